Context: an optimization exercise on an open-source flow, tuned for small area, a short achievable clock period and few clock cycles per item. The choices shown serve that exercise and are no tape-out recipe. At most, simulation tests tie the RTL to the original design; equivalence was not proved. Runs are listed by start time; runs that overlapped did not see each other's results, and the first one shown may already differ from the original design. Not every run is shown, and edits may drop behaviour that the tests do not exercise. For runs 3 and 5, only the layout was checked, not whether the RTL still works.

<file path="design.v">
package inv_salsa20_core_pkg;
  typedef logic [31:0] word_t;
  localparam int ROT_A = 18;
  localparam int ROT_D = 13;
  localparam int ROT_C = 9;
  localparam int ROT_B = 7;
  localparam logic [63:0] ROW_IDX = {4'd14, 4'd13, 4'd12, 4'd15, 4'd9, 4'd8, 4'd11, 4'd10,
                                          4'd4, 4'd7, 4'd6, 4'd5, 4'd3, 4'd2, 4'd1, 4'd0};
  localparam logic [63:0] COL_IDX = {4'd11, 4'd7, 4'd3, 4'd15, 4'd6, 4'd2, 4'd14, 4'd10,
                                          4'd1, 4'd13, 4'd9, 4'd5, 4'd12, 4'd8, 4'd4, 4'd0};
  function automatic [3:0] row_idx(input integer j);
    row_idx = ROW_IDX[4*j +: 4];
  endfunction
  function automatic [3:0] col_idx(input integer j);
    col_idx = COL_IDX[4*j +: 4];
  endfunction
  function automatic [31:0] rotl(input [31:0] x, input integer n);
    rotl = (x << n) | (x >> (32 - n));
  endfunction
endpackage
module inv_quarter_round
(
  input  logic [31:0] i_a,
  input  logic [31:0] i_b,
  input  logic [31:0] i_c,
  input  logic [31:0] i_d,
  output logic [31:0] o_a,
  output logic [31:0] o_b,
  output logic [31:0] o_c,
  output logic [31:0] o_d
);
  logic [31:0] w_a, w_c, w_d;
  assign w_a = i_a ^ inv_salsa20_core_pkg::rotl(i_d + i_c, inv_salsa20_core_pkg::ROT_A);
  assign w_d = i_d ^ inv_salsa20_core_pkg::rotl(i_c + i_b, inv_salsa20_core_pkg::ROT_D);
  assign w_c = i_c ^ inv_salsa20_core_pkg::rotl(i_b + w_a, inv_salsa20_core_pkg::ROT_C);
  assign o_b = i_b ^ inv_salsa20_core_pkg::rotl(w_a + w_d, inv_salsa20_core_pkg::ROT_B);
  assign o_a = w_a;
  assign o_c = w_c;
  assign o_d = w_d;
endmodule
module inv_salsa20_core
#(
  parameter int ROUNDS = 20
) (
  input  logic         clk,
  input  logic         rst_n,
  input  logic         in_valid,
  output logic         in_ready,
  input  logic [511:0] data_in,
  output logic         out_valid,
  input  logic         out_ready,
  output logic [511:0] data_out,
  output logic         busy
);
  localparam int CW = $clog2(ROUNDS + 1);
  localparam logic [CW-1:0] LAST = CW'(ROUNDS - 1);
  localparam logic [1:0] IDLE = 2'd0, RUN = 2'd1, DONE = 2'd2;
  logic [1:0]        r_fsm;
  logic [511:0]      r_st, r_out;
  logic [CW-1:0]     r_cnt;
  logic              r_in_ready, r_out_valid, r_busy;
  logic [15:0][31:0] w_cur, w_nxt;
  logic [15:0][31:0] w_qi, w_qo;
  assign w_cur = r_st;
  always_comb begin
    for (int j = 0; j < 16; j++)
      w_qi[j] = w_cur[r_cnt[0] ? inv_salsa20_core_pkg::col_idx(j) : inv_salsa20_core_pkg::row_idx(j)];
  end
  for (genvar g = 0; g < 4; g++) begin : g_qr
    inv_quarter_round u_qr (
      .i_a(w_qi[4*g+0]), .i_b(w_qi[4*g+1]), .i_c(w_qi[4*g+2]), .i_d(w_qi[4*g+3]),
      .o_a(w_qo[4*g+0]), .o_b(w_qo[4*g+1]), .o_c(w_qo[4*g+2]), .o_d(w_qo[4*g+3])
    );
  end
  always_comb begin
    w_nxt = w_cur;
    for (int j = 0; j < 16; j++)
      w_nxt[r_cnt[0] ? inv_salsa20_core_pkg::col_idx(j) : inv_salsa20_core_pkg::row_idx(j)] = w_qo[j];
  end
  always_ff @(posedge clk or negedge rst_n) begin
    if (!rst_n) begin
      r_fsm       <= IDLE;
      r_cnt       <= '0;
      r_in_ready  <= 1'b1;
      r_out_valid <= 1'b0;
      r_busy      <= 1'b0;
    end else begin
      case (r_fsm)
        IDLE: if (in_valid) begin
          r_cnt      <= '0;
          r_fsm      <= RUN;
          r_in_ready <= 1'b0;
          r_busy     <= 1'b1;
        end
        RUN: begin
          r_cnt <= r_cnt + CW'(1);
          if (r_cnt == LAST) begin
            r_fsm       <= DONE;
            r_out_valid <= 1'b1;
            r_busy      <= 1'b0;
          end
        end
        DONE: if (out_ready) begin
          r_fsm       <= IDLE;
          r_out_valid <= 1'b0;
          r_in_ready  <= 1'b1;
        end
        default: r_fsm <= IDLE;
      endcase
    end
  end
  always_ff @(posedge clk) begin
    case (r_fsm)
      IDLE: if (in_valid) r_st <= data_in;
      RUN: begin
        r_st <= w_nxt;
        if (r_cnt == LAST) r_out <= w_nxt;
      end
      default: ;
    endcase
  end
  assign in_ready  = r_in_ready;
  assign out_valid = r_out_valid;
  assign data_out  = r_out;
  assign busy      = r_busy;
endmodule
</file>
<file path="run.sh">
#!/bin/bash
# synth_recipe.tcl (not shown) runs the flow's synth.tcl, then flattens the netlist and writes it again
# the make line also repeats each setting of config.mk as NAME=value (left out here)
make -C /OpenROAD-flow-scripts/flow DESIGN_CONFIG=/design/flow/config.mk WORK_HOME=/design/flow/orfs CLKGATE_MAP_FILE= SYNTH_SCRIPT=/design/flow/synth_recipe.tcl finish
</file>
<file path="config.mk">
export PLATFORM = sky130hd
export DESIGN_NAME = inv_salsa20_core
export DESIGN_NICKNAME = inv_salsa20_core
export VERILOG_FILES = /design/flow/design.v
export SDC_FILE = /design/flow/constraint.sdc
export NUM_CORES = 4
export LEC_CHECK = 0
export CAP_MARGIN = 20
export CORE_MARGIN = 2
export CORE_UTILIZATION = 40
export SLEW_MARGIN = 20
</file>
<file path="constraint.sdc">
create_clock -name core_clock -period 11.0 [get_ports {clk}]
set_input_delay 2.2000 -clock core_clock [delete_from_list [all_inputs] [get_ports {clk}]]
set_output_delay 2.2000 -clock core_clock [all_outputs]
set_load 0.01 [all_outputs]
</file>
==> results of run 1 <==
[final cells by class]
class,count,area [um2]
fill,17400,96000
multi-input combinational,5757,43700
sequential,1034,31000
timing repair buffer,1155,11400
tap,2511,3140
clock buffer,136,3000
clock inverter,82,796
inverter,183,698
antenna,26,65.1
[kinds of logic (layout without fill, tap and decap cells)]
family	count (synthesis)	in the layout	share of synthesized area
fa+ha+maj	513	513	0.0856
other cells	0	26	0
flops	1034	1034	0.406
mux	684	684	0.0985
compound gates	1457	1457	0.123
xor+xnor	973	973	0.147
simple gates	2130	2130	0.118
buf+inv	440	1556	0.0221
[registers in the layout, indices dropped and copies added, names as in the netlist]
register     count
r_fsm            2
r_out_valid      1
r_in_ready       1
r_st           512
r_cnt            5
r_busy           1
r_out          512
[cells in the final DEF (no fill, tap or decap), types with 21 or more instances in the layout]
cell type and n:
sky130_fd_sc_hd__ha_1 493, sky130_fd_sc_hd__nor3_1 92, sky130_fd_sc_hd__o211ai_1 30, sky130_fd_sc_hd__o21ai_0 306
sky130_fd_sc_hd__o21bai_1 62, sky130_fd_sc_hd__clkdlybuf4s50_1 1030, sky130_fd_sc_hd__xnor3_1 137, sky130_fd_sc_hd__a21o_1 230
sky130_fd_sc_hd__and3_1 44, sky130_fd_sc_hd__o31ai_1 21, sky130_fd_sc_hd__o21a_1 63, sky130_fd_sc_hd__mux2_2 537
sky130_fd_sc_hd__diode_2 26, sky130_fd_sc_hd__or3_1 40, sky130_fd_sc_hd__and2_1 28, sky130_fd_sc_hd__a211oi_1 27
sky130_fd_sc_hd__a31oi_1 100, sky130_fd_sc_hd__edfxtp_1 1024, sky130_fd_sc_hd__xor3_1 55, sky130_fd_sc_hd__xnor2_1 512
sky130_fd_sc_hd__buf_4 115, sky130_fd_sc_hd__nand2_1 1325, sky130_fd_sc_hd__nand3_1 86, sky130_fd_sc_hd__nor2b_1 45
sky130_fd_sc_hd__nand2b_1 49, sky130_fd_sc_hd__xor2_1 264, sky130_fd_sc_hd__or2_2 27, sky130_fd_sc_hd__nand4_1 21
sky130_fd_sc_hd__a21oi_1 399, sky130_fd_sc_hd__mux2i_1 147, sky130_fd_sc_hd__inv_1 181, sky130_fd_sc_hd__clkbuf_16 117
sky130_fd_sc_hd__nor2_1 336
[how the worst max path moves through the flow]
stage                                     from                   to  slack, ns  cells past startpoint
after floorplan                       in_valid    r_st[0]$_DFFE_PP_       0.20                      2
after global placement    r_cnt[0]$_DFFE_PN0P_  r_st[390]$_DFFE_PP_       1.40                     27
after detailed placement  r_cnt[0]$_DFFE_PN0P_  r_st[423]$_DFFE_PP_       1.37                     27
after CTS                 r_cnt[0]$_DFFE_PN0P_  r_st[423]$_DFFE_PP_       1.28                     27
after global routing      r_cnt[0]$_DFFE_PN0P_  r_st[102]$_DFFE_PP_       0.74                     29
final                     r_cnt[0]$_DFFE_PN0P_  r_st[423]$_DFFE_PP_       0.94                     27
[critical path: stages (launching register included)]
cell and delay, ns:
sky130_fd_sc_hd__dfrtp_4 0.90, sky130_fd_sc_hd__buf_12 0.44, sky130_fd_sc_hd__mux2_2 0.44, sky130_fd_sc_hd__ha_1 0.25, sky130_fd_sc_hd__fa_1 0.51, sky130_fd_sc_hd__a21o_1 0.20
sky130_fd_sc_hd__a21oi_1 0.41, sky130_fd_sc_hd__o21ai_1 0.19, sky130_fd_sc_hd__a221o_1 0.38, sky130_fd_sc_hd__a21oi_1 0.37, sky130_fd_sc_hd__o21ai_0 0.22, sky130_fd_sc_hd__o21ai_1 0.26
sky130_fd_sc_hd__o21ai_1 0.24, sky130_fd_sc_hd__o41ai_2 0.47, sky130_fd_sc_hd__o21ai_1 0.24, sky130_fd_sc_hd__xnor2_1 0.57, sky130_fd_sc_hd__ha_1 0.40, sky130_fd_sc_hd__and4_1 0.21
sky130_fd_sc_hd__and3_1 0.18, sky130_fd_sc_hd__a221o_1 0.39, sky130_fd_sc_hd__a211oi_1 0.48, sky130_fd_sc_hd__o31ai_1 0.22, sky130_fd_sc_hd__o41ai_1 0.58, sky130_fd_sc_hd__o21ai_0 0.16
sky130_fd_sc_hd__a21oi_1 0.22, sky130_fd_sc_hd__xor2_1 0.34, sky130_fd_sc_hd__mux2i_1 0.15, sky130_fd_sc_hd__mux2_2 0.30
[per-layer routing]
layer,part of all wire,wire [um],track usage,up-vias
met5,0.00030,127,0,-
met3,0.084,35400,0.0701,848
met1,0.39,166000,0.545,33000
li1,-,-,-,28400
met4,0.085,35700,0.293,18
met2,0.44,184000,0.640,4107
[metrics by stage]
stage                     hold WS [ns]  utilization  area [um2]  worst slack, ns
after global routing             0.559        0.494       93700            0.737
after detailed placement         0.521        0.474       89900             1.37
final                            0.524        0.494       93800            0.944
after floorplan                  0.486            -       76300            0.204
after CTS                        0.529        0.494       93700             1.28
after global placement           0.490        0.474       89900             1.40
==> metrics.md, run 1 <==
| Metric | Value |
|---|---|
| Initial antenna violation count | `58` |
| DRC marker count from the first detailed-route iteration | `8742` |
| Final hold violations | `0` |
| Resize count post-CTS | `0` |
| Die height | `441 um` |
| Total via count after detailed routing | `66300` |
| Total of buffers placed on input and output ports | `1030` |
| Most frequent cell after synthesis | `sky130_fd_sc_hd__nand2_1` |
| Distinct cell type count of the synthesized netlist | `90` |
| Number of synthesized flops with an enable pin | `1024` |
| Rel. slew slack | `0.0975` |
| Top cells by area in the synthesized netlist | `sky130_fd_sc_hd__edfxtp_1 (40%), sky130_fd_sc_hd__ha_1 (8.1%), sky130_fd_sc_hd__mux2_2 (7.9%)` |
| CTS hold repair buffers | `0` |
| Avg WL per Cell | `38.8 um` |
| Max_cap viols | `0` |
| Clock transition time at the flip-flop clock pins of the worst setup and hold paths | `0.06 ns` |
| Sequential cell area fraction in the yosys report | `0.406` |
| Data required, critical path | `11.54 ns` |
| Reg-to-reg setup timing slack | `0.94 ns` |
| CP Data Arrival Time | `10.59 ns` |
| # DRC | `0` |
| # setup viols final | `0` |
| CP endpoint kind | `register` |
| Total number of nets in the final design | `9272` |
| Vias/cell | `6.10` |
| Final Skew | `0.0379 ns` |
| Final GP Congestion | `1.11` |
| Via count of the first global-routing pass | `61800` |
| Overall routed net length | `422000 um` |
| Post-Layout Cell Count | `10900` |
| Syn-to-layout area delta | `22.9%` |
| Area of the core | `190000 um2` |
| Hold Startpoint | `r_in_ready$_DFFE_PN1P_` |
| Number of cells traversed by the worst hold path | `2` |
| Launch instance of the worst register-to-register path | `r_cnt[0]$_DFFE_PN0P_` |
| Count of antenna-violating nets left after detailed routing | `0` |
| Root buf cell | `sky130_fd_sc_hd__clkbuf_16` |
| Syn_area_per_cell | `10.6 um2` |
| Sort of element at the start of the critical path | `register` |
| Number of detailed-route iterations in the first pass | `8` |
| Post-Route Setup TNS | `0 ns` |
| Clock network latency to the later pin of the worst-skew pair | `0.81 ns` |
| Transition time at the pin with the least slew margin | `1.34 ns` |
| Syn Nets | `8256` |
| Yosys top cell by area | `sky130_fd_sc_hd__edfxtp_1` |
| Synthesized area | `76300 um2` |
| Unrepaired setup endpoints after global routing | `false` |
| Max Slew Vio Count | `0` |
| Fraction of final layout cells with drive strength greater than 1 | `0.111` |
| Status | `finished clean` |
| Number of clock buffers inserted by TritonCTS | `116` |
| Depth of the most critical reg-to-reg path | `27` |
| End point of the worst hold path | `r_in_ready$_DFFE_PN1P_` |
| Initial Utilization | `0.402` |
| Horizontal die dimension | `441 um` |
| GRT Overall Usage | `0.420` |
| Fraction of registers with async set/reset | `0.00967` |
| Flip-flop and latch count after synthesis | `1034` |
| Most instantiated cells after synthesis | `sky130_fd_sc_hd__nand2_1 (1326), sky130_fd_sc_hd__edfxtp_1 (1024), sky130_fd_sc_hd__mux2_2 (537), sky130_fd_sc_hd__xnor2_1 (514), sky130_fd_sc_hd__ha_1 (493)` |
| Worst min-delay path category | `reg -> reg` |
| Die Footprint | `194000 um2` |
| Achievable Freq | `99.4 MHz` |
| Maximum number of pins on one net before global-route repair | `131` |
| Period minus WS final | `10.06 ns` |
| Num rows | `160` |
| Placed wire-length estimate after detailed placement | `358000 um` |
| Type of the setup path with the least slack | `reg -> reg` |
| Area share of the largest cell type after synthesis | `0.403` |
| # IOs | `1031` |
| Global-route wire length before repair | `547000 um` |
| Count of H-tree levels built during CTS | `3` |
| Ratio of final minimum period to clock period | `0.914` |
| Sink Count | `1034` |
| Critical path peak fanout | `60` |
| Congestion Overflow GR | `0` |
| Ys Warns | `2` |
| Clock tree from TritonCTS | `done` |
| Post-Synthesis Cells | `7231` |
| Dominant register cell in the synthesized netlist | `sky130_fd_sc_hd__edfxtp_1` |
| Clock buffer depth | `3` |
| Placed cell count | `10600` |
| Setup Fix Bufs, Post-CTS | `0` |
| Reg-to-reg critical path endpoint | `r_st[423]$_DFFE_PP_` |
Testbench counts, summed over its fixed seeds: cycles 8,448, items 384.
Power of run 1 is left out: the tool's default activity adds up to more than one toggle a clock period on the data nets, which glitch-free logic cannot reach.
==> run 2, diff against run 1 <==
==> design.v (replaced) <==
package inv_salsa20_core_pkg;
  typedef logic [31:0] word_t;
  localparam int ROT_A = 18;
  localparam int ROT_D = 13;
  localparam int ROT_C = 9;
  localparam int ROT_B = 7;
  localparam logic [63:0] ROW_IDX = {4'd14, 4'd13, 4'd12, 4'd15, 4'd9, 4'd8, 4'd11, 4'd10,
                                          4'd4, 4'd7, 4'd6, 4'd5, 4'd3, 4'd2, 4'd1, 4'd0};
  localparam logic [63:0] COL_IDX = {4'd11, 4'd7, 4'd3, 4'd15, 4'd6, 4'd2, 4'd14, 4'd10,
                                          4'd1, 4'd13, 4'd9, 4'd5, 4'd12, 4'd8, 4'd4, 4'd0};
  function automatic [3:0] row_idx(input integer j);
    row_idx = ROW_IDX[4*j +: 4];
  endfunction
  function automatic [3:0] col_idx(input integer j);
    col_idx = COL_IDX[4*j +: 4];
  endfunction
  function automatic [31:0] rotl(input [31:0] x, input integer n);
    rotl = (x << n) | (x >> (32 - n));
  endfunction
endpackage
module inv_qr_lo
(
  input  logic [31:0] i_a,
  input  logic [31:0] i_b,
  input  logic [31:0] i_c,
  input  logic [31:0] i_d,
  output logic [31:0] o_a,
  output logic [31:0] o_d
);
  assign o_a = i_a ^ inv_salsa20_core_pkg::rotl(i_d + i_c, inv_salsa20_core_pkg::ROT_A);
  assign o_d = i_d ^ inv_salsa20_core_pkg::rotl(i_c + i_b, inv_salsa20_core_pkg::ROT_D);
endmodule
module inv_qr_hi
(
  input  logic        i_en,
  input  logic [31:0] i_a,
  input  logic [31:0] i_b,
  input  logic [31:0] i_c,
  input  logic [31:0] i_d,
  output logic [31:0] o_b,
  output logic [31:0] o_c
);
  logic [31:0] w_sc, w_sb;
  assign w_sc = (i_b + i_a) & {32{i_en}};
  assign w_sb = (i_a + i_d) & {32{i_en}};
  assign o_c = i_c ^ inv_salsa20_core_pkg::rotl(w_sc, inv_salsa20_core_pkg::ROT_C);
  assign o_b = i_b ^ inv_salsa20_core_pkg::rotl(w_sb, inv_salsa20_core_pkg::ROT_B);
endmodule
module inv_salsa20_core
#(
  parameter int ROUNDS = 20
) (
  input  logic         clk,
  input  logic         rst_n,
  input  logic         in_valid,
  output logic         in_ready,
  input  logic [511:0] data_in,
  output logic         out_valid,
  input  logic         out_ready,
  output logic [511:0] data_out,
  output logic         busy
);
  logic [15:0][31:0] r_s0, r_s1;
  logic [15:0][31:0] w_q0, w_lo, w_q1, w_hi, w_din;
  logic [4:0]        r_c0, r_c1;
  logic              r_v0, r_d0, r_v1, r_raw1, r_rdy;
  logic              w_adv, w_load;
  always_comb begin
    for (int j = 0; j < 16; j++)
      w_q0[j] = r_s0[inv_salsa20_core_pkg::row_idx(j)];
  end
  for (genvar g = 0; g < 4; g++) begin : g_lo
    inv_qr_lo u_lo (
      .i_a(w_q0[4*g+0]), .i_b(w_q0[4*g+1]), .i_c(w_q0[4*g+2]), .i_d(w_q0[4*g+3]),
      .o_a(w_lo[4*g+0]), .o_d(w_lo[4*g+3])
    );
    assign w_lo[4*g+1] = w_q0[4*g+1];
    assign w_lo[4*g+2] = w_q0[4*g+2];
  end
  for (genvar g = 0; g < 4; g++) begin : g_hi
    inv_qr_hi u_hi (
      .i_en(!r_raw1),
      .i_a(r_s1[4*g+0]), .i_b(r_s1[4*g+1]), .i_c(r_s1[4*g+2]), .i_d(r_s1[4*g+3]),
      .o_b(w_hi[4*g+1]), .o_c(w_hi[4*g+2])
    );
    assign w_hi[4*g+0] = r_s1[4*g+0];
    assign w_hi[4*g+3] = r_s1[4*g+3];
  end
  always_comb begin
    for (int j = 0; j < 16; j++) begin
      w_q1[4*(inv_salsa20_core_pkg::row_idx(j) % 4) + inv_salsa20_core_pkg::row_idx(j) / 4] = w_hi[j];
      w_din[j] = data_in[32*(4*(inv_salsa20_core_pkg::row_idx(j) % 4) + inv_salsa20_core_pkg::row_idx(j) / 4) +: 32];
    end
  end
  assign w_adv  = !r_d0 || out_ready;
  assign w_load = r_rdy && in_valid;
  always_ff @(posedge clk or negedge rst_n) begin
    if (!rst_n) begin
      r_v0   <= 1'b0;
      r_d0   <= 1'b0;
      r_c0   <= '0;
      r_v1   <= 1'b0;
      r_raw1 <= 1'b0;
      r_c1   <= '0;
      r_rdy  <= 1'b1;
    end else begin
      if (w_adv) begin
        r_v0 <= r_v1;
        r_c0 <= r_raw1 ? 5'd0 : r_c1 + 5'd1;
        r_d0 <= r_v1 && !r_raw1 && (r_c1 == 5'(ROUNDS - 1));
      end
      if (w_load) begin
        r_v1   <= 1'b1;
        r_raw1 <= 1'b1;
      end else if (w_adv) begin
        r_v1   <= r_v0 && !r_d0;
        r_raw1 <= 1'b0;
        r_c1   <= r_c0;
      end else if (r_rdy) begin
        r_v1   <= 1'b0;
      end
      if (w_adv) r_rdy <= !r_v1 || (r_v1 && !r_raw1 && (r_c1 == 5'(ROUNDS - 1)) && !(w_load || (r_v0 && !r_d0)));
      else       r_rdy <= !(w_load || r_v1);
    end
  end
  always_ff @(posedge clk) begin
    if (w_adv) r_s0 <= w_q1;
    if (r_rdy) r_s1 <= w_din;
    else if (w_adv) r_s1 <= w_lo;
  end
  assign in_ready  = r_rdy;
  assign out_valid = r_d0;
  assign data_out  = r_s0;
  assign busy      = (r_v0 && !r_d0) || r_v1;
endmodule
==> run 2 against run 1 <==
Effect of this change:
- largest cell class unchanged
- still clean
- highest routed layer unchanged
- worst hold slack got worse by 0.056 ns
- critical path depth fell by 26
- die area shrank 12%
- routed wire length fell by 13%
- count of clock-buffer cells in the layout is 11 higher
- synthesized area fell by 12%
- cell area decreased by 10%
==> metrics.md, run 2 <==
| Metric | Value |
|---|---|
| Area of the core | `167000 um2 (-12%)` |
| Congestion Overflow GR | `0 (unchanged)` |
| Critical path peak fanout | `7 (-88%)` |
| Worst path bufs/invs | `1 (unchanged)` |
| DR top layer | `met5` |
| Vias/cell | `6.18 (+1.3%)` |
| Rel. slew slack | `0.234 (+0.136)` |
| Post-synthesis share of cell area spent on xor and xnor gates | `0.124 (-0.0231)` |
| Syn Nets | `6880 (-17%)` |
| Sort of element at the start of the critical path | `register` |
| Avg WL per Cell | `39.7 um (+2.4%)` |
| Via count of the first global-routing pass | `52600 (-15%)` |
| Count of antenna-violating nets left after detailed routing | `0 (unchanged)` |
| Flip-flop and latch count after synthesis | `1039 (+0.48%)` |
| Overall routed net length | `367000 um (-13%)` |
| Syn_area_per_cell | `11.4 um2 (+8.3%)` |
| Period minus WS final | `4.77 ns (-5.29 ns)` |
| Post-synthesis simple-gate area fraction | `0.0871 (-0.0306)` |
| Total via count after detailed routing | `57100 (-14%)` |
| Maximum number of pins on one net before global-route repair | `154 (+18%)` |
| Initial Utilization | `0.401 (-0.000674)` |
| Cell breakdown of the critical path | `clkdlybuf4s50_1` |
| Total length of routed met2 wires | `160000 um (-13%)` |
| Ys Warns | `3 (+1)` |
| Start point of the critical path | `r_s0[439]$_DFFE_PP_` |
| DRC marker count from the first detailed-route iteration | `7939 (-9.2%)` |
| Routed metal-1 wire length | `146000 um (-12%)` |
| Type of the setup path with the least slack | `reg -> out` |
| # setup viols final | `0 (unchanged)` |
| Unrepaired setup endpoints after global routing | `false` |
| Commonest cells after routing, fill and taps aside | `sky130_fd_sc_hd__clkdlybuf4s50_1 (1030), sky130_fd_sc_hd__edfxtp_1 (1024), sky130_fd_sc_hd__ha_1 (497), sky130_fd_sc_hd__xnor2_1 (496), sky130_fd_sc_hd__xor2_1 (453)` |
| Worst min-delay path category | `reg -> reg` |
| Distinct cell type count of the synthesized netlist | `88 (-2.2%)` |
| Fraction of the mapped netlist area in compound gates | `0.135 (+0.0120)` |
| Ratio of final minimum period to clock period | `0.433 (-0.481)` |
| Root buf cell | `sky130_fd_sc_hd__clkbuf_16` |
| Setup Fix Bufs, Post-CTS | `0 (unchanged)` |
| Multiplexer share of the synthesized area | `0.0757 (-0.0228)` |
| Top cells by area in the synthesized netlist | `sky130_fd_sc_hd__edfxtp_1 (46%), sky130_fd_sc_hd__ha_1 (9.3%), sky130_fd_sc_hd__mux2_2 (7.4%)` |
| Post-Route Setup TNS | `0 ns (unchanged)` |
| CTS hold repair buffers | `0 (unchanged)` |
| Num rows | `150 (-6.3%)` |
| Sink Count | `1039 (+0.48%)` |
| Total of buffers placed on input and output ports | `1030 (unchanged)` |
| Max Slew Vio Count | `0 (unchanged)` |
| CP endpoint kind | `output port` |
| Die Footprint | `171000 um2 (-12%)` |
| Fraction of registers with async set/reset | `0.0144 (+0.00477)` |
| Main combinational cell family by area after synthesis | `compound AO/OA/AOI/OAI gates` |
| CP Data Arrival Time | `2.57 ns (-8.02 ns)` |
| Cell with the largest stage delay on the worst path | `sky130_fd_sc_hd__edfxtp_1` |
| # DRC | `0 (unchanged)` |
| Adder and majority cell fraction of the synthesized area | `0.0977 (+0.0122)` |
| Critical path's largest stage delay | `1.09 ns (+0.19 ns)` |
| Final hold violations | `0 (unchanged)` |
| Clock buffer depth | `3 (unchanged)` |
| Clock transition time at the flip-flop clock pins of the worst setup and hold paths | `0.07 ns (about the same)` |
| Launch instance of the worst register-to-register path | `r_s0[38]$_DFFE_PP_` |
| Post-Synthesis Cells | `5851 (-19%)` |
| Dominant register cell in the synthesized netlist | `sky130_fd_sc_hd__edfxtp_1` |
| Cell type group with the largest total delay on the critical path | `flip-flops` |
| Wire length on met3 | `35900 um (+1.4%)` |
| Most frequent cell after synthesis | `sky130_fd_sc_hd__edfxtp_1` |
| Number of detailed-route iterations in the first pass | `6 (-2)` |
| Fraction of final layout cells with drive strength greater than 1 | `0.108 (-0.00244)` |
| Synthesized area | `66900 um2 (-12%)` |
| Number of clock buffers inserted by TritonCTS | `121 (+4.3%)` |
| Most instantiated cells after synthesis | `sky130_fd_sc_hd__edfxtp_1 (1024), sky130_fd_sc_hd__ha_1 (497), sky130_fd_sc_hd__xnor2_1 (496), sky130_fd_sc_hd__xor2_1 (453), sky130_fd_sc_hd__mux2_2 (442)` |
| Total number of nets in the final design | `7945 (-14%)` |
| Achievable Freq | `210 MHz (+110%)` |
| # IOs | `1031 (unchanged)` |
| Number of synthesized flops with an enable pin | `1024 (unchanged)` |
| Hold Startpoint | `r_c0[1]$_DFFE_PN0P_` |
| Global-route wire length before repair | `472000 um (-14%)` |
| Max_cap viols | `0 (unchanged)` |
| Final GP Congestion | `1.03 (-7.4%)` |
| GRT Overall Usage | `0.416 (-0.00424)` |
| Initial antenna violation count | `62 (+6.9%)` |
| Count of H-tree levels built during CTS | `3 (unchanged)` |
| Largest registers in the final layout | `r_s0 (512), r_s1 (512)` |
| Final Skew | `0.0236 ns (-0.0143 ns)` |
| Clock tree from TritonCTS | `done` |
| Die height | `413 um (-6.3%)` |
| Yosys top cell by area | `sky130_fd_sc_hd__edfxtp_1` |
| Syn-to-layout area delta | `25.9%` |
| Data required, critical path | `8.80 ns (-2.74 ns)` |
| Placed wire-length estimate after detailed placement | `298000 um (-17%)` |
| Most frequent standard cell in the layout excluding fill and tap cells | `sky130_fd_sc_hd__clkdlybuf4s50_1` |
| Area share of the largest cell type after synthesis | `0.460 (+0.0567)` |
| Transition time at the pin with the least slew margin | `1.15 ns (-0.195 ns)` |
| Resize count post-CTS | `0 (unchanged)` |
| Horizontal die dimension | `413 um (-6.3%)` |
| Sequential cell area fraction in the yosys report | `0.465 (+0.0590)` |
| Clock network latency to the later pin of the worst-skew pair | `0.76 ns (-0.05 ns)` |
| Status | `finished clean` |
## run 2: changes by cell type after synthesis, moves of 50 or more
cell,before,now
sky130_fd_sc_hd__a21o_1,230,284
sky130_fd_sc_hd__a31oi_1,100,50
sky130_fd_sc_hd__inv_1,183,120
sky130_fd_sc_hd__mux2_2,537,442
sky130_fd_sc_hd__mux2i_1,147,9
sky130_fd_sc_hd__nand2_1,1326,291
sky130_fd_sc_hd__nor2_1,340,413
sky130_fd_sc_hd__xnor3_1,137,0
sky130_fd_sc_hd__xor2_1,266,453
sky130_fd_sc_hd__xor3_1,55,0
## run 2: path summary, 6_finish.rpt
check	end	slack, ns	cells past startpoint
worst min-delay path	r_c0[1]$_DFFE_PN0P_	0.47	2
min in group asynchronous	r_c0[0]$_DFFE_PN0P_	1.89	1
worst max-delay path	data_out[439]	6.23	1
worst max register to register	r_s1[102]$_DFFE_PP_	6.24	13
max in group asynchronous	r_raw1$_DFFE_PN0P_	8.57	1
worst min register to register	r_c0[1]$_DFFE_PN0P_	0.47	2
## run 2: final cells by class
type	instances	area [um2]
Fill cell	15200	82400
Sequential cell	1039	31100
Clock buffer	147	3280
Inverter	120	462
Antenna cell	24	60.1
Clock inverter	82	918
Multi-Input combinational cell	4539	34800
Timing Repair Buffer	1095	10900
Tap cell	2204	2760
## run 2: kinds of logic after synthesis
group / count (synthesis)
simple gates: 1233
flops: 1039
compound gates: 1393
buf+inv: 273
xor+xnor: 949
fa+ha+maj: 513
mux: 451
## run 2: metal layers
metal,GRT usage,up-vias
met4,0.249,16
li1,-,23900
met2,0.627,3646
met5,0,-
met3,0.0821,722
met1,0.553,28800
## run 2: worst reg2reg max path: cells and delay by family, from the launching register on
kind / cells / cell delay, ns
compound gates: 11 / 3.17
xor+xnor: 1 / 0.16
fa+ha+maj: 1 / 0.43
flops: 1 / 0.75
## run 2: stage by stage
stage / utilization / cells / setup slack, ns / hold slack (ns) / instance area [um2]
after CTS: 0.505 / 9226 / 6.22 / 0.467 / 84200
after detailed placement: 0.480 / 8997 / 5.92 / 0.452 / 80000
final: 0.506 / 9250 / 6.23 / 0.467 / 84300
after global routing: 0.505 / 9230 / 6.15 / 0.480 / 84200
after floorplan: - / 5851 / 0.163 / 0.431 / 66900
after global placement: 0.480 / 8997 / 5.94 / 0.457 / 80000
Testbench counts for the RTL of run 2, summed over its fixed seeds: cycles 8,264, items 384.
Power of run 2 is left out for the same reason.
==> run 3, diff against run 2 <==
==> design.v (replaced) <==
package inv_salsa20_core_pkg;
  typedef logic [31:0] word_t;
  localparam int ROT_A = 18;
  localparam int ROT_D = 13;
  localparam int ROT_C = 9;
  localparam int ROT_B = 7;
  localparam logic [63:0] ROW_IDX = {4'd14, 4'd13, 4'd12, 4'd15, 4'd9, 4'd8, 4'd11, 4'd10,
                                          4'd4, 4'd7, 4'd6, 4'd5, 4'd3, 4'd2, 4'd1, 4'd0};
  localparam logic [63:0] COL_IDX = {4'd11, 4'd7, 4'd3, 4'd15, 4'd6, 4'd2, 4'd14, 4'd10,
                                          4'd1, 4'd13, 4'd9, 4'd5, 4'd12, 4'd8, 4'd4, 4'd0};
  function automatic [3:0] row_idx(input integer j);
    row_idx = ROW_IDX[4*j +: 4];
  endfunction
  function automatic [3:0] col_idx(input integer j);
    col_idx = COL_IDX[4*j +: 4];
  endfunction
  function automatic [31:0] rotl(input [31:0] x, input integer n);
    rotl = (x << n) | (x >> (32 - n));
  endfunction
endpackage
module inv_quarter_round
(
  input  logic [31:0] i_a,
  input  logic [31:0] i_b,
  input  logic [31:0] i_c,
  input  logic [31:0] i_d,
  output logic [31:0] o_a,
  output logic [31:0] o_b,
  output logic [31:0] o_c,
  output logic [31:0] o_d
);
  logic [31:0] w_a, w_c, w_d;
  assign w_a = i_a ^ inv_salsa20_core_pkg::rotl(i_d + i_c, inv_salsa20_core_pkg::ROT_A);
  assign w_d = i_d ^ inv_salsa20_core_pkg::rotl(i_c + i_b, inv_salsa20_core_pkg::ROT_D);
  assign w_c = i_c ^ inv_salsa20_core_pkg::rotl(i_b + w_a, inv_salsa20_core_pkg::ROT_C);
  assign o_b = i_b ^ inv_salsa20_core_pkg::rotl(w_a + w_d, inv_salsa20_core_pkg::ROT_B);
  assign o_a = w_a;
  assign o_c = w_c;
  assign o_d = w_d;
endmodule
module inv_salsa20_core
#(
  parameter int ROUNDS = 20
) (
  input  logic         clk,
  input  logic         rst_n,
  input  logic         in_valid,
  output logic         in_ready,
  input  logic [511:0] data_in,
  output logic         out_valid,
  input  logic         out_ready,
  output logic [511:0] data_out,
  output logic         busy
);
  logic [511:0]      r_st;
  logic [4:0]        r_cnt;
  logic              r_full, r_done;
  logic [15:0][31:0] w_cur, w_qi, w_qo, w_nxt;
  logic              w_free, w_load, w_run;
  assign w_cur = r_st;
  always_comb begin
    for (int j = 0; j < 16; j++)
      w_qi[j] = w_cur[inv_salsa20_core_pkg::row_idx(j)];
  end
  for (genvar g = 0; g < 4; g++) begin : g_qr
    inv_quarter_round u_qr (
      .i_a(w_qi[4*g+0]), .i_b(w_qi[4*g+1]), .i_c(w_qi[4*g+2]), .i_d(w_qi[4*g+3]),
      .o_a(w_qo[4*g+0]), .o_b(w_qo[4*g+1]), .o_c(w_qo[4*g+2]), .o_d(w_qo[4*g+3])
    );
  end
  always_comb begin
    for (int j = 0; j < 16; j++)
      w_nxt[4*(inv_salsa20_core_pkg::row_idx(j) % 4) + inv_salsa20_core_pkg::row_idx(j) / 4] = w_qo[j];
  end
  assign w_free = !r_full || (r_done && out_ready);
  assign w_load = w_free && in_valid;
  assign w_run  = r_full && !r_done;
  always_ff @(posedge clk or negedge rst_n) begin
    if (!rst_n) begin
      r_full <= 1'b0;
      r_done <= 1'b0;
      r_cnt  <= '0;
    end else if (w_load) begin
      r_full <= 1'b1;
      r_done <= 1'b0;
      r_cnt  <= '0;
    end else if (w_run) begin
      r_cnt  <= r_cnt + 5'd1;
      r_done <= (r_cnt == 5'(ROUNDS - 1));
    end else if (w_free) begin
      r_full <= 1'b0;
      r_done <= 1'b0;
    end
  end
  always_ff @(posedge clk) begin
    if (w_free) r_st <= data_in;
    else if (w_run) r_st <= w_nxt;
  end
  assign in_ready  = w_free;
  assign out_valid = r_done;
  assign data_out  = r_st;
  assign busy      = w_run;
endmodule
==> flow/run.sh (new file) <==
#!/bin/bash
set -euo pipefail
export BUFFER_PORTS_ARGS="-buffer_cell sky130_fd_sc_hd__buf_2"
export SETUP_SLACK_MARGIN=${FLOW_SETUP_MARGIN:-6.3}
bash standard.sh > standard_make.log 2>&1
==> standard.sh (new file) <==
#!/bin/bash
# synth_recipe.tcl (not shown) runs the flow's synth.tcl, then flattens the netlist and writes it again
# the make line also repeats each setting of config.mk as NAME=value (left out here)
make -C /OpenROAD-flow-scripts/flow DESIGN_CONFIG=/design/flow/config.mk WORK_HOME=/design/flow/orfs CLKGATE_MAP_FILE= SYNTH_SCRIPT=/design/flow/synth_recipe.tcl "${@:-finish}"
removed: run.sh
==> run 3 against run 2 <==
Effect of this change:
- sequential share of layout area decreased by 16 points
- final cell count up 1.2%
- register-to-register slack got worse by 1.7 ns
- critical path type is now reg -> reg
- highest routed layer unchanged
- sequential cell count is 520 lower
- cell area is 12% lower
- global-route usage is 11 points higher
- maximum frequency decreased by 26%
- synthesized cell count rose by 0.36%
- clock skew increased by 0.016 ns
- still clean
==> metrics.md, run 3 <==
| Metric | Value |
|---|---|
| Horizontal die dimension | `361 um (-13%)` |
| Number of synthesized flops with an enable pin | `512 (-50%)` |
| Yosys top cell by area | `sky130_fd_sc_hd__edfxtp_1` |
| Sequential cell area fraction in the yosys report | `0.305 (-0.161)` |
| Number of clock buffers inserted by TritonCTS | `73 (-40%)` |
| Die Footprint | `131000 um2 (-23%)` |
| Root buf cell | `sky130_fd_sc_hd__clkbuf_16` |
| Data required, critical path | `11.42 ns (+2.62 ns)` |
| # setup viols final | `0 (unchanged)` |
| Post-Synthesis Cells | `5872 (+0.36%)` |
| Area share of the largest cell type after synthesis | `0.301 (-0.158)` |
| Achievable Freq | `154 MHz (-26%)` |
| Commonest cells after routing, fill and taps aside | `sky130_fd_sc_hd__nand2_1 (1066), sky130_fd_sc_hd__buf_2 (1028), sky130_fd_sc_hd__xnor2_1 (564), sky130_fd_sc_hd__buf_4 (558), sky130_fd_sc_hd__edfxtp_1 (512)` |
| Avg WL per Cell | `38.3 um (-3.6%)` |
| Overall routed net length | `359000 um (-2.4%)` |
| Initial antenna violation count | `36 (-42%)` |
| GRT Overall Usage | `0.523 (+0.107)` |
| Largest registers in the final layout | `r_st (512), r_cnt (5)` |
| Type of the setup path with the least slack | `reg -> reg` |
| Final hold violations | `0 (unchanged)` |
| Number of filler cells placed in the layout | `11500 (-25%)` |
| Depth of the most critical reg-to-reg path | `28 (+15)` |
| Rel. slew slack | `0.0876 (-0.146)` |
| Cell with the largest stage delay on the worst path | `sky130_fd_sc_hd__edfxtp_1` |
| Dominant register cell in the synthesized netlist | `sky130_fd_sc_hd__edfxtp_1` |
| Syn-to-layout area delta | `44.6%` |
| Total via count after detailed routing | `59900 (+4.9%)` |
| Clock tree from TritonCTS | `done` |
| Area of the core | `127000 um2 (-24%)` |
| Distinct cell type count of the synthesized netlist | `111 (+26%)` |
| # IOs | `1031 (unchanged)` |
| Total of buffers placed on input and output ports | `1030 (unchanged)` |
| Top cells by area in the synthesized netlist | `sky130_fd_sc_hd__edfxtp_1 (30%), sky130_fd_sc_hd__xnor2_1 (13%), sky130_fd_sc_hd__ha_1 (12%)` |
| Die height | `361 um (-13%)` |
| Status | `finished clean` |
| Most Used Layer, Global Route | `met2` |
| Period minus WS final | `6.48 ns (+1.72 ns)` |
| Ratio of final minimum period to clock period | `0.589 (+0.156)` |
| Reg-to-reg critical path endpoint | `r_st[232]$_DFFE_PP_` |
| # DRC | `0 (unchanged)` |
| Final GP Congestion | `1.15 (+12%)` |
| Sort of element at the start of the critical path | `register` |
| Num rows | `131 (-13%)` |
| Max_cap viols | `0 (unchanged)` |
| Synthesized area | `51100 um2 (-24%)` |
| Global-route wire length before repair | `464000 um (-1.7%)` |
| Placed wire-length estimate after detailed placement | `280000 um (-6.3%)` |
| Syn Nets | `6879 (-0.015%)` |
| Number of cells traversed by the worst hold path | `2 (unchanged)` |
| Reg with most FFs | `r_st` |
| Unrepaired setup endpoints after global routing | `true` |
| End point of the worst hold path | `r_done$_DFFE_PN0P_` |
| Most frequent cell after synthesis | `sky130_fd_sc_hd__nand2_1` |
| Clock buffer depth | `3 (unchanged)` |
| Number of detailed-route iterations in the first pass | `6 (unchanged)` |
| Max Slew Vio Count | `0 (unchanged)` |
| Clock transition time at the flip-flop clock pins of the worst setup and hold paths | `0.06 ns (about the same)` |
| Fraction of registers with async set/reset | `0.0135 (-0.000949)` |
| Launch instance of the worst register-to-register path | `r_st[448]$_DFFE_PP_` |
| Total number of nets in the final design | `8625 (+8.6%)` |
| Placed cell count | `8493 (-5.6%)` |
| Most frequent standard cell in the layout excluding fill and tap cells | `sky130_fd_sc_hd__nand2_1` |
| Ys Warns | `2 (-1)` |
| Maximum number of pins on one net before global-route repair | `147 (-4.5%)` |
| DRC marker count from the first detailed-route iteration | `8188 (+3.1%)` |
| CP endpoint kind | `register` |
| Reg-to-reg setup timing slack | `4.52 ns (-1.72 ns)` |
| Final Skew | `0.0397 ns (+0.0160 ns)` |
| Number of flip-flops in the largest register | `512` |
| Post-Layout Cell Count | `9364 (+1.2%)` |
| Final Worst Setup Slack | `4.52 ns (-1.72 ns)` |
| Fraction of final layout cells with drive strength greater than 1 | `0.370 (+0.262)` |
| Clock network latency to the later pin of the worst-skew pair | `0.71 ns (-0.05 ns)` |
| Met1 usage | `0.621 (+0.0677)` |
| Post-Route Setup TNS | `0 ns (unchanged)` |
| Most instantiated cells after synthesis | `sky130_fd_sc_hd__nand2_1 (1094), sky130_fd_sc_hd__xnor2_1 (742), sky130_fd_sc_hd__edfxtp_1 (512), sky130_fd_sc_hd__o21ai_0 (483), sky130_fd_sc_hd__ha_1 (475)` |
| Vias/cell | `6.40 (+3.6%)` |
| Count of H-tree levels built during CTS | `3 (unchanged)` |
| Critical path's most frequent cell | `sky130_fd_sc_hd__a21o_1` |
| Critical path's largest stage delay | `0.56 ns (-0.53 ns)` |
| Transition time at the pin with the least slew margin | `1.36 ns (+0.210 ns)` |
| Met3 routing resource usage after global routing | `0.163 (+0.0804)` |
| Syn_area_per_cell | `8.69 um2 (-24%)` |
| Flip-flop and latch count after synthesis | `519 (-50%)` |
| Worst min-delay path category | `reg -> reg` |
| Sink Count | `519 (-50%)` |
| Congestion Overflow GR | `0 (unchanged)` |
| Critical path peak fanout | `4 (-3)` |
| Global routing usage on met2 | `0.752 (+0.125)` |
| Via count of the first global-routing pass | `54800 (+4.2%)` |
| Hold Startpoint | `r_cnt[4]$_DFFE_PN0P_` |
| CP Data Arrival Time | `6.91 ns (+4.34 ns)` |
| Count of antenna-violating nets left after detailed routing | `0 (unchanged)` |
| Initial Utilization | `0.402 (+0.000452)` |
| Worst-case setup slack after placement | `3.81 ns (-2.11 ns)` |
## run 3: cell count changes after synthesis, moves of 29 or more
| cell | delta |
|---|---|
| sky130_fd_sc_hd__o21ai_1 | +29 |
| sky130_fd_sc_hd__edfxtp_1 | -512 |
| sky130_fd_sc_hd__inv_1 | +46 |
| sky130_fd_sc_hd__mux2_2 | -436 |
| sky130_fd_sc_hd__o21ai_0 | +225 |
| sky130_fd_sc_hd__nand2_1 | +803 |
| sky130_fd_sc_hd__xor2_1 | -180 |
| sky130_fd_sc_hd__nand2b_1 | -31 |
| sky130_fd_sc_hd__a21o_1 | -69 |
| sky130_fd_sc_hd__xnor2_1 | +246 |
| sky130_fd_sc_hd__nor2_1 | -219 |
## run 3: metrics by stage
stage               utilization  instance area (um2)  hold WS, ns
global route              0.581                73700        0.614
detailed placement        0.466                59200        0.573
finish                    0.581                73800        0.579
CTS                       0.555                70500        0.584
floorplan                     -                51800        0.526
global placement          0.466                59100        0.563
## run 3: cell families (layout without fill, tap and decap cells)
family	after synthesis	after routing	share of synthesized area
simple gates	1815	1816	0.157
xor+xnor	1023	1023	0.178
buf+inv	338	2142	0.0251
compound gates	1664	1664	0.208
fa+ha+maj	505	505	0.125
mux	8	8	0.00172
flops	519	519	0.305
other cells	0	25	0
## run 3: cell type report
class	instances	area (um2)	area share
multi-input cells	5016	40600	0.550
flip-flops and latches	519	15500	0.211
repair buffers	1834	12300	0.167
well taps	1662	2080	0.0282
clock buffers	86	1960	0.0265
inverters	170	672	0.00910
clock inverters	48	505	0.00685
repair inverters	4	65.1	0.000882
diodes	25	62.6	0.000848
## run 3: worst max-delay path by stage
stage                              startpoint  depth (start not counted)  slack [ns]             endpoint
after floorplan           r_st[416]$_DFFE_PP_                         32        5.20  r_st[232]$_DFFE_PP_
after global placement    r_st[431]$_DFFE_PP_                         23        3.73  r_st[232]$_DFFE_PP_
after detailed placement  r_st[429]$_DFFE_PP_                         22        3.81  r_st[232]$_DFFE_PP_
after CTS                 r_st[448]$_DFFE_PP_                         32        4.62  r_st[232]$_DFFE_PP_
after global routing      r_st[448]$_DFFE_PP_                         33        4.39  r_st[229]$_DFFE_PP_
final                     r_st[448]$_DFFE_PP_                         28        4.52  r_st[232]$_DFFE_PP_
## run 3: per-layer routing
layer  routed length (um)  vias to the layer above
li1                     -                    24700
met1               125000                    29000
met2               145000                     4786
met3                45700                     1453
met4                42400                       26
met5                  177                        -
## run 3: what timing repair did
action,CTS,global route
gates cloned,5,0
endpoints found under the setup margin,281,226
hold buffers,0,0
setup buffers,555,152
resized for setup,860,446
pin swaps,471,351
## run 3: critical path: cells and delay by family (launching register included)
kind,cells,cell delay (ns)
buffers and inverters,4,0.52
DFF,1,0.56
xor gates and xnor gates,2,0.45
AOI/OAI and AO/OA,17,3.62
adders and majority gates,3,0.84
and+or+nand+nor,2,0.18
Power of run 3 is left out for the same reason.
==> run 4, diff against run 3 <==
==> design.v: back to that of run 2 <==
==> flow/run.sh (replaced) <==
#!/bin/bash
set -euo pipefail
export BUFFER_PORTS_ARGS="-buffer_cell sky130_fd_sc_hd__buf_2"
export SETUP_SLACK_MARGIN=${FLOW_SETUP_MARGIN:-7.2}
bash standard.sh > standard_make.log 2>&1
==> run 4 against run 3 <==
Effect of this change:
- still clean
- die area increased by 31%
- sequential cell count up 520
- maximum frequency up 65%
- final cell count is 4.1% higher
- global-route usage fell by 9.6 points
- count of clock-buffer cells in the layout up 49
- sequential share of layout area grew 15 points
- clock skew down 0.016 ns
- worst hold slack worse by 0.10 ns
- cell area rose by 16%
- first-iteration DRC count increased by 7.0%
- critical endpoint is now data_out[225]
- largest cell class unchanged
==> metrics.md, run 4 <==
| Metric | Value |
|---|---|
| Worst-case setup slack after placement | `5.84 ns (+2.03 ns)` |
| Area share of the largest cell type after synthesis | `0.460 (+0.158)` |
| Die height | `413 um (+14%)` |
| Top cells by area in the synthesized netlist | `sky130_fd_sc_hd__edfxtp_1 (46%), sky130_fd_sc_hd__ha_1 (9.3%), sky130_fd_sc_hd__mux2_2 (7.4%)` |
| Placed cell count | `8982 (+5.8%)` |
| Critical path's most frequent cell | `sky130_fd_sc_hd__buf_6` |
| # setup viols final | `0 (unchanged)` |
| Max Slew Vio Count | `0 (unchanged)` |
| Flip-flop and latch count after synthesis | `1039 (+100%)` |
| Most instantiated cells after synthesis | `sky130_fd_sc_hd__edfxtp_1 (1024), sky130_fd_sc_hd__ha_1 (497), sky130_fd_sc_hd__xnor2_1 (496), sky130_fd_sc_hd__xor2_1 (453), sky130_fd_sc_hd__mux2_2 (442)` |
| Syn Nets | `6880 (+0.015%)` |
| Cell with the largest stage delay on the worst path | `sky130_fd_sc_hd__edfxtp_1` |
| Post-Route Setup TNS | `0 ns (unchanged)` |
| Type of the setup path with the least slack | `reg -> out` |
| Cell breakdown of the critical path | `buf_4, buf_6, buf_6` |
| Clock buffer depth | `3 (unchanged)` |
| Yosys top cell by area | `sky130_fd_sc_hd__edfxtp_1` |
| # IOs | `1031 (unchanged)` |
| Post-Synthesis Cells | `5851 (-0.36%)` |
| Count of antenna-violating nets left after detailed routing | `0 (unchanged)` |
| Clock transition time at the flip-flop clock pins of the worst setup and hold paths | `0.06 ns (about the same)` |
| DRC marker count from the first detailed-route iteration | `8761 (+7.0%)` |
| Global-route wire length before repair | `483000 um (+4.0%)` |
| Final GP Congestion | `1.07 (-6.9%)` |
| Total number of nets in the final design | `8445 (-2.1%)` |
| CP endpoint kind | `output port` |
| Avg WL per Cell | `38.8 um (+1.2%)` |
| Ys Warns | `3 (+1)` |
| CP Data Arrival Time | `1.73 ns (-5.18 ns)` |
| Number of detailed-route iterations in the first pass | `6 (unchanged)` |
| Count of H-tree levels built during CTS | `3 (unchanged)` |
| Number of synthesized flops with an enable pin | `1024 (+100%)` |
| Final Cell Area | `85700 um2 (+16%)` |
| Unrepaired setup endpoints after global routing | `true` |
| Transition time at the pin with the least slew margin | `1.20 ns (-0.162 ns)` |
| Number of clock buffers inserted by TritonCTS | `118 (+62%)` |
| Worst min-delay path category | `reg -> reg` |
| Fraction of registers with async set/reset | `0.0144 (+0.000949)` |
| Period minus WS final | `3.93 ns (-2.55 ns)` |
| Number of filler cells placed in the layout | `15200 (+32%)` |
| Ratio of final minimum period to clock period | `0.358 (-0.232)` |
| Overall routed net length | `378000 um (+5.4%)` |
| Initial Utilization | `0.401 (-0.000452)` |
| GRT Overall Usage | `0.427 (-0.0958)` |
| Post-Layout Cell Count | `9748 (+4.1%)` |
| Initial antenna violation count | `77 (+110%)` |
| Clock tree from TritonCTS | `done` |
| # DRC | `0 (unchanged)` |
| Most frequent cell after synthesis | `sky130_fd_sc_hd__edfxtp_1` |
| Clock network latency to the later pin of the worst-skew pair | `0.78 ns (+0.07 ns)` |
| Sink Count | `1039 (+100%)` |
| Largest registers in the final layout | `r_s0 (512), r_s1 (512)` |
| Max_cap viols | `0 (unchanged)` |
| Sort of element at the start of the critical path | `register` |
| CTS hold repair buffers | `0 (unchanged)` |
| Vias/cell | `6.15 (-3.8%)` |
| Achievable Freq | `254 MHz (+65%)` |
| Total of buffers placed on input and output ports | `1030 (unchanged)` |
| Final Worst Setup Slack | `7.07 ns (+2.55 ns)` |
| Final Skew | `0.0235 ns (-0.0162 ns)` |
| Instance area after placement | `74700 um2 (+26%)` |
| Critical path peak fanout | `2 (-2)` |
| Area of the core | `167000 um2 (+31%)` |
| Commonest cells after routing, fill and taps aside | `sky130_fd_sc_hd__edfxtp_1 (1024), sky130_fd_sc_hd__buf_2 (1012), sky130_fd_sc_hd__xnor2_1 (493), sky130_fd_sc_hd__ha_1 (472)` |
| Sequential cell area fraction in the yosys report | `0.465 (+0.161)` |
| Rel. slew slack | `0.202 (+0.115)` |
| Congestion Overflow GR | `0 (unchanged)` |
| Fraction of final layout cells with drive strength greater than 1 | `0.336 (-0.0339)` |
| Via count of the first global-routing pass | `54200 (-1.2%)` |
| Critical path's largest stage delay | `0.53 ns (-0.03 ns)` |
| Num rows | `150 (+15%)` |
| Distinct cell type count of the synthesized netlist | `88 (-21%)` |
| Dominant register cell in the synthesized netlist | `sky130_fd_sc_hd__edfxtp_1` |
| Final hold violations | `0 (unchanged)` |
| Root buf cell | `sky130_fd_sc_hd__clkbuf_16` |
| Placed wire-length estimate after detailed placement | `288000 um (+3.1%)` |
| Maximum number of pins on one net before global-route repair | `161 (+9.5%)` |
| Die Footprint | `171000 um2 (+31%)` |
| Total via count after detailed routing | `60000 (+0.12%)` |
| Status | `finished clean` |
| Synthesized area | `66900 um2 (+31%)` |
| Syn_area_per_cell | `11.4 um2 (+32%)` |
| Horizontal die dimension | `413 um (+14%)` |
| Most frequent standard cell in the layout excluding fill and tap cells | `sky130_fd_sc_hd__edfxtp_1` |
| Data required, critical path | `8.80 ns (-2.62 ns)` |
| Syn-to-layout area delta | `28.1%` |
==> run 4: changes by cell type after synthesis, sizes merged, moves of 49 or more <==
cell    before   now
xnor2      743   496
nor2       194   413
mux2         6   442
inv        169   120
o21ai      528   273
nand2     1094   291
a21o       215   284
xor2       274   453
edfxtp     512  1024
==> run 4: routing by layer <==
| metal | vias up | track usage | wire [um] |
|---|---|---|---|
| met5 | - | 0 | 273 |
| met1 | 29800 | 0.551 | 142000 |
| met3 | 990 | 0.105 | 43300 |
| met4 | 40 | 0.323 | 35400 |
| li1 | 24900 | - | - |
| met2 | 4278 | 0.617 | 157000 |
==> run 4: worst max-delay path, delay by kind of cell (launching register included) <==
family / cells / cell delay, ns
buffers and inverters: 3 / 0.43
flip-flops: 1 / 0.53
==> run 4: layout make-up <==
type                    count  area, um2  area share
repair buffers           1598      10900       0.127
clock inverters            84        976      0.0114
multi-input cells        4539      36400       0.425
clock buffers             135       3040      0.0354
inverters                 120        472     0.00550
well taps                2204       2760      0.0322
diodes                     29       72.6    0.000846
flip-flops and latches   1039      31100       0.363
==> run 4: stage by stage <==
| stage | hold slack [ns] | util |
|---|---|---|
| 2_1_floorplan | 0.431 | - |
| 3_3_place_gp | 0.443 | 0.448 |
| 3_5_place_dp | 0.449 | 0.448 |
| 4_1_cts | 0.463 | 0.503 |
| 5_1_grt | 0.480 | 0.514 |
| 6_report | 0.475 | 0.514 |
==> run 4: repair_timing <==
| action | in CTS | in global routing |
|---|---|---|
| pin swaps | 61 | 130 |
| gates cloned | 0 | 1 |
| setup buffers | 435 | 82 |
| endpoints found under the setup margin | 580 | 390 |
| resized for setup | 172 | 233 |
==> run 4: worst paths after layout <==
| check | startpoint | cells after the start | to | slack, ns |
|---|---|---|---|---|
| worst max-delay path | r_s0[225]$_DFFE_PP_ | 3 | data_out[225] | 7.07 |
| max in group asynchronous | rst_n | 1 | r_rdy$_DFF_PN1_ | 9.36 |
| worst min-delay path | r_s1[480]$_DFFE_PP_ | 0 | r_s0[352]$_DFFE_PP_ | 0.47 |
| worst min register to register | r_s1[480]$_DFFE_PP_ | 0 | r_s0[352]$_DFFE_PP_ | 0.47 |
| worst max register to register | r_s0[32]$_DFFE_PP_ | 16 | r_s1[105]$_DFFE_PP_ | 7.18 |
| min in group asynchronous | rst_n | 1 | r_c1[4]$_DFFE_PN0P_ | 1.33 |
==> run 4: kinds of logic after synthesis <==
kind of cell,count (synthesis),share of synthesized area
AOI/OAI and AO/OA,1393,0.135
xor gates and xnor gates,949,0.124
adders and majority gates,513,0.0977
buffers and inverters,273,0.0153
DFF,1039,0.465
muxes,451,0.0757
and+or+nand+nor,1233,0.0871
Testbench counts for the RTL of run 4, summed over its fixed seeds: cycles 8,264, items 384.
Power of run 4 is left out for the same reason.
==> run 5, diff against run 4 <==
--- a/design.v
+++ b/design.v
@@ -18,6 +18,14 @@
     rotl = (x << n) | (x >> (32 - n));
   endfunction
 endpackage
+module add32
+(
+  input  logic [31:0] i_x,
+  input  logic [31:0] i_y,
+  output logic [31:0] o_s
+);
+  assign o_s = i_x + i_y;
+endmodule
 module inv_qr_lo
 (
   input  logic [31:0] i_a,
@@ -27,8 +35,11 @@
   output logic [31:0] o_a,
   output logic [31:0] o_d
 );
-  assign o_a = i_a ^ inv_salsa20_core_pkg::rotl(i_d + i_c, inv_salsa20_core_pkg::ROT_A);
-  assign o_d = i_d ^ inv_salsa20_core_pkg::rotl(i_c + i_b, inv_salsa20_core_pkg::ROT_D);
+  logic [31:0] w_sa, w_sd;
+  add32 u_sa (.i_x(i_d), .i_y(i_c), .o_s(w_sa));
+  add32 u_sd (.i_x(i_c), .i_y(i_b), .o_s(w_sd));
+  assign o_a = i_a ^ inv_salsa20_core_pkg::rotl(w_sa, inv_salsa20_core_pkg::ROT_A);
+  assign o_d = i_d ^ inv_salsa20_core_pkg::rotl(w_sd, inv_salsa20_core_pkg::ROT_D);
 endmodule
 module inv_qr_hi
 (
@@ -40,9 +51,11 @@
   output logic [31:0] o_b,
   output logic [31:0] o_c
 );
-  logic [31:0] w_sc, w_sb;
-  assign w_sc = (i_b + i_a) & {32{i_en}};
-  assign w_sb = (i_a + i_d) & {32{i_en}};
+  logic [31:0] w_sc, w_sb, w_ac, w_ab;
+  add32 u_sc (.i_x(i_b), .i_y(i_a), .o_s(w_ac));
+  add32 u_sb (.i_x(i_a), .i_y(i_d), .o_s(w_ab));
+  assign w_sc = w_ac & {32{i_en}};
+  assign w_sb = w_ab & {32{i_en}};
   assign o_c = i_c ^ inv_salsa20_core_pkg::rotl(w_sc, inv_salsa20_core_pkg::ROT_C);
   assign o_b = i_b ^ inv_salsa20_core_pkg::rotl(w_sb, inv_salsa20_core_pkg::ROT_B);
 endmodule
--- a/config.mk
+++ b/config.mk
@@ -9,3 +9,5 @@
 export CORE_MARGIN = 2
 export CORE_UTILIZATION = 40
 export SLEW_MARGIN = 20
+export SYNTH_HIERARCHICAL = 1
+export SYNTH_MINIMUM_KEEP_SIZE = 0
==> run 5 against run 4 <==
Effect of this change:
- sequential share of layout area decreased by 1.0 points
- synthesized cell count increased by 12%
- cell area increased by 3.0%
- non-clock buffer count decreased by 114
- maximum frequency decreased by 0.23%
- synthesized area increased by 12%
- register-to-register slack got worse by 0.03 ns
- clock skew increased by 0.044 ns
- global-route usage decreased by 2.4 points
- worst setup slack got worse by 0.0090 ns
- critical path depth decreased by 1
==> metrics.md, run 5 <==
| Metric | Value |
|---|---|
| Die height | `436 um (+5.6%)` |
| GRT Overall Usage | `0.403 (-0.0242)` |
| Global-route wire length before repair | `513000 um (+6.3%)` |
| Most instantiated cells after synthesis | `sky130_fd_sc_hd__edfxtp_1 (1024), sky130_fd_sc_hd__nand2_1 (555), sky130_fd_sc_hd__xor2_1 (498), sky130_fd_sc_hd__ha_1 (497)` |
| Sort of element at the start of the critical path | `register` |
| Synthesized area | `74600 um2 (+12%)` |
| Dominant register cell in the synthesized netlist | `sky130_fd_sc_hd__edfxtp_1` |
| Ratio of final minimum period to clock period | `0.358 (+0.000823)` |
| Multi-input combinational cell area | `39900 um2 (+9.6%)` |
| Clock tree from TritonCTS | `done` |
| Sequential cell area fraction in the yosys report | `0.417 (-0.0482)` |
| Overall routed net length | `400000 um (+5.8%)` |
| Sink Count | `1039 (unchanged)` |
| Final Skew | `0.0678 ns (+0.0443 ns)` |
| Maximum number of pins on one net before global-route repair | `146 (-9.3%)` |
| Start point of the critical path | `r_rdy$_DFF_PN1_` |
| Syn Nets | `7588 (+10%)` |
| Total number of nets in the final design | `8677 (+2.7%)` |
| Clock buffer depth | `3 (unchanged)` |
| Horizontal die dimension | `436 um (+5.6%)` |
| Congestion Overflow GR | `0 (unchanged)` |
| Area of the core | `185000 um2 (+11%)` |
| Total via count after detailed routing | `63300 (+5.4%)` |
| Commonest cells after routing, fill and taps aside | `sky130_fd_sc_hd__edfxtp_1 (1024), sky130_fd_sc_hd__buf_2 (1005), sky130_fd_sc_hd__nand2_1 (555), sky130_fd_sc_hd__ha_1 (497), sky130_fd_sc_hd__xor2_1 (494)` |
| Unrepaired setup endpoints after global routing | `true` |
| Max Slew Vio Count | `0 (unchanged)` |
| Register cell area after layout | `31100 um2 (about the same)` |
| Largest registers in the final layout | `r_s0 (512), r_s1 (512)` |
| Most frequent cell after synthesis | `sky130_fd_sc_hd__edfxtp_1` |
| DRC marker count from the first detailed-route iteration | `8656 (-1.2%)` |
| Ys Warns | `9 (+6)` |
| Final hold violations | `0 (unchanged)` |
| Avg WL per Cell | `39.0 um (+0.59%)` |
| Syn-to-layout area delta | `18.3%` |
| Launch instance of the worst register-to-register path | `r_s1[391]$_DFFE_PP_` |
| Rel. slew slack | `0.288 (+0.0857)` |
| Post-Synthesis Cells | `6559 (+12%)` |
| Number of filler cells placed in the layout | `17400 (+15%)` |
| Type of the setup path with the least slack | `reg -> out` |
| Yosys top cell by area | `sky130_fd_sc_hd__edfxtp_1` |
| # IOs | `1031 (unchanged)` |
| Die Footprint | `190000 um2 (+11%)` |
| CP endpoint kind | `output port` |
| Placed wire-length estimate after detailed placement | `306000 um (+6.3%)` |
| Data required, critical path | `8.80 ns (about the same)` |
| Max_cap viols | `0 (unchanged)` |
| Distinct cell type count of the synthesized netlist | `62 (-30%)` |
| Initial antenna violation count | `67 (-13%)` |
| Fraction of registers with async set/reset | `0.0144 (unchanged)` |
| Top cells by area in the synthesized netlist | `sky130_fd_sc_hd__edfxtp_1 (41%), sky130_fd_sc_hd__ha_1 (8.3%), sky130_fd_sc_hd__mux2_4 (7.2%)` |
| Post-Route Setup TNS | `0 ns (unchanged)` |
| Worst min-delay path category | `reg -> reg` |
| Number of synthesized flops with an enable pin | `1024 (unchanged)` |
| CP Data Arrival Time | `1.74 ns (about the same)` |
| Initial Utilization | `0.403 (+0.00106)` |
| Cell with the largest stage delay on the worst path | `sky130_fd_sc_hd__dfstp_4` |
| Root buf cell | `sky130_fd_sc_hd__clkbuf_16` |
| Flip-flop and latch count after synthesis | `1039 (unchanged)` |
| Status | `finished clean` |
| Total of buffers placed on input and output ports | `1030 (unchanged)` |
| Number of detailed-route iterations in the first pass | `6 (unchanged)` |
| Most frequent standard cell in the layout excluding fill and tap cells | `sky130_fd_sc_hd__edfxtp_1` |
| Clock network latency to the later pin of the worst-skew pair | `0.84 ns (+0.06 ns)` |
| Cell breakdown of the critical path | `buf_16, buf_6` |
| Count of H-tree levels built during CTS | `3 (unchanged)` |
| Period minus WS final | `3.94 ns (+0.00905 ns)` |
| Clock transition time at the flip-flop clock pins of the worst setup and hold paths | `0.07 ns (about the same)` |
| Hold Startpoint | `r_s1[352]$_DFFE_PP_` |
| Via count of the first global-routing pass | `58100 (+7.2%)` |
| Worst path bufs/invs | `2 (-1)` |
| Reg-to-reg setup timing slack | `7.15 ns (-0.03 ns)` |
| Cell type group with the largest total delay on the critical path | `flip-flops` |
| Critical path's largest stage delay | `0.69 ns (+0.16 ns)` |
| Num rows | `158 (+5.3%)` |
| Final GP Congestion | `1.03 (-3.1%)` |
| Syn_area_per_cell | `11.4 um2 (-0.48%)` |
| Number of clock buffers inserted by TritonCTS | `121 (+2.5%)` |
| Achievable Freq | `254 MHz (-0.23%)` |
| Area share of the largest cell type after synthesis | `0.412 (-0.0476)` |
| Count of antenna-violating nets left after detailed routing | `0 (unchanged)` |
| Critical path peak fanout | `4 (+2)` |
| # DRC | `0 (unchanged)` |
| Fraction of final layout cells with drive strength greater than 1 | `0.310 (-0.0264)` |
| Vias/cell | `6.17 (+0.20%)` |
| Finished Core Util | `0.476 (-0.0384)` |
| Transition time at the pin with the least slew margin | `1.07 ns (-0.128 ns)` |
| # setup viols final | `0 (unchanged)` |
==> run 5: changes by cell type after synthesis, moves of 48 or more <==
cell / delta
sky130_fd_sc_hd__nand2_1: +264
sky130_fd_sc_hd__nor2_1: -221
sky130_fd_sc_hd__nand4_1: +83
sky130_fd_sc_hd__buf_6: +68
sky130_fd_sc_hd__nand3_1: +70
sky130_fd_sc_hd__buf_4: +257
sky130_fd_sc_hd__nor2b_1: -49
sky130_fd_sc_hd__mux2_4: +359
sky130_fd_sc_hd__mux2_2: -284
sky130_fd_sc_hd__buf_2: +48
==> run 5: path summary, 6_finish.rpt <==
kind	cells past startpoint	end
max	2	in_ready
min	0	r_s0[192]$_DFFE_PP_
max reg2reg	9	r_s0[231]$_DFFE_PP_
min reg2reg	0	r_s0[192]$_DFFE_PP_
max in group asynchronous	1	r_rdy$_DFF_PN1_
min in group asynchronous	1	r_d0$_DFFE_PN0P_
==> run 5: area by class of cell <==
class | count | area share
Antenna cell | 27 | 0.000766
Clock inverter | 81 | 0.00971
Inverter | 99 | 0.00456
Sequential cell | 1039 | 0.353
Clock buffer | 144 | 0.0354
Tap cell | 2480 | 0.0352
Timing Repair Buffer | 1484 | 0.109
Multi-Input combinational cell | 4903 | 0.452
==> run 5: per-layer routing <==
layer | vias up | share of wire | track usage | wire [um]
met2 | 4190 | 0.43 | 0.595 | 170000
met1 | 31600 | 0.38 | 0.509 | 151000
li1 | 26500 | - | - | -
met5 | - | 0.00024 | 0 | 95
met3 | 944 | 0.095 | 0.0776 | 38000
met4 | 12 | 0.10 | 0.339 | 40300
==> run 5: repair_timing <==
item | in CTS | in global routing
setup endpoints to repair | 847 | 326
hold buffers | 0 | 0
cloned | 0 | 2
setup buffers | 390 | 12
pin swaps | 0 | 8
gates resized for setup | 83 | 67
==> run 5: per-module statistics from Yosys, one instance, submodules excluded <==
| module | copies in the design | flops+latches | area (um2) |
|---|---|---|---|
| add32 | 16 | 0 | 1740 |
| inv_qr_hi | 4 | 0 | 880 |
| inv_qr_lo | 4 | 0 | 561 |
| inv_salsa20_core | 1 | 1039 | 41000 |
==> run 5: cells by family (layout without fill, tap and decap cells) <==
logic type,count (synthesis),after routing,share of synthesized area
compound gates,1562,1562,0.148
xor+xnor,963,963,0.113
fa+ha+maj,513,513,0.0876
buf+inv,617,1808,0.0516
flops,1039,1039,0.417
mux,549,549,0.100
other cells,0,27,0
simple gates,1316,1316,0.0826
==> run 5: per-stage QoR <==
| stage | std cells | hold WS [ns] | instance area (um2) | setup slack [ns] |
|---|---|---|---|---|
| global route | 10200 | 0.457 | 88200 | 7.03 |
| detailed placement | 9601 | 0.442 | 79900 | 5.99 |
| CTS | 10200 | 0.453 | 87700 | 6.82 |
| floorplan | 6559 | 0.431 | 74700 | 4.56 |
| global placement | 9601 | 0.446 | 79900 | 6.04 |
| finish | 10300 | 0.450 | 88300 | 7.06 |
Power of run 5 is left out for the same reason.
==> run 6, diff against run 5 <==
--- a/design.v
+++ b/design.v
@@ -17,15 +17,24 @@
   function automatic [31:0] rotl(input [31:0] x, input integer n);
     rotl = (x << n) | (x >> (32 - n));
   endfunction
+  function automatic [31:0] add(input [31:0] x, input [31:0] y);
+    logic [31:0] g, p, gn, pn;
+    g = x & y;
+    p = x ^ y;
+    for (int s = 1; s < 32; s = s * 2) begin
+      gn = g;
+      pn = p;
+      for (int i = 0; i < 32; i++)
+        if ((i & s) != 0) begin
+          gn[i] = g[i] | (p[i] & g[(i & ~(s - 1)) - 1]);
+          pn[i] = p[i] & p[(i & ~(s - 1)) - 1];
+        end
+      g = gn;
+      p = pn;
+    end
+    add = (x ^ y) ^ {g[30:0], 1'b0};
+  endfunction
 endpackage
-module add32
-(
-  input  logic [31:0] i_x,
-  input  logic [31:0] i_y,
-  output logic [31:0] o_s
-);
-  assign o_s = i_x + i_y;
-endmodule
 module inv_qr_lo
 (
   input  logic [31:0] i_a,
@@ -35,11 +44,8 @@
   output logic [31:0] o_a,
   output logic [31:0] o_d
 );
-  logic [31:0] w_sa, w_sd;
-  add32 u_sa (.i_x(i_d), .i_y(i_c), .o_s(w_sa));
-  add32 u_sd (.i_x(i_c), .i_y(i_b), .o_s(w_sd));
-  assign o_a = i_a ^ inv_salsa20_core_pkg::rotl(w_sa, inv_salsa20_core_pkg::ROT_A);
-  assign o_d = i_d ^ inv_salsa20_core_pkg::rotl(w_sd, inv_salsa20_core_pkg::ROT_D);
+  assign o_a = i_a ^ inv_salsa20_core_pkg::rotl(inv_salsa20_core_pkg::add(i_d, i_c), inv_salsa20_core_pkg::ROT_A);
+  assign o_d = i_d ^ inv_salsa20_core_pkg::rotl(inv_salsa20_core_pkg::add(i_c, i_b), inv_salsa20_core_pkg::ROT_D);
 endmodule
 module inv_qr_hi
 (
@@ -51,11 +57,9 @@
   output logic [31:0] o_b,
   output logic [31:0] o_c
 );
-  logic [31:0] w_sc, w_sb, w_ac, w_ab;
-  add32 u_sc (.i_x(i_b), .i_y(i_a), .o_s(w_ac));
-  add32 u_sb (.i_x(i_a), .i_y(i_d), .o_s(w_ab));
-  assign w_sc = w_ac & {32{i_en}};
-  assign w_sb = w_ab & {32{i_en}};
+  logic [31:0] w_sc, w_sb;
+  assign w_sc = inv_salsa20_core_pkg::add(i_b, i_a) & {32{i_en}};
+  assign w_sb = inv_salsa20_core_pkg::add(i_a, i_d) & {32{i_en}};
   assign o_c = i_c ^ inv_salsa20_core_pkg::rotl(w_sc, inv_salsa20_core_pkg::ROT_C);
   assign o_b = i_b ^ inv_salsa20_core_pkg::rotl(w_sb, inv_salsa20_core_pkg::ROT_B);
 endmodule
@@ -76,7 +80,9 @@
   logic [15:0][31:0] r_s0, r_s1;
   logic [15:0][31:0] w_q0, w_lo, w_q1, w_hi, w_din;
   logic [4:0]        r_c0, r_c1;
-  logic              r_v0, r_d0, r_v1, r_raw1, r_rdy;
+  logic              r_v0, r_d0, r_v1, r_raw1, r_rdy, r_busy;
+  logic [4:0]        n_c0, n_c1;
+  logic              n_v0, n_d0, n_v1, n_raw1, n_rdy, n_busy;
   logic              w_adv, w_load;
   always_comb begin
     for (int j = 0; j < 16; j++)
@@ -107,6 +113,31 @@
   end
   assign w_adv  = !r_d0 || out_ready;
   assign w_load = r_rdy && in_valid;
+  always_comb begin
+    n_v0   = r_v0;
+    n_d0   = r_d0;
+    n_c0   = r_c0;
+    n_v1   = r_v1;
+    n_raw1 = r_raw1;
+    n_c1   = r_c1;
+    if (w_adv) begin
+      n_v0 = r_v1;
+      n_c0 = r_raw1 ? 5'd0 : r_c1 + 5'd1;
+      n_d0 = r_v1 && !r_raw1 && (r_c1 == 5'(ROUNDS - 1));
+    end
+    if (w_load) begin
+      n_v1   = 1'b1;
+      n_raw1 = 1'b1;
+    end else if (w_adv) begin
+      n_v1   = r_v0 && !r_d0;
+      n_raw1 = 1'b0;
+      n_c1   = r_c0;
+    end else if (r_rdy) begin
+      n_v1   = 1'b0;
+    end
+    n_rdy  = !n_v0 || (n_d0 && !n_v1);
+    n_busy = (n_v0 && !n_d0) || n_v1;
+  end
   always_ff @(posedge clk or negedge rst_n) begin
     if (!rst_n) begin
       r_v0   <= 1'b0;
@@ -116,24 +147,16 @@
       r_raw1 <= 1'b0;
       r_c1   <= '0;
       r_rdy  <= 1'b1;
+      r_busy <= 1'b0;
     end else begin
-      if (w_adv) begin
-        r_v0 <= r_v1;
-        r_c0 <= r_raw1 ? 5'd0 : r_c1 + 5'd1;
-        r_d0 <= r_v1 && !r_raw1 && (r_c1 == 5'(ROUNDS - 1));
-      end
-      if (w_load) begin
-        r_v1   <= 1'b1;
-        r_raw1 <= 1'b1;
-      end else if (w_adv) begin
-        r_v1   <= r_v0 && !r_d0;
-        r_raw1 <= 1'b0;
-        r_c1   <= r_c0;
-      end else if (r_rdy) begin
-        r_v1   <= 1'b0;
-      end
-      if (w_adv) r_rdy <= !r_v1 || (r_v1 && !r_raw1 && (r_c1 == 5'(ROUNDS - 1)) && !(w_load || (r_v0 && !r_d0)));
-      else       r_rdy <= !(w_load || r_v1);
+      r_v0   <= n_v0;
+      r_d0   <= n_d0;
+      r_c0   <= n_c0;
+      r_v1   <= n_v1;
+      r_raw1 <= n_raw1;
+      r_c1   <= n_c1;
+      r_rdy  <= n_rdy;
+      r_busy <= n_busy;
     end
   end
   always_ff @(posedge clk) begin
@@ -144,5 +167,5 @@
   assign in_ready  = r_rdy;
   assign out_valid = r_d0;
   assign data_out  = r_s0;
-  assign busy      = (r_v0 && !r_d0) || r_v1;
+  assign busy      = r_busy;
 endmodule
--- a/config.mk
+++ b/config.mk
@@ -9,5 +9,3 @@
 export CORE_MARGIN = 2
 export CORE_UTILIZATION = 40
 export SLEW_MARGIN = 20
-export SYNTH_HIERARCHICAL = 1
-export SYNTH_MINIMUM_KEEP_SIZE = 0
==> run 6 against run 5 <==
Effect of this change:
- non-clock buffer count is 45 lower
- still clean on timing, DRC and antenna
- worst hold slack better by 0.0071 ns
- sequential cell count is 1 higher
- critical path type unchanged
==> metrics.md, run 6 <==
| Metric | Value |
|---|---|
| # setup viols final | `0 (unchanged)` |
| Sequential cell area fraction in the yosys report | `0.502 (+0.0846)` |
| Clock network latency to the later pin of the worst-skew pair | `0.76 ns (-0.08 ns)` |
| Number of synthesized flops with an enable pin | `1024 (unchanged)` |
| Final Worst Setup Slack | `7.16 ns (+0.105 ns)` |
| Unrepaired setup endpoints after global routing | `true` |
| GRT Overall Usage | `0.410 (+0.00677)` |
| Final GP Congestion | `1.03 (+0.12%)` |
| Clock tree from TritonCTS | `done` |
| Multi-input combinational cell area | `30500 um2 (-24%)` |
| Max_cap viols | `0 (unchanged)` |
| Top cells by area in the synthesized netlist | `sky130_fd_sc_hd__edfxtp_1 (50%), sky130_fd_sc_hd__ha_1 (9.7%), sky130_fd_sc_hd__xnor2_1 (8.5%)` |
| Data required, critical path | `8.80 ns (about the same)` |
| Number of clock buffers inserted by TritonCTS | `116 (-4.1%)` |
| Post-Route Setup TNS | `0 ns (unchanged)` |
| Sort of element at the start of the critical path | `register` |
| Total number of nets in the final design | `7442 (-14%)` |
| Die height | `398 um (-8.7%)` |
| Post-Layout Cell Count | `8548 (-17%)` |
| Placed wire-length estimate after detailed placement | `257000 um (-16%)` |
| Critical path peak fanout | `3 (-1)` |
| Initial antenna violation count | `49 (-27%)` |
| Congestion Overflow GR | `0 (unchanged)` |
| Clock transition time at the flip-flop clock pins of the worst setup and hold paths | `0.06 ns (about the same)` |
| DRC marker count from the first detailed-route iteration | `7432 (-14%)` |
| Area share of the largest cell type after synthesis | `0.495 (+0.0831)` |
| Via count of the first global-routing pass | `46500 (-20%)` |
| Syn_area_per_cell | `12.6 um2 (+11%)` |
| Count of cell instances traversed by the critical path | `1 (-1)` |
| Num rows | `144 (-8.9%)` |
| Instance area after placement | `69900 um2 (-13%)` |
| Syn Nets | `5987 (-21%)` |
| CTS hold repair buffers | `0 (unchanged)` |
| Final hold violations | `0 (unchanged)` |
| Global-route wire length before repair | `425000 um (-17%)` |
| Number of filler cells placed in the layout | `13700 (-21%)` |
| Rel. slew slack | `0.247 (-0.0411)` |
| Period minus WS final | `3.84 ns (-0.105 ns)` |
| Root buf cell | `sky130_fd_sc_hd__clkbuf_16` |
| Critical path's largest stage delay | `0.66 ns (-0.03 ns)` |
| Maximum number of pins on one net before global-route repair | `154 (+5.5%)` |
| Placed cell count | `7931 (-17%)` |
| # IOs | `1031 (unchanged)` |
| Sink Count | `1040 (+0.096%)` |
| Number of cells traversed by the worst hold path | `0 (unchanged)` |
| Count of H-tree levels built during CTS | `3 (unchanged)` |
| CP Data Arrival Time | `1.64 ns (-0.10 ns)` |
| Count of antenna-violating nets left after detailed routing | `0 (unchanged)` |
| Distinct cell type count of the synthesized netlist | `85 (+37%)` |
| Die Footprint | `158000 um2 (-17%)` |
| CP endpoint kind | `output port` |
| Largest registers in the final layout | `r_s0 (512), r_s1 (512)` |
| Commonest cells after routing, fill and taps aside | `sky130_fd_sc_hd__buf_2 (1024), sky130_fd_sc_hd__edfxtp_1 (1024), sky130_fd_sc_hd__xnor2_1 (594), sky130_fd_sc_hd__ha_1 (479), sky130_fd_sc_hd__mux2_2 (419)` |
| Most instantiated cells after synthesis | `sky130_fd_sc_hd__edfxtp_1 (1024), sky130_fd_sc_hd__xnor2_1 (601), sky130_fd_sc_hd__ha_1 (481), sky130_fd_sc_hd__mux2_2 (419), sky130_fd_sc_hd__nand2_1 (298)` |
| Cell type group with the largest total delay on the critical path | `flip-flops` |
| Depth of the most critical reg-to-reg path | `11 (+2)` |
| Yosys top cell by area | `sky130_fd_sc_hd__edfxtp_1` |
| Flip-flop and latch count after synthesis | `1040 (+0.096%)` |
| Cell breakdown of the critical path | `buf_2` |
| Post-Synthesis Cells | `4910 (-25%)` |
| Area of the core | `154000 um2 (-17%)` |
| Ys Warns | `3 (-6)` |
| Vias/cell | `6.01 (-2.5%)` |
| Synthesized area | `62100 um2 (-17%)` |
| Syn-to-layout area delta | `25.6%` |
| Most frequent cell after synthesis | `sky130_fd_sc_hd__edfxtp_1` |
| Final Cell Area | `78000 um2 (-12%)` |
| Type of the setup path with the least slack | `reg -> out` |
| Fraction of registers with async set/reset | `0.0154 (+0.000948)` |
| Register cell area after layout | `31200 um2 (about the same)` |
| Fraction of final layout cells with drive strength greater than 1 | `0.332 (+0.0227)` |
| Status | `finished clean` |
| Total of buffers placed on input and output ports | `1030 (unchanged)` |
| Ratio of final minimum period to clock period | `0.349 (-0.00950)` |
| Worst-case setup slack after placement | `5.81 ns (-0.183 ns)` |
| # DRC | `0 (unchanged)` |
| Total via count after detailed routing | `51400 (-19%)` |
| Worst path bufs/invs | `1 (-1)` |
| Initial Utilization | `0.403 (+0.000654)` |
| Clock buffer depth | `3 (unchanged)` |
| Cell with the largest stage delay on the worst path | `sky130_fd_sc_hd__edfxtp_1` |
| Number of detailed-route iterations in the first pass | `6 (unchanged)` |
| Overall routed net length | `334000 um (-16%)` |
| Dominant register cell in the synthesized netlist | `sky130_fd_sc_hd__edfxtp_1` |
| Final Skew | `0.0267 ns (-0.0410 ns)` |
| Max Slew Vio Count | `0 (unchanged)` |
| Transition time at the pin with the least slew margin | `1.13 ns (+0.0617 ns)` |
| Worst min-delay path category | `reg -> reg` |
| Horizontal die dimension | `398 um (-8.7%)` |
| Avg WL per Cell | `39.1 um (+0.35%)` |
| Achievable Freq | `261 MHz (+2.7%)` |
[run 6: cell types whose count changed after synthesis, moves of 68 or more]
cell / before / now
sky130_fd_sc_hd__a21o_1: 304 / 182
sky130_fd_sc_hd__a21oi_1: 465 / 220
sky130_fd_sc_hd__buf_4: 257 / 0
sky130_fd_sc_hd__buf_6: 68 / 0
sky130_fd_sc_hd__mux2_2: 158 / 419
sky130_fd_sc_hd__mux2_4: 359 / 0
sky130_fd_sc_hd__nand2_1: 555 / 298
sky130_fd_sc_hd__nand3_1: 163 / 65
sky130_fd_sc_hd__nand4_1: 128 / 25
sky130_fd_sc_hd__xnor2_1: 465 / 601
sky130_fd_sc_hd__xor2_1: 498 / 289
[run 6: kinds of logic after synthesis]
kind of cell    share of synthesized area
simple gates                       0.0649
compound gates                     0.0920
fa+ha+maj                           0.123
flops                               0.502
buf+inv                            0.0157
mux                                0.0776
xor+xnor                            0.126
[run 6: area by class of cell]
cell class | count | area share
Inverter | 156 | 0.00759
Timing Repair Buffer | 1439 | 0.116
Tap cell | 2044 | 0.0328
Timing Repair inverter | 1 | 0.0000641
Clock buffer | 129 | 0.0386
Multi-Input combinational cell | 3611 | 0.391
Clock inverter | 93 | 0.0136
Sequential cell | 1040 | 0.399
Antenna cell | 35 | 0.00112
[run 6: timing repair]
| item | in CTS | in global routing |
|---|---|---|
| gates resized for setup | 49 | 60 |
| pin swaps | 8 | 39 |
| setup endpoints to repair | 716 | 323 |
| setup buffers | 337 | 22 |
| gates cloned | 1 | 0 |
[run 6: per-stage QoR]
step                       util  hold WS (ns)
after CTS                 0.503         0.457
after global routing      0.506         0.464
final                     0.506         0.457
after detailed placement  0.454         0.445
after floorplan               -         0.426
after global placement    0.454         0.435
[run 6: worst paths after layout]
kind / from / to / slack [ns]
min: r_s1[257]$_DFFE_PP_ / r_s0[321]$_DFFE_PN_ / 0.46
min reg2reg: r_s1[257]$_DFFE_PP_ / r_s0[321]$_DFFE_PN_ / 0.46
max reg2reg: r_s1[261]$_DFFE_PP_ / r_s0[454]$_DFFE_PN_ / 7.22
min in group asynchronous: rst_n / r_c1[3]$_DFFE_PN0P_ / 1.36
max in group asynchronous: rst_n / r_rdy$_DFF_PN1_ / 9.33
max: r_s0[56]$_DFFE_PN_ / data_out[56] / 7.16
[run 6: layer usage]
| layer | up-vias | global-route usage | share of wire |
|---|---|---|---|
| met1 | 25700 | 0.528 | 0.37 |
| li1 | 21100 | - | - |
| met3 | 793 | 0.0966 | 0.12 |
| met4 | 20 | 0.283 | 0.082 |
| met2 | 3850 | 0.609 | 0.43 |
| met5 | - | 0 | 0.00039 |
Testbench counts for the RTL of run 6, summed over its fixed seeds: cycles 8,264, items 384.
Power of run 6 is left out for the same reason.
==> run 7, diff against run 6 <==
--- a/config.mk
+++ b/config.mk
@@ -7,5 +7,5 @@
 export LEC_CHECK = 0
 export CAP_MARGIN = 20
 export CORE_MARGIN = 2
-export CORE_UTILIZATION = 40
+export CORE_UTILIZATION = 50
 export SLEW_MARGIN = 20
==> run 7 against run 6 <==
Effect of this change:
- still clean
- global-route usage rose by 7.4 points
- synthesized area stayed put
- register-to-register slack better by 0.03 ns
- critical path depth is 1 higher
- maximum frequency is 0.14% higher
- clock skew grew 0.020 ns
- worst setup slack better by 0.0053 ns
- final cell count decreased by 5.4%
- first-iteration DRC count rose by 22%
==> metrics.md, run 7 <==
| Metric | Value |
|---|---|
| # setup viols final | `0 (unchanged)` |
| Distinct cell type count of the synthesized netlist | `85 (unchanged)` |
| Achievable Freq | `261 MHz (+0.14%)` |
| Total of buffers placed on input and output ports | `1030 (unchanged)` |
| Clock tree from TritonCTS | `done` |
| CP endpoint kind | `output port` |
| Transition time at the pin with the least slew margin | `1.31 ns (+0.184 ns)` |
| Max_cap viols | `0 (unchanged)` |
| Dominant register cell in the synthesized netlist | `sky130_fd_sc_hd__edfxtp_1` |
| Initial antenna violation count | `76 (+55%)` |
| Synthesized area | `62100 um2 (unchanged)` |
| Max Slew Vio Count | `0 (unchanged)` |
| Via count of the first global-routing pass | `46200 (-0.74%)` |
| Global-route wire length before repair | `406000 um (-4.7%)` |
| Syn_area_per_cell | `12.6 um2 (unchanged)` |
| Sink Count | `1040 (unchanged)` |
| Top cells by area in the synthesized netlist | `sky130_fd_sc_hd__edfxtp_1 (50%), sky130_fd_sc_hd__ha_1 (9.7%), sky130_fd_sc_hd__xnor2_1 (8.5%)` |
| CP Data Arrival Time | `1.63 ns (about the same)` |
| Overall routed net length | `318000 um (-5.0%)` |
| Start point of the critical path | `r_rdy$_DFF_PN1_` |
| Type of the setup path with the least slack | `reg -> out` |
| Placed wire-length estimate after detailed placement | `240000 um (-6.7%)` |
| Largest registers in the final layout | `r_s0 (512), r_s1 (512)` |
| Rel. slew slack | `0.124 (-0.123)` |
| Most frequent standard cell in the layout excluding fill and tap cells | `sky130_fd_sc_hd__buf_2` |
| DRC marker count from the first detailed-route iteration | `9034 (+22%)` |
| Status | `finished clean` |
| Worst min-delay path category | `reg -> reg` |
| Area share of the largest cell type after synthesis | `0.495 (unchanged)` |
| Commonest cells after routing, fill and taps aside | `sky130_fd_sc_hd__buf_2 (1029), sky130_fd_sc_hd__edfxtp_1 (1024), sky130_fd_sc_hd__xnor2_1 (598), sky130_fd_sc_hd__ha_1 (480), sky130_fd_sc_hd__mux2_2 (419)` |
| Flip-flop and latch count after synthesis | `1040 (unchanged)` |
| Data required, critical path | `8.80 ns (about the same)` |
| Count of antenna-violating nets left after detailed routing | `0 (unchanged)` |
| # DRC | `0 (unchanged)` |
| Final Worst Setup Slack | `7.17 ns (+0.00530 ns)` |
| Number of synthesized flops with an enable pin | `1024 (unchanged)` |
| Cell with the largest stage delay on the worst path | `sky130_fd_sc_hd__dfstp_4` |
| # IOs | `1031 (unchanged)` |
| Hold Startpoint | `r_s1[97]$_DFFE_PP_` |
| Syn Nets | `5987 (unchanged)` |
| Sequential cell area fraction in the yosys report | `0.502 (unchanged)` |
| Count of H-tree levels built during CTS | `3 (unchanged)` |
| Fin Hold WS | `0.452 ns (-0.00516 ns)` |
| Worst setup path end | `in_ready` |
| Fraction of registers with async set/reset | `0.0154 (unchanged)` |
| Most instantiated cells after synthesis | `sky130_fd_sc_hd__edfxtp_1 (1024), sky130_fd_sc_hd__xnor2_1 (601), sky130_fd_sc_hd__ha_1 (481), sky130_fd_sc_hd__mux2_2 (419), sky130_fd_sc_hd__nand2_1 (298)` |
| Number of cells traversed by the worst hold path | `0 (unchanged)` |
| Reg-to-reg setup timing slack | `7.25 ns (+0.03 ns)` |
| Number of detailed-route iterations in the first pass | `6 (unchanged)` |
| Most frequent cell after synthesis | `sky130_fd_sc_hd__edfxtp_1` |
| Avg WL per Cell | `39.3 um (+0.38%)` |
| Period minus WS final | `3.83 ns (-0.00530 ns)` |
| Depth of the most critical reg-to-reg path | `12 (+1)` |
| Launch instance of the worst register-to-register path | `r_s0[352]$_DFFE_PN_` |
| Post-Route Setup TNS | `0 ns (unchanged)` |
| Sort of element at the start of the critical path | `register` |
| Number of clock buffers inserted by TritonCTS | `114 (-1.7%)` |
| Area of the core | `123000 um2 (-20%)` |
| Final hold violations | `0 (unchanged)` |
| Reg-to-reg critical path endpoint | `r_s1[363]$_DFFE_PP_` |
| Worst-case setup slack after placement | `5.76 ns (-0.0504 ns)` |
| Die Footprint | `127000 um2 (-20%)` |
| Maximum number of pins on one net before global-route repair | `176 (+14%)` |
| Die height | `356 um (-10%)` |
| Cell breakdown of the critical path | `buf_16, buf_6` |
| Num rows | `129 (-10%)` |
| GRT Overall Usage | `0.484 (+0.0743)` |
| Vias/cell | `6.42 (+6.8%)` |
| Final Cell Area | `76900 um2 (-1.5%)` |
| Total number of nets in the final design | `7393 (-0.66%)` |
| Clock network latency to the later pin of the worst-skew pair | `0.76 ns (about the same)` |
| Final GP Congestion | `1.06 (+2.0%)` |
| Root buf cell | `sky130_fd_sc_hd__clkbuf_16` |
| Fraction of final layout cells with drive strength greater than 1 | `0.324 (-0.00843)` |
| Unrepaired setup endpoints after global routing | `true` |
| Final Skew | `0.0468 ns (+0.0201 ns)` |
| Clock buffer depth | `3 (unchanged)` |
| Congestion Overflow GR | `0 (unchanged)` |
| Horizontal die dimension | `356 um (-10%)` |
| Critical path's largest stage delay | `0.66 ns (about the same)` |
| Ratio of final minimum period to clock period | `0.348 (-0.000482)` |
| Ys Warns | `3 (unchanged)` |
| Yosys top cell by area | `sky130_fd_sc_hd__edfxtp_1` |
| Instance area after placement | `69400 um2 (-0.76%)` |
| Total via count after detailed routing | `51900 (+1.0%)` |
| Initial Utilization | `0.503 (+0.0998)` |
| Clock transition time at the flip-flop clock pins of the worst setup and hold paths | `0.06 ns (about the same)` |
| Post-Synthesis Cells | `4910 (unchanged)` |
| Critical path peak fanout | `4 (+1)` |
| Syn-to-layout area delta | `23.8%` |
## run 7: what timing repair did
| action | in CTS | in global routing |
|---|---|---|
| setup buffers | 291 | 24 |
| endpoints found under the hold margin | 0 | 0 |
| setup endpoints to repair | 838 | 279 |
| hold buffers | 0 | 0 |
| cloned | 4 | 2 |
| gates resized for setup | 24 | 55 |
| pin swaps | 3 | 19 |
## run 7: layout make-up
class | instances | area (um2)
Timing Repair Buffer | 1392 | 8790
Tap cell | 1637 | 2050
Fill cell | 9946 | 46600
Antenna cell | 37 | 92.6
Multi-Input combinational cell | 3611 | 30400
Timing Repair inverter | 1 | 5.00
Inverter | 156 | 592
Clock buffer | 133 | 2970
Sequential cell | 1040 | 31200
Clock inverter | 79 | 846
## run 7: kinds of logic (layout without fill, tap and decap cells)
kind of cell / Yosys count / in the layout / share of synthesized area
compound gates: 874 / 874 / 0.0920
xor+xnor: 890 / 890 / 0.126
fa+ha+maj: 561 / 561 / 0.123
buf+inv: 259 / 1761 / 0.0157
flops: 1040 / 1040 / 0.502
mux: 429 / 429 / 0.0776
other cells: 0 / 37 / 0
simple gates: 857 / 857 / 0.0649
## run 7: worst min-delay path by stage
| stage | end |
|---|---|
| 6_report | r_s0[385]$_DFFE_PN_ |
| 5_1_grt | r_s0[161]$_DFFE_PN_ |
| 4_1_cts | r_s0[385]$_DFFE_PN_ |
| 3_5_place_dp | r_s0[161]$_DFFE_PN_ |
| 3_3_place_gp | r_s0[1]$_DFFE_PN_ |
| 2_1_floorplan | r_s0[161]$_DFFE_PN_ |
## run 7: per-stage QoR
step | utilization | instances
finish | 0.622 | 8086
global placement | 0.562 | 7516
detailed placement | 0.562 | 7516
CTS | 0.617 | 8023
global route | 0.622 | 8052
floorplan | - | 4910
## run 7: metal layers
metal | global-route usage | routed length (um) | up-vias | part of all wire
met2 | 0.714 | 136000 | 4406 | 0.43
met4 | 0.325 | 26000 | 48 | 0.082
met5 | 0 | 303 | - | 0.00095
met1 | 0.628 | 112000 | 25500 | 0.35
li1 | - | - | 21000 | -
met3 | 0.128 | 43700 | 920 | 0.14
## run 7: critical path: cells and delay by family (launching register included)
kind,cells,cell delay (ns)
buffers and inverters,2,0.21
flip-flops,1,0.66
Power of run 7 is left out for the same reason.
==> run 8, diff against run 7 <==
--- a/design.v
+++ b/design.v
@@ -83,7 +83,7 @@
   logic              r_v0, r_d0, r_v1, r_raw1, r_rdy, r_busy;
   logic [4:0]        n_c0, n_c1;
   logic              n_v0, n_d0, n_v1, n_raw1, n_rdy, n_busy;
-  logic              w_adv, w_load;
+  logic              w_adv, w_take, w_acc, r_spec1, r_sok, n_spec1, n_sok;
   always_comb begin
     for (int j = 0; j < 16; j++)
       w_q0[j] = r_s0[inv_salsa20_core_pkg::row_idx(j)];
@@ -112,59 +112,67 @@
     end
   end
   assign w_adv  = !r_d0 || out_ready;
-  assign w_load = r_rdy && in_valid;
+  assign w_take = r_rdy || (r_sok && out_ready);
+  assign w_acc  = in_valid && (r_rdy || r_spec1);
   always_comb begin
-    n_v0   = r_v0;
-    n_d0   = r_d0;
-    n_c0   = r_c0;
-    n_v1   = r_v1;
-    n_raw1 = r_raw1;
-    n_c1   = r_c1;
+    n_v0    = r_v0;
+    n_d0    = r_d0;
+    n_c0    = r_c0;
+    n_v1    = r_v1;
+    n_raw1  = r_raw1;
+    n_spec1 = 1'b0;
+    n_c1    = r_c1;
     if (w_adv) begin
-      n_v0 = r_v1;
+      n_v0 = r_v1 && (!r_spec1 || in_valid);
       n_c0 = r_raw1 ? 5'd0 : r_c1 + 5'd1;
       n_d0 = r_v1 && !r_raw1 && (r_c1 == 5'(ROUNDS - 1));
     end
-    if (w_load) begin
-      n_v1   = 1'b1;
-      n_raw1 = 1'b1;
+    if (w_take) begin
+      n_v1    = in_valid;
+      n_raw1  = 1'b1;
+      n_spec1 = !r_rdy && in_valid;
     end else if (w_adv) begin
       n_v1   = r_v0 && !r_d0;
       n_raw1 = 1'b0;
       n_c1   = r_c0;
-    end else if (r_rdy) begin
-      n_v1   = 1'b0;
+    end else if (r_spec1) begin
+      n_v1   = in_valid;
     end
-    n_rdy  = !n_v0 || (n_d0 && !n_v1);
-    n_busy = (n_v0 && !n_d0) || n_v1;
+    n_rdy  = (!n_v0 || (n_d0 && !n_v1)) && !n_spec1;
+    n_sok  = n_d0 && n_v1 && !n_spec1;
+    n_busy = (n_v0 && !n_d0) || (n_v1 && !n_spec1);
   end
   always_ff @(posedge clk or negedge rst_n) begin
     if (!rst_n) begin
-      r_v0   <= 1'b0;
-      r_d0   <= 1'b0;
-      r_c0   <= '0;
-      r_v1   <= 1'b0;
-      r_raw1 <= 1'b0;
-      r_c1   <= '0;
-      r_rdy  <= 1'b1;
-      r_busy <= 1'b0;
+      r_v0    <= 1'b0;
+      r_d0    <= 1'b0;
+      r_c0    <= '0;
+      r_v1    <= 1'b0;
+      r_raw1  <= 1'b0;
+      r_spec1 <= 1'b0;
+      r_c1    <= '0;
+      r_rdy   <= 1'b1;
+      r_sok   <= 1'b0;
+      r_busy  <= 1'b0;
     end else begin
-      r_v0   <= n_v0;
-      r_d0   <= n_d0;
-      r_c0   <= n_c0;
-      r_v1   <= n_v1;
-      r_raw1 <= n_raw1;
-      r_c1   <= n_c1;
-      r_rdy  <= n_rdy;
-      r_busy <= n_busy;
+      r_v0    <= n_v0;
+      r_d0    <= n_d0;
+      r_c0    <= n_c0;
+      r_v1    <= n_v1;
+      r_raw1  <= n_raw1;
+      r_spec1 <= n_spec1;
+      r_c1    <= n_c1;
+      r_rdy   <= n_rdy;
+      r_sok   <= n_sok;
+      r_busy  <= n_busy;
     end
   end
   always_ff @(posedge clk) begin
     if (w_adv) r_s0 <= w_q1;
-    if (r_rdy) r_s1 <= w_din;
+    if (w_take) r_s1 <= w_din;
     else if (w_adv) r_s1 <= w_lo;
   end
-  assign in_ready  = r_rdy;
+  assign in_ready  = r_rdy || r_spec1;
   assign out_valid = r_d0;
   assign data_out  = r_s0;
   assign busy      = r_busy;
--- a/config.mk
+++ b/config.mk
@@ -7,5 +7,5 @@
 export LEC_CHECK = 0
 export CAP_MARGIN = 20
 export CORE_MARGIN = 2
-export CORE_UTILIZATION = 50
+export CORE_UTILIZATION = 40
 export SLEW_MARGIN = 20
==> run 8 against run 7 <==
Effect of this change:
- worst setup slack worse by 0.12 ns
- critical path depth up 1
- routed wire length up 7.1%
- critical path type unchanged
- global-route usage down 6.8 points
- via count up 5.6%
- sequential cell count up 2
- critical endpoint is now data_out[128]
- count of clock-buffer cells in the layout up 2
- worst hold slack worse by 0.0022 ns
- die area up 24%
- core utilization down 12 points
==> metrics.md, run 8 <==
| Metric | Value |
|---|---|
| Clock tree from TritonCTS | `done` |
| Achievable Freq | `253 MHz (-3.0%)` |
| Cell with the largest stage delay on the worst path | `sky130_fd_sc_hd__edfxtp_1` |
| Status | `finished clean` |
| Final Skew | `0.0339 ns (-0.0128 ns)` |
| # setup viols final | `0 (unchanged)` |
| Period minus WS final | `3.95 ns (+0.118 ns)` |
| Post-Synthesis Cells | `5631 (+15%)` |
| Clock buffer depth | `3 (unchanged)` |
| Avg WL per Cell | `36.9 um (-6.0%)` |
| Horizontal die dimension | `397 um (+11%)` |
| Type of the setup path with the least slack | `reg -> out` |
| Sequential cell area fraction in the yosys report | `0.505 (+0.00313)` |
| Top cells by area in the synthesized netlist | `sky130_fd_sc_hd__edfxtp_1 (50%), sky130_fd_sc_hd__ha_1 (9.7%), sky130_fd_sc_hd__xnor2_1 (8.5%)` |
| Fraction of final layout cells with drive strength greater than 1 | `0.251 (-0.0728)` |
| Die height | `397 um (+11%)` |
| # IOs | `1031 (unchanged)` |
| Root buf cell | `sky130_fd_sc_hd__clkbuf_16` |
| Clock transition time at the flip-flop clock pins of the worst setup and hold paths | `0.06 ns (about the same)` |
| CP Data Arrival Time | `1.75 ns (+0.12 ns)` |
| CP endpoint kind | `output port` |
| Yosys top cell by area | `sky130_fd_sc_hd__edfxtp_1` |
| Final GP Congestion | `1.03 (-2.0%)` |
| Num rows | `144 (+12%)` |
| Cell type group with the largest total delay on the critical path | `flip-flops` |
| Worst path bufs/invs | `3 (+1)` |
| Global-route wire length before repair | `435000 um (+7.3%)` |
| Initial Utilization | `0.402 (-0.101)` |
| Total number of nets in the final design | `8134 (+10%)` |
| Sort of element at the start of the critical path | `register` |
| Number of clock buffers inserted by TritonCTS | `118 (+3.5%)` |
| Area share of the largest cell type after synthesis | `0.497 (+0.00229)` |
| Flip-flop and latch count after synthesis | `1042 (+0.19%)` |
| Placed wire-length estimate after detailed placement | `262000 um (+9.0%)` |
| Syn-to-layout area delta | `25.7%` |
| DRC marker count from the first detailed-route iteration | `7787 (-14%)` |
| Final hold violations | `0 (unchanged)` |
| Count of antenna-violating nets left after detailed routing | `0 (unchanged)` |
| CTS hold repair buffers | `0 (unchanged)` |
| Register cell area after layout | `31200 um2 (+0.15%)` |
| Most frequent cell after synthesis | `sky130_fd_sc_hd__nand2_1` |
| Distinct cell type count of the synthesized netlist | `80 (-5.9%)` |
| GRT Overall Usage | `0.417 (-0.0676)` |
| Most frequent standard cell in the layout excluding fill and tap cells | `sky130_fd_sc_hd__nand2_1` |
| Critical path peak fanout | `2 (-2)` |
| Vias/cell | `5.95 (-7.3%)` |
| Area of the core | `154000 um2 (+24%)` |
| Congestion Overflow GR | `0 (unchanged)` |
| Clock network latency to the later pin of the worst-skew pair | `0.77 ns (about the same)` |
| Initial antenna violation count | `63 (-17%)` |
| Synthesized area | `61800 um2 (-0.46%)` |
| Unrepaired setup endpoints after global routing | `true` |
| Number of filler cells placed in the layout | `14100 (+42%)` |
| Commonest cells after routing, fill and taps aside | `sky130_fd_sc_hd__nand2_1 (1235), sky130_fd_sc_hd__buf_2 (1025), sky130_fd_sc_hd__edfxtp_1 (1024), sky130_fd_sc_hd__xnor2_1 (590), sky130_fd_sc_hd__ha_1 (475)` |
| Via count of the first global-routing pass | `49800 (+7.8%)` |
| # DRC | `0 (unchanged)` |
| Syn_area_per_cell | `11.0 um2 (-13%)` |
| Critical path's largest stage delay | `0.56 ns (-0.10 ns)` |
| Total of buffers placed on input and output ports | `1030 (unchanged)` |
| Overall routed net length | `340000 um (+7.1%)` |
| Hold Startpoint | `r_s1[129]$_DFFE_PP_` |
| Max Slew Vio Count | `0 (unchanged)` |
| Sink Count | `1042 (+0.19%)` |
| Syn Nets | `6708 (+12%)` |
| Worst min-delay path category | `reg -> reg` |
| Maximum number of pins on one net before global-route repair | `165 (-6.3%)` |
| Dominant register cell in the synthesized netlist | `sky130_fd_sc_hd__edfxtp_1` |
| Total via count after detailed routing | `54800 (+5.6%)` |
| Most instantiated cells after synthesis | `sky130_fd_sc_hd__nand2_1 (1235), sky130_fd_sc_hd__edfxtp_1 (1024), sky130_fd_sc_hd__xnor2_1 (601), sky130_fd_sc_hd__ha_1 (481), sky130_fd_sc_hd__o21ai_0 (343)` |
| Ratio of final minimum period to clock period | `0.359 (+0.0107)` |
| Die Footprint | `158000 um2 (+24%)` |
| Critical path's most frequent cell | `sky130_fd_sc_hd__buf_6` |
| Number of synthesized flops with an enable pin | `1024 (unchanged)` |
| Fraction of registers with async set/reset | `0.0173 (+0.00189)` |
| Transition time at the pin with the least slew margin | `0.967 ns (-0.346 ns)` |
| Finished Core Util | `0.506 (-0.117)` |
| Rel. slew slack | `0.350 (+0.226)` |
| Count of H-tree levels built during CTS | `3 (unchanged)` |
| Data required, critical path | `8.80 ns (about the same)` |
| Multi-input combinational cell area | `30300 um2 (-0.15%)` |
| Max_cap viols | `0 (unchanged)` |
| Largest registers in the final layout | `r_s0 (512), r_s1 (512)` |
| Start point of the critical path | `r_s0[128]$_DFFE_PN_` |
| Cell breakdown of the critical path | `buf_4, buf_6, buf_6` |
| Launch instance of the worst register-to-register path | `r_s0[256]$_DFFE_PN_` |
| Ys Warns | `3 (unchanged)` |
| Number of detailed-route iterations in the first pass | `8 (+2)` |
## run 8: cell count changes after synthesis, sizes merged, moves of 16 or more
cell,change
nand2b,-20
xor2,-22
mux2,-412
a21oi,+27
o21a,+22
o21bai,-17
o21ai,+144
a21o,+16
a211oi,-20
nand2,+937
clkbuf,+46
## run 8: path summary, 6_finish.rpt
check / to / slack [ns] / depth (start not counted)
setup / recovery: data_out[128] / 7.05 / 3
hold / removal: r_s0[161]$_DFFE_PN_ / 0.45 / 0
setup reg to reg: r_s1[271]$_DFFE_PP_ / 7.08 / 15
hold reg to reg: r_s0[161]$_DFFE_PN_ / 0.45 / 0
max in group asynchronous: r_raw1$_DFFE_PN0P_ / 9.28 / 1
min in group asynchronous: r_busy$_DFF_PN0_ / 1.37 / 1
## run 8: worst reg2reg max path, stage by stage, from the launching register on
cell,delay [ns]
sky130_fd_sc_hd__edfxtp_1,0.57
sky130_fd_sc_hd__buf_6,0.21
sky130_fd_sc_hd__ha_4,0.15
sky130_fd_sc_hd__fa_2,0.34
sky130_fd_sc_hd__a21o_1,0.19
sky130_fd_sc_hd__a21oi_4,0.20
sky130_fd_sc_hd__o211ai_1,0.21
sky130_fd_sc_hd__a221oi_4,0.44
sky130_fd_sc_hd__o31a_1,0.19
sky130_fd_sc_hd__buf_6,0.14
sky130_fd_sc_hd__o21ai_4,0.09
sky130_fd_sc_hd__a221o_1,0.41
sky130_fd_sc_hd__buf_4,0.17
sky130_fd_sc_hd__buf_6,0.12
sky130_fd_sc_hd__xnor2_4,0.16
sky130_fd_sc_hd__o21ai_1,0.07
## run 8: layer usage
metal,part of all wire,up-vias,track usage
met4,0.088,26,0.308
met5,0.00055,-,0
li1,-,22900,-
met2,0.43,3973,0.617
met1,0.37,27100,0.539
met3,0.11,889,0.0874
## run 8: repair_timing
action,in CTS,in global routing
pin swaps,28,61
cloned,5,2
setup buffers,331,42
setup endpoints to repair,1241,576
resized for setup,116,105
## run 8: area by class of cell
| type | instances | area share |
|---|---|---|
| diodes | 18 | 0.000580 |
| well taps | 2044 | 0.0329 |
| multi-input cells | 4283 | 0.390 |
| flip-flops and latches | 1042 | 0.402 |
| repair inverters | 1 | 0.0000644 |
| inverters | 159 | 0.00776 |
| clock buffers | 135 | 0.0388 |
| repair buffers | 1452 | 0.115 |
| clock inverters | 84 | 0.0127 |
## run 8: stage by stage
stage                     setup slack, ns  TNS (ns)  hold slack, ns  cells  instance area, um2
after global placement               5.06         0           0.436   8601               69400
after global routing                 7.05         0           0.486   9203               77700
final                                7.05         0           0.450   9218               77700
after detailed placement             5.02         0           0.437   8601               69400
after CTS                            7.09         0           0.452   9156               76900
after floorplan                     -3.89  -1991.50           0.426   5631               61900
## run 8: cells by family after synthesis
kind of cell / after synthesis / synth area share
multiplexers: 15 / 0.00257
adder cells (fa/ha/maj): 561 / 0.123
flip-flops: 1042 / 0.505
XOR/XNOR: 868 / 0.123
buffers and inverters: 310 / 0.0188
AO/OA/AOI/OAI: 1058 / 0.107
AND/OR/NAND/NOR: 1777 / 0.121
Testbench counts for the RTL of run 8, summed over its fixed seeds: cycles 8,096, items 384.
Power of run 8 is not shown: the default activity estimate is doubtful for this run.

## re-timing with driven ports
No port has a modelled driver above. Below, the same layouts with a new extraction and two added sets of constraints.
Step 1 sets driving cells, clkbuf_16 on the clock port and buf_2 on the other inputs (assumed; they add their load-dependent delay and slew).
Step 2 times the ports against the registers' clock, not the clock port: input delays grow and output delays shrink by t, the midpoint of the rising clock arrivals with the driver on.
a / b / c = ideal ports / drivers / drivers and shift; a / b = the first two.
run | t, ns | slack for setup (ns) | hold slack, ns
run 1 | 0.889 | 0.944 / 0.944 / 0.944 | 0.524 / 0.524 / 0.524
run 2 | 0.843 | 6.233 / 6.137 / 5.772 | 0.467 / 0.467 / 0.467
run 3 | 0.780 | 4.516 / 4.516 / 4.516 | 0.579 / 0.579 / 0.579
run 4 | 0.861 | 7.067 / 6.972 / 6.462 | 0.475 / 0.475 / 0.475
run 5 | 0.893 | 7.058 / 6.967 / 6.407 | 0.450 / 0.450 / 0.450
run 6 | 0.843 | 7.163 / 7.068 / 6.497 | 0.457 / 0.457 / 0.457
run 7 | 0.818 | 7.168 / 7.085 / 6.414 | 0.452 / 0.452 / 0.452
run 8 | 0.841 | 7.050 / 6.962 / 6.395 | 0.450 / 0.450 / 0.450
After both steps every run listed still meets setup and hold. The setup slack of run 7, which loses most, moves by -0.083 ns with the drivers and by -0.754 ns with both steps.
